Background: an optimization exercise with open tools, aiming at small area, a short achievable clock period and few clock cycles per item. Do not read the settings as production practice. The RTL was checked by simulation tests, not by an equivalence proof against the original design. Order is by start time. A run may have started before the one above it ended, and the first run may already hold edits. The series may have gaps, and a smaller design here may also do less where the tests do not look. Power is estimated from default activity; no workload was simulated.

==> flow/design.v <==
package ght_pkg;
  localparam int unsigned SLOT_COUNT_DEFAULT = 32;
  localparam int unsigned MAX_RESULTS        = 32;
  localparam int unsigned TODO_W             = $clog2(MAX_RESULTS + 1);
  localparam int unsigned HIDX_W = 32;
  localparam int unsigned GEN_W  = 32;
  localparam int unsigned PAY_W  = 64;
  localparam logic [GEN_W-1:0] GEN_FIRST = GEN_W'(1);
  typedef enum logic [1:0] {
    KIND_SPAWN   = 2'd0,
    KIND_VIEW    = 2'd1,
    KIND_DESTROY = 2'd2,
    KIND_FLUSH   = 2'd3
  } kind_e;
  typedef enum logic [2:0] {
    ST_OK        = 3'd0,
    ST_NULL      = 3'd1,
    ST_FULL      = 3'd2,
    ST_BAD_INDEX = 3'd3,
    ST_STALE     = 3'd4,
    ST_PENDING   = 3'd5
  } status_e;
  typedef enum logic [2:0] {
    S_IDLE    = 3'd0,
    S_EXEC    = 3'd1,
    S_SPAWN   = 3'd2,
    S_FL_SLOT = 3'd3,
    S_FL_EMIT = 3'd4
  } state_e;
  typedef struct packed {
    logic capture;
    logic slot_rd_free;
    logic slot_rd_queue;
    logic exec;
    logic flush_start;
    logic emit;
  } ght_cmd_t;
  typedef struct packed {
    kind_e kind;
    logic  spawn_reuse;
    logic  queue_empty;
    logic  out_free;
    logic  todo_last;
  } ght_stat_t;
endpackage
module ght_ctrl (
  input  logic              clk_i,
  input  logic              rst_ni,
  input  logic              in_valid_i,
  output logic              in_ready_o,
  input  ght_pkg::ght_stat_t stat_i,
  output ght_pkg::ght_cmd_t  cmd_o
);
  ght_pkg::state_e state_q, state_d;
  always_ff @(posedge clk_i or negedge rst_ni) begin
    if (!rst_ni) begin
      state_q <= ght_pkg::S_IDLE;
    end else begin
      state_q <= state_d;
    end
  end
  always_comb begin
    state_d = state_q;
    case (state_q)
      ght_pkg::S_IDLE: begin
        if (in_valid_i) state_d = ght_pkg::S_EXEC;
      end
      ght_pkg::S_EXEC: begin
        case (stat_i.kind)
          ght_pkg::KIND_FLUSH: state_d = stat_i.queue_empty ? ght_pkg::S_IDLE : ght_pkg::S_FL_SLOT;
          ght_pkg::KIND_SPAWN: begin
            if (stat_i.spawn_reuse) begin
              state_d = ght_pkg::S_SPAWN;
            end else if (stat_i.out_free) begin
              state_d = ght_pkg::S_IDLE;
            end
          end
          default: begin
            if (stat_i.out_free) state_d = ght_pkg::S_IDLE;
          end
        endcase
      end
      ght_pkg::S_SPAWN: begin
        if (stat_i.out_free) state_d = ght_pkg::S_IDLE;
      end
      ght_pkg::S_FL_SLOT: state_d = ght_pkg::S_FL_EMIT;
      ght_pkg::S_FL_EMIT: begin
        if (stat_i.out_free) state_d = stat_i.todo_last ? ght_pkg::S_IDLE : ght_pkg::S_FL_SLOT;
      end
      default: state_d = ght_pkg::S_IDLE;
    endcase
  end
  always_comb begin
    in_ready_o = 1'b0;
    cmd_o      = '0;
    case (state_q)
      ght_pkg::S_IDLE: begin
        in_ready_o    = 1'b1;
        cmd_o.capture = in_valid_i;
      end
      ght_pkg::S_EXEC: begin
        case (stat_i.kind)
          ght_pkg::KIND_FLUSH: cmd_o.flush_start = !stat_i.queue_empty;
          ght_pkg::KIND_SPAWN: begin
            if (stat_i.spawn_reuse) begin
              cmd_o.slot_rd_free = 1'b1;
            end else begin
              cmd_o.exec = stat_i.out_free;
            end
          end
          default: cmd_o.exec = stat_i.out_free;
        endcase
      end
      ght_pkg::S_SPAWN:   cmd_o.exec          = stat_i.out_free;
      ght_pkg::S_FL_SLOT: cmd_o.slot_rd_queue = 1'b1;
      ght_pkg::S_FL_EMIT: cmd_o.emit          = stat_i.out_free;
      default: begin
        in_ready_o = 1'b0;
      end
    endcase
  end
endmodule
module ght_dp #(
  parameter int unsigned SLOT_COUNT = ght_pkg::SLOT_COUNT_DEFAULT
) (
  input  logic                        clk_i,
  input  logic                        rst_ni,
  input  ght_pkg::kind_e              in_kind_i,
  input  logic [ght_pkg::HIDX_W-1:0]  in_index_i,
  input  logic [ght_pkg::GEN_W-1:0]   in_gen_i,
  input  logic [ght_pkg::PAY_W-1:0]   in_payload_i,
  input  ght_pkg::ght_cmd_t           cmd_i,
  output ght_pkg::ght_stat_t          stat_o,
  output logic                        out_valid_o,
  input  logic                        out_ready_i,
  output ght_pkg::status_e            out_status_o,
  output logic [ght_pkg::HIDX_W-1:0]  out_index_o,
  output logic [ght_pkg::GEN_W-1:0]   out_gen_o,
  output logic [ght_pkg::PAY_W-1:0]   out_payload_o,
  output logic                        out_freed_o,
  output logic                        out_last_o
);
  localparam int unsigned IDX_W = $clog2(SLOT_COUNT);
  localparam int unsigned CNT_W = $clog2(SLOT_COUNT + 1);
  localparam logic [CNT_W-1:0] CNT_FULL = CNT_W'(SLOT_COUNT);
  localparam logic [IDX_W-1:0] IDX_LAST = IDX_W'(SLOT_COUNT - 1);
  logic [ght_pkg::PAY_W-1:0] pay_mem   [SLOT_COUNT];
  logic [ght_pkg::GEN_W-1:0] gen_mem   [SLOT_COUNT];
  logic [IDX_W-1:0] free_mem  [SLOT_COUNT];
  logic [IDX_W-1:0] queue_mem [SLOT_COUNT];
  ght_pkg::kind_e             kind_q;
  logic [ght_pkg::HIDX_W-1:0] hidx_q;
  logic [ght_pkg::GEN_W-1:0]  hgen_q;
  logic [ght_pkg::PAY_W-1:0]  pay_q;
  logic [ght_pkg::PAY_W-1:0]  pay_rd_q;
  logic [ght_pkg::GEN_W-1:0]  gen_rd_q;
  logic [IDX_W-1:0]  free_rd_q;
  logic [IDX_W-1:0]  queue_rd_q;
  logic [SLOT_COUNT-1:0] alive_q, pend_q;
  logic [CNT_W-1:0]      fc_q, hw_q, qcnt_q;
  logic [IDX_W-1:0]      qhead_q, qtail_q;
  logic [ght_pkg::TODO_W-1:0]     todo_q, todo_d;
  logic              out_valid_q;
  ght_pkg::status_e           out_status_q;
  logic [ght_pkg::HIDX_W-1:0] out_index_q;
  logic [ght_pkg::GEN_W-1:0]  out_gen_q;
  logic [ght_pkg::PAY_W-1:0]  out_pay_q;
  logic              out_freed_q, out_last_q;
  logic [IDX_W-1:0] slot_raddr, queue_raddr, qhead_inc, qtail_inc, h, spawn_idx;
  logic [IDX_W-1:0] gen_waddr;
  logic [ght_pkg::GEN_W-1:0] gen_wdata;
  logic             slot_ren, queue_ren, gen_we, load;
  logic             hidx_ok, free_room;
  ght_pkg::status_e          chk;
  ght_pkg::status_e           res_status;
  logic [ght_pkg::HIDX_W-1:0] res_index;
  logic [ght_pkg::GEN_W-1:0]  res_gen;
  logic [ght_pkg::PAY_W-1:0]  res_pay;
  logic              res_freed, res_last;
  logic              spawn_free, spawn_new, enqueue;
  assign h         = hidx_q[IDX_W-1:0];
  assign qhead_inc = (qhead_q == IDX_LAST) ? '0 : qhead_q + 1'b1;
  assign qtail_inc = (qtail_q == IDX_LAST) ? '0 : qtail_q + 1'b1;
  assign free_room = (fc_q != CNT_FULL);
  assign load      = cmd_i.exec || cmd_i.emit;
  always_comb begin
    slot_raddr = in_index_i[IDX_W-1:0];
    if (cmd_i.slot_rd_free) begin
      slot_raddr = free_rd_q;
    end else if (cmd_i.slot_rd_queue) begin
      slot_raddr = queue_rd_q;
    end
  end
  assign slot_ren    = cmd_i.capture || cmd_i.slot_rd_free || cmd_i.slot_rd_queue;
  assign queue_raddr = cmd_i.emit ? qhead_inc : qhead_q;
  assign queue_ren   = cmd_i.capture || cmd_i.emit;
  assign hidx_ok = (hidx_q < ght_pkg::HIDX_W'(hw_q));
  always_comb begin
    if (!hidx_ok) begin
      chk = ght_pkg::ST_BAD_INDEX;
    end else if (!alive_q[h] || (gen_rd_q != hgen_q)) begin
      chk = ght_pkg::ST_STALE;
    end else begin
      chk = ght_pkg::ST_OK;
    end
  end
  always_comb begin
    res_status = ght_pkg::ST_OK;
    res_index  = hidx_q;
    res_gen    = hgen_q;
    res_pay    = '0;
    res_freed  = 1'b0;
    res_last   = 1'b1;
    spawn_free = 1'b0;
    spawn_new  = 1'b0;
    enqueue    = 1'b0;
    if (cmd_i.emit) begin
      res_index = ght_pkg::HIDX_W'(queue_rd_q);
      res_gen   = gen_rd_q;
      res_pay   = pay_rd_q;
      res_freed = 1'b1;
      res_last  = (todo_q == ght_pkg::TODO_W'(1));
    end else begin
      case (kind_q)
        ght_pkg::KIND_SPAWN: begin
          res_index = '0;
          res_gen   = '0;
          if (pay_q == '0) begin
            res_status = ght_pkg::ST_NULL;
          end else if (fc_q != '0) begin
            res_index  = ght_pkg::HIDX_W'(free_rd_q);
            res_gen    = gen_rd_q;
            spawn_free = 1'b1;
          end else if (hw_q != CNT_FULL) begin
            res_index = ght_pkg::HIDX_W'(hw_q);
            res_gen   = ght_pkg::GEN_FIRST;
            spawn_new = 1'b1;
          end else begin
            res_status = ght_pkg::ST_FULL;
          end
        end
        ght_pkg::KIND_VIEW: begin
          if (chk != ght_pkg::ST_OK) begin
            res_status = chk;
          end else if (pend_q[h]) begin
            res_status = ght_pkg::ST_STALE;
          end else begin
            res_pay = pay_rd_q;
          end
        end
        ght_pkg::KIND_DESTROY: begin
          if (chk != ght_pkg::ST_OK) begin
            res_status = chk;
          end else if (pend_q[h]) begin
            res_status = ght_pkg::ST_PENDING;
          end else if (qcnt_q == CNT_FULL) begin
            res_status = ght_pkg::ST_FULL;
          end else begin
            enqueue = 1'b1;
          end
        end
        default: begin
          res_last = 1'b1;
        end
      endcase
    end
  end
  assign spawn_idx = spawn_free ? free_rd_q : hw_q[IDX_W-1:0];
  assign gen_we    = (cmd_i.exec && spawn_new) || cmd_i.emit;
  assign gen_waddr = cmd_i.emit ? queue_rd_q : spawn_idx;
  assign gen_wdata = cmd_i.emit ? gen_rd_q + ght_pkg::GEN_W'(1) : ght_pkg::GEN_FIRST;
  always_comb begin
    todo_d = todo_q;
    if (cmd_i.flush_start) begin
      if (32'(qcnt_q) > ght_pkg::MAX_RESULTS) begin
        todo_d = ght_pkg::TODO_W'(ght_pkg::MAX_RESULTS);
      end else begin
        todo_d = ght_pkg::TODO_W'(qcnt_q);
      end
    end else if (cmd_i.emit) begin
      todo_d = todo_q - 1'b1;
    end
  end
  always_ff @(posedge clk_i) begin
    if (cmd_i.capture) begin
      kind_q    <= in_kind_i;
      hidx_q    <= in_index_i;
      hgen_q    <= in_gen_i;
      pay_q     <= in_payload_i;
      free_rd_q <= free_mem[IDX_W'(fc_q - 1'b1)];
    end
    if (slot_ren) begin
      pay_rd_q <= pay_mem[slot_raddr];
      gen_rd_q <= gen_mem[slot_raddr];
    end
    if (queue_ren) begin
      queue_rd_q <= queue_mem[queue_raddr];
    end
    if (cmd_i.exec && (spawn_free || spawn_new)) begin
      pay_mem[spawn_idx] <= pay_q;
    end
    if (gen_we) begin
      gen_mem[gen_waddr] <= gen_wdata;
    end
    if (cmd_i.emit && free_room) begin
      free_mem[fc_q[IDX_W-1:0]] <= queue_rd_q;
    end
    if (cmd_i.exec && enqueue) begin
      queue_mem[qtail_q] <= h;
    end
    if (load) begin
      out_status_q <= res_status;
      out_index_q  <= res_index;
      out_gen_q    <= res_gen;
      out_pay_q    <= res_pay;
      out_freed_q  <= res_freed;
      out_last_q   <= res_last;
    end
  end
  always_ff @(posedge clk_i or negedge rst_ni) begin
    if (!rst_ni) begin
      alive_q     <= '0;
      pend_q      <= '0;
      fc_q        <= '0;
      hw_q        <= '0;
      qcnt_q      <= '0;
      qhead_q     <= '0;
      qtail_q     <= '0;
      todo_q      <= '0;
      out_valid_q <= 1'b0;
    end else begin
      todo_q <= todo_d;
      if (cmd_i.exec && (spawn_free || spawn_new)) begin
        alive_q[spawn_idx] <= 1'b1;
        pend_q[spawn_idx]  <= 1'b0;
      end
      if (cmd_i.exec && spawn_free) begin
        fc_q <= fc_q - 1'b1;
      end
      if (cmd_i.exec && spawn_new) begin
        hw_q <= hw_q + 1'b1;
      end
      if (cmd_i.exec && enqueue) begin
        pend_q[h] <= 1'b1;
        qtail_q   <= qtail_inc;
        qcnt_q    <= qcnt_q + 1'b1;
      end
      if (cmd_i.emit) begin
        alive_q[queue_rd_q] <= 1'b0;
        pend_q[queue_rd_q]  <= 1'b0;
        qhead_q             <= qhead_inc;
        qcnt_q              <= qcnt_q - 1'b1;
        if (free_room) begin
          fc_q <= fc_q + 1'b1;
        end
      end
      if (load) begin
        out_valid_q <= 1'b1;
      end else if (out_ready_i) begin
        out_valid_q <= 1'b0;
      end
    end
  end
  assign stat_o.kind        = kind_q;
  assign stat_o.spawn_reuse = (kind_q == ght_pkg::KIND_SPAWN) && (pay_q != '0) && (fc_q != '0);
  assign stat_o.queue_empty = (qcnt_q == '0);
  assign stat_o.out_free    = !out_valid_q || out_ready_i;
  assign stat_o.todo_last   = (todo_q == ght_pkg::TODO_W'(1));
  assign out_valid_o   = out_valid_q;
  assign out_status_o  = out_status_q;
  assign out_index_o   = out_index_q;
  assign out_gen_o     = out_gen_q;
  assign out_payload_o = out_pay_q;
  assign out_freed_o   = out_freed_q;
  assign out_last_o    = out_last_q;
endmodule
module generational_handle_table (
  input  logic        clk_i,
  input  logic        rst_ni,
  input  logic        in_valid_i,
  output logic        in_ready_o,
  input  logic [1:0]  in_kind_i,
  input  logic [31:0] in_index_i,
  input  logic [31:0] in_gen_i,
  input  logic [63:0] in_payload_i,
  output logic        out_valid_o,
  input  logic        out_ready_i,
  output logic [2:0]  out_status_o,
  output logic [31:0] out_index_o,
  output logic [31:0] out_gen_o,
  output logic [63:0] out_payload_o,
  output logic        out_freed_o,
  output logic        out_last_o
);
  ght_pkg::ght_cmd_t  cmd;
  ght_pkg::ght_stat_t stat;
  ght_pkg::status_e   status;
  ght_ctrl u_ctrl (
    .clk_i      (clk_i),
    .rst_ni     (rst_ni),
    .in_valid_i (in_valid_i),
    .in_ready_o (in_ready_o),
    .stat_i     (stat),
    .cmd_o      (cmd)
  );
  ght_dp #(
    .SLOT_COUNT (ght_pkg::SLOT_COUNT_DEFAULT)
  ) u_dp (
    .clk_i         (clk_i),
    .rst_ni        (rst_ni),
    .in_kind_i     (ght_pkg::kind_e'(in_kind_i)),
    .in_index_i    (in_index_i),
    .in_gen_i      (in_gen_i),
    .in_payload_i  (in_payload_i),
    .cmd_i         (cmd),
    .stat_o        (stat),
    .out_valid_o   (out_valid_o),
    .out_ready_i   (out_ready_i),
    .out_status_o  (status),
    .out_index_o   (out_index_o),
    .out_gen_o     (out_gen_o),
    .out_payload_o (out_payload_o),
    .out_freed_o   (out_freed_o),
    .out_last_o    (out_last_o)
  );
  assign out_status_o = status;
endmodule
==> flow/run.sh <==
#!/bin/bash
# synth_recipe.tcl (not shown) runs the flow's synth.tcl, then flattens the netlist and writes it again
# the make line also repeats each setting of config.mk as NAME=value (left out here)
make -C /OpenROAD-flow-scripts/flow DESIGN_CONFIG=/design/flow/config.mk WORK_HOME=/design/flow/orfs CLKGATE_MAP_FILE= SYNTH_SCRIPT=/design/flow/synth_recipe.tcl finish
==> flow/config.mk <==
export PLATFORM = sky130hd
export DESIGN_NAME = generational_handle_table
export DESIGN_NICKNAME = generational_handle_table
export VERILOG_FILES = /design/flow/design.v
export SDC_FILE = /design/flow/constraint.sdc
export NUM_CORES = 4
export LEC_CHECK = 0
export CAP_MARGIN = 20
export CORE_MARGIN = 2
export CORE_UTILIZATION = 45
export PLACE_DENSITY = 0.6
export SLEW_MARGIN = 20
==> flow/constraint.sdc <==
create_clock -name core_clock -period 8.0 [get_ports {clk_i}]
set_input_delay 1.6000 -clock core_clock [delete_from_list [all_inputs] [get_ports {clk_i}]]
set_output_delay 1.6000 -clock core_clock [all_outputs]
set_load 0.01 [all_outputs]
==> impl_metrics.yaml, run 1 <==
floorplanning:
  start_util_pct: 45.15
  die_w_um: 590.2
  die_y_um: 590.2
  fp-row-count: 215
  ioPinCount: 269
  core_um2: 342400
  die-area_um2: 348300
critical_path:
  cp.arrival_ns: 7.31
  cp.required_ns: 8.64
  start_kind: "flip-flop"
  cpMostUsedCell: "buf_4"
  cpMaxStageDelayCell: "nor4_1"
  critPathKind: "flip-flop to flip-flop"
  max_stage_delay_ns: 0.86
  endpoint_kind: "flip-flop"
  crit_fanout: 33
  worstPathCellList: "nor4_1 -> nand4_1 -> nor3_2 -> buf_4 -> a21o_1 -> buf_4 -> nor2_1 -> buf_4 -> a21oi_1 -> ha_1 -> buf_4 -> and3_1 -> xnor2_1 -> a21boi_0 -> o221a_2 -> and3_4 -> buf_12"
clock_tree:
  cts_resized: 0
  ctsHoldBuffers: 0
  htree_levels: 5
  insertion_delay_ns: 0.98
  cts_tree: "done"
  post_cts_buffers: 0
  clk_pin_slew_ns: 0.06
  clock-sinks: 3863
  clock_tree.buffer_depth: 4
  numCtsBuffers: 403
  clockRootBuffer: "clkbuf_16"
power:
  irDropWorstVdd_mv: 0.3066
  cellPowerDensity_nw_per_um2: 319.6
  p_leak_nw: 60.87
  total_power_w: 0.05674
logic_synthesis:
  synth_top_cell_by_area: "edfxtp_1"
  yosysUniqueCellTypes: 80
  synth.net_count: 10270
  synthTopCellsByArea: "edfxtp_1, mux2i_1, nand2_1"
  yosysSeqAreaShare_pct: 74.70
  syn_avg_cell_area_um2: 15.32
  yosys_warnings: 2
  ys_async_sr_fraction_pct: 2.640
  synth_top_cell_area_share_pct: 73.05
  syn-instance-count: 10090
  ys_dominant_reg_cell: "edfxtp_1"
  ys_seq_elements: 3863
  syn-cell-area_um2: 154600
  synth_edf_count: 3761
hold_path:
  hold_path.class: "flip-flop to flip-flop"
global_routing:
  grt_pass1_vias: 89880
  grt_max_degree: 163
  grt_pass1_wl_mm: 632.9
  grt_antenna_before_repair: 12
  busiest_layer: "met2"
  grt_use_met1_pct: 33.81
  grt-ovfl-total: 0
  met2_usage_pct: 40.90
  met3_usage_pct: 3.649
  globalRouteTotalUtil_pct: 24.80
sta:
  rsz0062_at_grt: "false"
  fin_crit_sh_pct: 83.34
  finalSetupViolations: 0
  relSlewSlack_pct: 19.16
  min_period_ns: 6.667
  setup_tns_ns: 0
  holdWs_ns: 0.4845
  hold_viol: 0
  drv_slew: 0
  clock.fmax_mhz: 150.0
  worst_slew_pin_slew_ns: 1.210
  skew_ns: 0.06381
cells_and_area:
  final_area_um2: 177500
  fin_nets: 10630
  post-route-util_pct: 51.84
  fillCellCount: 27660
  area_growth_pct: 14.82
  drive_gt1_share_pct: 10.37
  final_common_cell: "edfxtp_1"
  mostFrequentLayoutCells: "edfxtp_1, nand2_1, mux2i_1, nand3_1, a211oi_1"
placed_design:
  dpl_cell_area_um2: 164600
  dpl.hpwl_mm: 243.0
  gp_congestion: 0.8444
  port_buffers: 268
detailed_routing:
  first_iter_violations: 10260
  drc: 0
  dr.pass1.iters: 6
  route.detailed.wl_per_inst_um: 28.92
  vias_per_cell: 6.009
  routed_wirelength_mm: 444.2
  drt.antenna.violating_nets: 0
  vias: 92280
outcome:
  status: "complete, no violations"
job:
  drv_cap: 0
-- power by group --
part / internal [W] / total (W) / switching [W]
Sequential: 0.0242 / 0.0250 / 0.000876
Combinational: 0.00432 / 0.0135 / 0.00914
Clock: 0.0105 / 0.0182 / 0.00777
Total: 0.0390 / 0.0567 / 0.0178
-- worst max-delay path, delay by kind of cell, from the launching register on --
family                     cells  cell delay [ns]
AOI/OAI and AO/OA              4             1.15
xor gates and xnor gates       1             0.13
adders and majority gates      1             0.30
buffers and inverters          5             1.15
DFF                            1             0.82
and+or+nand+nor                6             2.67
-- metal layers --
layer | up-vias | part of all wire, %
met5 | - | 0.0016
li1 | 39760 | -
met1 | 47410 | 41
met3 | 851 | 8.0
met4 | 2 | 3.5
met2 | 4257 | 48
-- per-stage QoR --
stage                     instances  setup slack (ns)
after floorplan               10090            0.7002
after global placement        14600             1.442
after detailed placement      14600             1.552
after CTS                     15340             1.483
after global routing          15350             1.178
final                         15360             1.333
-- layout make-up --
cell class / instances / area [um2] / area share, %
multi-input combinational: 5327 / 36290 / 20.45
tap: 4557 / 5702 / 3.212
timing repair buffer: 615 / 6301 / 3.550
inverter: 248 / 938.4 / 0.5286
clock buffer: 496 / 10540 / 5.938
antenna: 7 / 17.52 / 0.009868
sequential: 3863 / 115500 / 65.06
clock inverter: 244 / 2230 / 1.256
-- synthesized netlist by cell type, drive strengths merged (132+ instances only) --
| master | number |
|---|---|
| a211oi | 418 |
| a21oi | 241 |
| a311oi | 132 |
| a31oi | 139 |
| buf | 279 |
| clkbuf | 374 |
| edfxtp | 3761 |
| inv | 245 |
| mux2i | 1039 |
| nand2 | 1421 |
| nand3 | 476 |
| nor2 | 233 |
| o21ai | 150 |
-- final timing paths --
kind                                             from                       endpoint  slack [ns]  cells past startpoint
min in group asynchronous                      rst_ni      u_dp.qhead_q[4]$_DFF_PN0_        0.61                      1
min reg2reg                u_dp.alive_q[30]$_DFF_PN0_     u_dp.alive_q[30]$_DFF_PN0_        0.48                      1
max in group asynchronous                      rst_ni         u_dp.fc_q[0]$_DFF_PN0_        6.05                      2
max reg2reg                  u_dp.pay_q[33]$_DFFE_PP_  u_dp.pay_mem[4][52]$_DFFE_PP_        1.33                     17
max                          u_dp.pay_q[33]$_DFFE_PP_  u_dp.pay_mem[4][52]$_DFFE_PP_        1.33                     17
min                        u_dp.alive_q[30]$_DFF_PN0_     u_dp.alive_q[30]$_DFF_PN0_        0.48                      1
-- registers in the layout, indices dropped and copies added, names as in the netlist, 64 cells and up --
signal          cells
u_dp.gen_mem     1024
u_dp.out_pay_q     64
u_dp.pay_mem     2048
u_dp.pay_q         64
u_dp.free_mem     160
u_dp.queue_mem    160
u_dp.pay_rd_q      64
-- logic make-up after synthesis --
kind of cell,count (synthesis),synth area share (%)
buffers and inverters,901,2.400
adder cells (fa/ha/maj),42,0.3448
flip-flops,3863,74.70
multiplexers,1126,7.834
XOR/XNOR,90,0.5098
AO/OA/AOI/OAI,1564,7.118
AND/OR/NAND/NOR,2505,7.095
Testbench counts, summed over its fixed seeds: cycles 12,182, items 4,800.
==> inputs of run 2 (changes only) <==
==> flow/design.v (replaced) <==
package ght_pkg;
  localparam int unsigned SLOT_COUNT = 32;
  localparam logic [1:0] KIND_SPAWN   = 2'd0;
  localparam logic [1:0] KIND_VIEW    = 2'd1;
  localparam logic [1:0] KIND_DESTROY = 2'd2;
  localparam logic [1:0] KIND_FLUSH   = 2'd3;
  localparam logic [2:0] ST_OK        = 3'd0;
  localparam logic [2:0] ST_NULL      = 3'd1;
  localparam logic [2:0] ST_FULL      = 3'd2;
  localparam logic [2:0] ST_BAD_INDEX = 3'd3;
  localparam logic [2:0] ST_STALE     = 3'd4;
  localparam logic [2:0] ST_PENDING   = 3'd5;
endpackage
module generational_handle_table (
  input  logic        clk_i,
  input  logic        rst_ni,
  input  logic        in_valid_i,
  output logic        in_ready_o,
  input  logic [1:0]  in_kind_i,
  input  logic [31:0] in_index_i,
  input  logic [31:0] in_gen_i,
  input  logic [63:0] in_payload_i,
  output logic        out_valid_o,
  input  logic        out_ready_i,
  output logic [2:0]  out_status_o,
  output logic [31:0] out_index_o,
  output logic [31:0] out_gen_o,
  output logic [63:0] out_payload_o,
  output logic        out_freed_o,
  output logic        out_last_o
);
  localparam int N = ght_pkg::SLOT_COUNT;
  logic [63:0]  pay_mem [N];
  logic [31:0]  gen_mem [N];
  logic [N-1:0] alive_q, pend_q;
  logic [5:0]   hw_q;
  logic [4:0]   fs_q [N];           
  logic [5:0]   fc_q;
  logic [4:0]   dq_q [N];           
  logic [5:0]   qc_q;
  logic        in_rdy_q;
  logic        r_v;
  logic [1:0]  r_kind;
  logic [31:0] r_idx, r_gen;
  logic [63:0] r_pay;
  logic        c_v;
  logic [1:0]  c_kind;
  logic [31:0] c_idx, c_gen;
  logic        c_hi0, c_pnz;
  logic [31:0] x_gen;               
  logic [63:0] x_pay;               
  logic        o_v, s_v;
  logic [2:0]  o_st, s_st;
  logic [31:0] o_idx, s_idx, o_gen, s_gen;
  logic [63:0] o_pay, s_pay;
  logic        o_fr, s_fr, o_last, s_last;
  logic [4:0]  c_i5, dq0, sp_slot;
  logic        c_spawn, c_view, c_destroy, c_flush;
  logic        fs_any, hw_room, in_range, gen_eq, al, pd, chk_ok;
  logic        sp_reuse, sp_new, dq_push, emit;
  logic        c_fire, c_out, c_done, c_free, r_adv;
  logic [31:0] x_gen_inc;
  assign c_i5      = c_idx[4:0];
  assign dq0       = dq_q[0];
  assign c_spawn   = c_kind == ght_pkg::KIND_SPAWN;
  assign c_view    = c_kind == ght_pkg::KIND_VIEW;
  assign c_destroy = c_kind == ght_pkg::KIND_DESTROY;
  assign c_flush   = c_kind == ght_pkg::KIND_FLUSH;
  assign fs_any    = fc_q != 6'd0;
  assign hw_room   = hw_q != 6'd32;
  assign sp_slot   = fs_any ? fs_q[0] : hw_q[4:0];
  assign in_range  = c_hi0 && ({1'b0, c_i5} < hw_q);
  assign gen_eq    = x_gen == c_gen;
  assign al        = alive_q[c_i5];
  assign pd        = pend_q[c_i5];
  assign chk_ok    = in_range && al && gen_eq;
  assign x_gen_inc = x_gen + 32'd1;
  assign c_fire   = c_v && !s_v;
  assign sp_reuse = c_fire && c_spawn && c_pnz && fs_any;
  assign sp_new   = c_fire && c_spawn && c_pnz && !fs_any && hw_room;
  assign dq_push  = c_fire && c_destroy && chk_ok && !pd;
  assign emit     = c_fire && c_flush && (qc_q != 6'd0);
  assign c_out    = c_fire && !(c_flush && (qc_q == 6'd0));
  assign c_done   = c_fire && !(c_flush && (qc_q > 6'd1));
  assign c_free   = !c_v || c_done;
  assign r_adv    = r_v && c_free;
  logic [2:0]  res_st;
  logic [31:0] res_idx, res_gen;
  logic [63:0] res_pay;
  logic        res_fr, res_last;
  always_comb begin
    res_st   = ght_pkg::ST_OK;
    res_idx  = c_idx;
    res_gen  = c_gen;
    res_pay  = '0;
    res_fr   = 1'b0;
    res_last = 1'b1;
    case (c_kind)
      ght_pkg::KIND_SPAWN: begin
        res_idx = '0;
        res_gen = '0;
        if (!c_pnz) begin
          res_st = ght_pkg::ST_NULL;
        end else if (fs_any) begin
          res_idx = {27'd0, fs_q[0]};
          res_gen = x_gen;
        end else if (hw_room) begin
          res_idx = {27'd0, hw_q[4:0]};
          res_gen = 32'd1;
        end else begin
          res_st = ght_pkg::ST_FULL;
        end
      end
      ght_pkg::KIND_VIEW: begin
        if (!in_range)                res_st = ght_pkg::ST_BAD_INDEX;
        else if (!al || !gen_eq || pd) res_st = ght_pkg::ST_STALE;
        else                          res_pay = x_pay;
      end
      ght_pkg::KIND_DESTROY: begin
        if (!in_range)          res_st = ght_pkg::ST_BAD_INDEX;
        else if (!al || !gen_eq) res_st = ght_pkg::ST_STALE;
        else if (pd)            res_st = ght_pkg::ST_PENDING;
      end
      default: begin
        res_idx  = {27'd0, dq0};
        res_gen  = x_gen;
        res_pay  = x_pay;
        res_fr   = 1'b1;
        res_last = qc_q == 6'd1;
      end
    endcase
  end
  logic       serve_fl, c_pop_pred, c_emit_pred, c_new_pred, c_spok_pred;
  logic [4:0] raddr;
  logic [31:0] rd_gen;
  logic [63:0] rd_pay;
  assign serve_fl    = c_v && c_flush && (qc_q > 6'd1);
  assign c_pop_pred  = c_v && c_spawn && c_pnz && fs_any;
  assign c_new_pred  = c_v && c_spawn && c_pnz && !fs_any && hw_room;
  assign c_spok_pred = c_pop_pred || c_new_pred;
  assign c_emit_pred = c_v && c_flush && (qc_q != 6'd0);
  always_comb begin
    if (serve_fl) begin
      raddr = dq_q[1];
    end else begin
      case (r_kind)
        ght_pkg::KIND_SPAWN: raddr = c_pop_pred ? fs_q[1] : (c_emit_pred ? dq0 : fs_q[0]);
        ght_pkg::KIND_FLUSH: raddr = (qc_q == 6'd0) ? c_i5 : dq0;
        default:             raddr = r_idx[4:0];
      endcase
    end
  end
  always_comb begin
    if (c_emit_pred && (raddr == dq0))                     rd_gen = x_gen_inc;
    else if (c_new_pred && (raddr == hw_q[4:0]))           rd_gen = 32'd1;
    else                                                  rd_gen = gen_mem[raddr];
    if (!serve_fl && (r_kind == ght_pkg::KIND_SPAWN))      rd_pay = r_pay;
    else if (c_spok_pred && (raddr == sp_slot))            rd_pay = x_pay;
    else                                                  rd_pay = pay_mem[raddr];
  end
  logic       r_v_d, c_v_d, s_v_d, c_flush_d, in_rdy_d;
  logic [5:0] qc_d;
  assign r_v_d     = in_rdy_q ? in_valid_i : (r_v && !r_adv);
  assign c_v_d     = c_free ? r_v : c_v;
  assign c_flush_d = c_free ? (r_kind == ght_pkg::KIND_FLUSH) : c_flush;
  assign qc_d      = qc_q + {5'd0, dq_push} - {5'd0, emit};
  assign s_v_d     = (!o_v || out_ready_i) ? 1'b0 : (s_v || c_out);
  assign in_rdy_d  = !r_v_d || !c_v_d || (!s_v_d && !(c_flush_d && (qc_d > 6'd1)));
  always_ff @(posedge clk_i or negedge rst_ni) begin
    if (!rst_ni) begin
      in_rdy_q <= 1'b1;
      r_v      <= 1'b0;
      c_v      <= 1'b0;
      o_v      <= 1'b0;
      s_v      <= 1'b0;
      alive_q  <= '0;
      pend_q   <= '0;
      hw_q     <= '0;
      fc_q     <= '0;
      qc_q     <= '0;
    end else begin
      in_rdy_q <= in_rdy_d;
      r_v      <= r_v_d;
      c_v      <= c_v_d;
      s_v      <= s_v_d;
      if (!o_v || out_ready_i) o_v <= s_v || c_out;
      if (sp_reuse || sp_new) begin
        alive_q[sp_slot] <= 1'b1;
        pend_q[sp_slot]  <= 1'b0;
      end
      if (sp_reuse) fc_q <= fc_q - 6'd1;
      if (sp_new)   hw_q <= hw_q + 6'd1;
      if (dq_push) pend_q[c_i5] <= 1'b1;
      if (emit) begin
        alive_q[dq0] <= 1'b0;
        pend_q[dq0]  <= 1'b0;
        fc_q         <= fc_q + 6'd1;
      end
      qc_q <= qc_d;
    end
  end
  always_ff @(posedge clk_i) begin
    if (in_rdy_q) begin
      r_kind <= in_kind_i;
      r_idx  <= in_index_i;
      r_gen  <= in_gen_i;
      r_pay  <= in_payload_i;
    end
    if (c_free) begin
      c_kind <= r_kind;
      c_idx  <= r_idx;
      c_gen  <= r_gen;
      c_hi0  <= r_idx[31:5] == 27'd0;
      c_pnz  <= r_pay != 64'd0;
    end
    if (!c_v || c_fire) begin
      x_gen <= rd_gen;
      x_pay <= rd_pay;
    end
    if (sp_reuse || sp_new) pay_mem[sp_slot] <= x_pay;
    if (sp_new) gen_mem[hw_q[4:0]] <= 32'd1;
    if (emit)   gen_mem[dq0] <= x_gen_inc;
    if (sp_reuse) begin
      for (int i = 0; i < N - 1; i++) fs_q[i] <= fs_q[i+1];
    end else if (emit) begin
      fs_q[0] <= dq0;
      for (int i = 1; i < N; i++) fs_q[i] <= fs_q[i-1];
    end
    if (emit) begin
      for (int i = 0; i < N - 1; i++) dq_q[i] <= dq_q[i+1];
    end else if (dq_push) begin
      dq_q[qc_q[4:0]] <= c_i5;
    end
    if (!o_v || out_ready_i) begin
      if (s_v) begin
        o_st <= s_st; o_idx <= s_idx; o_gen <= s_gen; o_pay <= s_pay; o_fr <= s_fr; o_last <= s_last;
      end else begin
        o_st <= res_st; o_idx <= res_idx; o_gen <= res_gen; o_pay <= res_pay; o_fr <= res_fr;
        o_last <= res_last;
      end
    end else if (c_out) begin
      s_st <= res_st; s_idx <= res_idx; s_gen <= res_gen; s_pay <= res_pay; s_fr <= res_fr;
      s_last <= res_last;
    end
  end
  assign in_ready_o    = in_rdy_q;
  assign out_valid_o   = o_v;
  assign out_status_o  = o_st;
  assign out_index_o   = o_idx;
  assign out_gen_o     = o_gen;
  assign out_payload_o = o_pay;
  assign out_freed_o   = o_fr;
  assign out_last_o    = o_last;
endmodule
==> impl_metrics.yaml, run 2 <==
critical_path:
  reg2reg_slack_ns: 2.18
  critPathKind: "flip-flop to flip-flop"
  r2r_cells: 12
  crit_fanout: 140
  cp.arrival_ns: 6.60
  reg2reg_from: "c_kind[0]$_DFFE_PN_"
  endpoint_kind: "flip-flop"
  start_kind: "flip-flop"
  worst_r2r_endpoint: "x_pay[2]$_DFFE_PP_"
  cp.required_ns: 8.78
detailed_routing:
  drc: 0
  top_layer: "met5"
  routed_wirelength_mm: 451.2
  first_iter_violations: 12650
  drt.antenna.violating_nets: 0
  met2_length_mm: 208.9
  wl_met3_mm: 39.63
  vias_per_cell: 6.062
  dr.pass1.iters: 9
  wl_met1_mm: 186.9
  route.detailed.wl_per_inst_um: 27.97
  vias: 97780
floorplanning:
  die-area_um2: 358600
  fp-row-count: 218
  ioPinCount: 269
  die_w_um: 598.9
  die_y_um: 598.9
  start_util_pct: 45.18
  core_um2: 352400
logic_synthesis:
  syn-instance-count: 10830
  syn-cell-area_um2: 159200
  syn_avg_cell_area_um2: 14.71
  yosysSeqAreaShare_pct: 75.90
  ys_dominant_reg_cell: "edfxtp_1"
  synth.net_count: 11000
  synth_edf_count: 3952
  ys_async_sr_fraction_pct: 2.154
  synth_top_cell_by_area: "edfxtp_1"
  synthTopCellsByArea: "edfxtp_1, nand2_1, a32oi_1"
  yosys_warnings: 2
  synth_common_cells: "edfxtp_1, nand2_1, a21oi_1, a32oi_1, clkbuf_1"
  yosys.cell_count.top_type: "edfxtp_1"
  yosysUniqueCellTypes: 86
  synth_top_cell_area_share_pct: 74.53
  ys_seq_elements: 4039
sta:
  skew_ns: 0.07838
  clock.fmax_mhz: 171.8
  rsz0062_at_grt: "false"
  fin_crit_sh_pct: 72.78
  worst_slack_ns: 2.178
  finalSetupViolations: 0
  hold_viol: 0
  min_period_ns: 5.822
  setup_tns_ns: 0
  drv_slew: 0
  worst_slew_pin_slew_ns: 1.321
  relSlewSlack_pct: 11.92
cells_and_area:
  regMostFlops: "pay_mem"
  largest_reg_flops: 2048
  area_growth_pct: 14.11
  final_area_um2: 181700
  reg_top3: "pay_mem x2048, gen_mem x1024"
  fin_nets: 11220
  mostFrequentLayoutCells: "edfxtp_1, nand2_1, a21oi_1, a32oi_1, mux2_2"
  drive_gt1_share_pct: 12.50
  fillCellCount: 28770
  multi_input_area_um2: 35960
  final_common_cell: "edfxtp_1"
  register_area_um2: 120900
  final_cell_count_no_fill: 16130
clock_tree:
  numCtsBuffers: 416
  clock-sinks: 4039
  cts_resized: 0
  ctsHoldBuffers: 0
  clock_tree.buffer_depth: 4
  clockRootBuffer: "clkbuf_16"
  htree_levels: 5
  post_cts_buffers: 0
  insertion_delay_ns: 0.99
  clk_pin_slew_ns: 0.06
  cts_tree: "done"
global_routing:
  grt-ovfl-total: 0
  grt_pass1_wl_mm: 648.2
  grt_antenna_before_repair: 10
  grt_max_degree: 208
  globalRouteTotalUtil_pct: 24.50
  grt_pass1_vias: 93990
outcome:
  status: "complete, no violations"
power:
  irDropWorstVdd_mv: 0.1955
  cellPowerDensity_nw_per_um2: 293.7
  total_power_w: 0.05337
  p_leak_nw: 59.87
hold_path:
  hold_depth: 0
  hold_start: "r_gen[28]$_DFFE_PP_"
  min_to: "c_gen[28]$_DFFE_PN_"
  hold_path.class: "flip-flop to flip-flop"
placed_design:
  place_ws_ns: 2.454
  dp.cells: 15360
  port_buffers: 268
  gp_congestion: 0.8583
  dpl_cell_area_um2: 168200
  dpl.hpwl_mm: 243.0
job:
  drv_cap: 0
==> run 2: cell count changes after synthesis, sizes merged, moves of 95 or more <==
cell / change
mux2: +418
inv: -191
mux2i: -1008
a211oi: -410
nand2: +1072
a21oi: +595
nand3: -380
edfxtp: +191
a32oi: +732
a31oi: -123
a311oi: -129
o2111ai: -95
o22ai: +261
clkbuf: +102
==> run 2: layer usage <==
| layer | vias to the layer above | global-route usage [%] |
|---|---|---|
| li1 | 42080 | - |
| met1 | 50050 | 35.02 |
| met2 | 4883 | 38.33 |
| met3 | 768 | 3.768 |
| met4 | 2 | 8.511 |
| met5 | - | 0 |
==> run 2: report_power, final <==
part,total [W],leakage [nW],internal (W),switching (W)
combinational,0.00713,14.0,0.00231,0.00482
clock,0.0191,6.51,0.0110,0.00811
sequential,0.0272,39.3,0.0256,0.00155
==> run 2: through the flow <==
stage          hold WS, ns  utilization (%)
6_report            0.4077            51.56
5_1_grt             0.4103            51.56
4_1_cts             0.4087            51.53
3_5_place_dp        0.4045            47.73
3_3_place_gp        0.4028            47.64
2_1_floorplan       0.4003                -
==> run 2: worst max-delay path by stage <==
stage / slack (ns) / cells past startpoint / startpoint / endpoint
after floorplan: 0.003 / 14 / qc_q[2]$_DFF_PN0_ / x_pay[0]$_DFFE_PP_
after global placement: 2.51 / 7 / fc_q[5]$_DFFE_PN0P_ / pay_mem[11][48]$_DFFE_PP_
after detailed placement: 2.45 / 12 / c_kind[0]$_DFFE_PN_ / x_pay[2]$_DFFE_PP_
after CTS: 2.38 / 12 / c_kind[0]$_DFFE_PN_ / x_pay[2]$_DFFE_PP_
after global routing: 1.90 / 12 / c_kind[0]$_DFFE_PN_ / x_pay[2]$_DFFE_PP_
final: 2.18 / 12 / c_kind[0]$_DFFE_PN_ / x_pay[2]$_DFFE_PP_
==> run 2: cell families (layout without fill, tap and decap cells) <==
group                    after synthesis  in the layout  share of synthesized area [%]
flip-flops                          4039           4039                          75.90
AND/OR/NAND/NOR                     3127           3127                          8.117
AO/OA/AOI/OAI                       2260           2260                          9.483
buffers and inverters                772           1340                          2.052
multiplexers                         491            491                          3.589
XOR/XNOR                              95             95                         0.5225
adder cells (fa/ha/maj)               42             42                         0.3395
other                                  0              6                              0
==> run 2: area by class of cell <==
| cell class | count | area share [%] |
|---|---|---|
| diodes | 6 | 0.008263 |
| clock buffers | 531 | 6.047 |
| clock inverters | 236 | 1.320 |
| inverters | 54 | 0.1164 |
| multi-input cells | 6015 | 19.79 |
| flip-flops and latches | 4039 | 66.52 |
| well taps | 4730 | 3.257 |
| repair buffers | 519 | 2.946 |
==> run 2: critical path, cell delays in order (launching register included) <==
cell      delay [ns]
edfxtp_1        0.39
ha_1            0.68
nand2_1         0.42
nor2_1          0.35
o221ai_1        0.46
a21oi_4         0.84
buf_4           0.63
buf_12          0.56
a21oi_1         0.15
a32oi_1         0.21
o22ai_1         0.19
or4_1           0.55
o21ai_1         0.12
Testbench counts for the RTL of run 2, summed over its fixed seeds: cycles 5,472, items 4,800.
==> inputs of run 3 (changes only) <==
==> flow/design.v (replaced) <==
package ght_pkg;
  localparam int unsigned SLOT_COUNT = 32;
  localparam logic [1:0] KIND_SPAWN   = 2'd0;
  localparam logic [1:0] KIND_VIEW    = 2'd1;
  localparam logic [1:0] KIND_DESTROY = 2'd2;
  localparam logic [1:0] KIND_FLUSH   = 2'd3;
  localparam logic [2:0] ST_OK        = 3'd0;
  localparam logic [2:0] ST_NULL      = 3'd1;
  localparam logic [2:0] ST_FULL      = 3'd2;
  localparam logic [2:0] ST_BAD_INDEX = 3'd3;
  localparam logic [2:0] ST_STALE     = 3'd4;
  localparam logic [2:0] ST_PENDING   = 3'd5;
endpackage
module generational_handle_table (
  input  logic        clk_i,
  input  logic        rst_ni,
  input  logic        in_valid_i,
  output logic        in_ready_o,
  input  logic [1:0]  in_kind_i,
  input  logic [31:0] in_index_i,
  input  logic [31:0] in_gen_i,
  input  logic [63:0] in_payload_i,
  output logic        out_valid_o,
  input  logic        out_ready_i,
  output logic [2:0]  out_status_o,
  output logic [31:0] out_index_o,
  output logic [31:0] out_gen_o,
  output logic [63:0] out_payload_o,
  output logic        out_freed_o,
  output logic        out_last_o
);
  localparam int N = ght_pkg::SLOT_COUNT;
  logic [63:0]  pay_mem [N];
  logic [31:0]  gen_mem [N];
  logic [N-1:0] alive_q, pend_q;
  logic [5:0]   hw_q;
  logic [4:0]   fs_q [N];           
  logic [5:0]   fc_q;
  logic [4:0]   dq_q [N];           
  logic [5:0]   qc_q;
  logic         fs_any_q;           
  logic         hw_room_q;          
  logic         qc_nz_q;            
  logic         qc_gt1_q;           
  logic [4:0]   sp_slot_q;          
  logic [N-1:0] sp_oh_q;            
  logic        in_rdy_q, r_ld_q;    
  logic        r_v;
  logic [1:0]  r_kind;
  logic [31:0] r_idx, r_gen;
  logic [63:0] r_pay;
  logic [4:0]  raddr_q;             
  logic        c_v;
  logic [1:0]  c_kind;
  logic [31:0] c_idx, c_gen;
  logic        c_pnz;
  logic [31:0] x_gen;               
  logic [63:0] x_pay;               
  logic        x_al, x_pd, x_inr;   
  logic        o_v, s_v;
  logic [2:0]  o_st, s_st;
  logic [31:0] o_idx, s_idx, o_gen, s_gen;
  logic [63:0] o_pay, s_pay;
  logic        o_fr, s_fr, o_last, s_last;
  logic [4:0]  c_i5, dq0;
  logic        c_spawn, c_flush, gen_eq, chk_ok;
  logic        sp_fire, sp_reuse, sp_new, dq_push, emit;
  logic        c_fire, c_out, c_done, c_free, r_adv;
  logic [31:0] x_gen_inc;
  assign c_i5      = c_idx[4:0];
  assign dq0       = dq_q[0];
  assign c_spawn   = c_kind == ght_pkg::KIND_SPAWN;
  assign c_flush   = c_kind == ght_pkg::KIND_FLUSH;
  assign gen_eq    = x_gen == c_gen;
  assign chk_ok    = x_inr && x_al && gen_eq;
  assign x_gen_inc = x_gen + 32'd1;
  assign c_fire   = c_v && !s_v;
  assign sp_fire  = c_fire && c_spawn && c_pnz && (fs_any_q || hw_room_q);
  assign sp_reuse = sp_fire && fs_any_q;
  assign sp_new   = sp_fire && !fs_any_q;
  assign dq_push  = c_fire && (c_kind == ght_pkg::KIND_DESTROY) && chk_ok && !x_pd;
  assign emit     = c_fire && c_flush && qc_nz_q;
  assign c_out    = c_fire && !(c_flush && !qc_nz_q);
  assign c_done   = c_fire && !(c_flush && qc_gt1_q);
  assign c_free   = !c_v || c_done;
  assign r_adv    = r_v && c_free;
  logic [2:0]  res_st;
  logic [31:0] res_idx, res_gen;
  logic [63:0] res_pay;
  logic        res_fr, res_last;
  always_comb begin
    res_st   = ght_pkg::ST_OK;
    res_idx  = c_idx;
    res_gen  = c_gen;
    res_pay  = '0;
    res_fr   = 1'b0;
    res_last = 1'b1;
    case (c_kind)
      ght_pkg::KIND_SPAWN: begin
        res_idx = '0;
        res_gen = '0;
        if (!c_pnz) begin
          res_st = ght_pkg::ST_NULL;
        end else if (fs_any_q || hw_room_q) begin
          res_idx = {27'd0, sp_slot_q};
          res_gen = fs_any_q ? x_gen : 32'd1;
        end else begin
          res_st = ght_pkg::ST_FULL;
        end
      end
      ght_pkg::KIND_VIEW: begin
        if (!x_inr)                         res_st = ght_pkg::ST_BAD_INDEX;
        else if (!x_al || !gen_eq || x_pd)  res_st = ght_pkg::ST_STALE;
        else                                res_pay = x_pay;
      end
      ght_pkg::KIND_DESTROY: begin
        if (!x_inr)                res_st = ght_pkg::ST_BAD_INDEX;
        else if (!x_al || !gen_eq) res_st = ght_pkg::ST_STALE;
        else if (x_pd)             res_st = ght_pkg::ST_PENDING;
      end
      default: begin
        res_idx  = {27'd0, dq0};
        res_gen  = x_gen;
        res_pay  = x_pay;
        res_fr   = 1'b1;
        res_last = !qc_gt1_q;
      end
    endcase
  end
  logic        serve_fl, c_pop_pred, c_emit_pred, c_new_pred, c_spok_pred;
  logic [31:0] rd_gen;
  logic [63:0] rd_pay;
  logic        rd_al, rd_pd, r_inr;
  assign serve_fl    = c_v && c_flush && qc_gt1_q;
  assign c_spok_pred = c_v && c_spawn && c_pnz && (fs_any_q || hw_room_q);
  assign c_pop_pred  = c_spok_pred && fs_any_q;
  assign c_new_pred  = c_spok_pred && !fs_any_q;
  assign c_emit_pred = c_v && c_flush && qc_nz_q;
  always_comb begin
    if (c_emit_pred && (raddr_q == dq0))                 rd_gen = x_gen_inc;
    else if (c_new_pred && (raddr_q == sp_slot_q))       rd_gen = 32'd1;
    else                                                rd_gen = gen_mem[raddr_q];
    if (!serve_fl && (r_kind == ght_pkg::KIND_SPAWN))    rd_pay = r_pay;
    else if (c_spok_pred && (raddr_q == sp_slot_q))      rd_pay = x_pay;
    else                                                rd_pay = pay_mem[raddr_q];
    rd_al = alive_q[raddr_q];
    rd_pd = pend_q[raddr_q];
    if (c_spok_pred && (raddr_q == sp_slot_q)) begin
      rd_al = 1'b1;
      rd_pd = 1'b0;
    end
    if (c_emit_pred && (raddr_q == dq0)) begin
      rd_al = 1'b0;
      rd_pd = 1'b0;
    end
    if (dq_push && (raddr_q == c_i5)) rd_pd = 1'b1;
  end
  assign r_inr = (r_idx[31:5] == 27'd0) &&
                 (({1'b0, r_idx[4:0]} < hw_q) || (c_new_pred && (r_idx[4:0] == hw_q[4:0])));
  logic [5:0]  fc_d, hw_d, qc_d;
  logic        fs_any_d, hw_room_d, qc_nz_d, qc_gt1_d;
  logic [4:0]  fs0_d, fs1_d, dq0_d, dq1_d, sp_slot_d;
  logic        r_v_d, c_v_d, s_v_d, in_rdy_d;
  logic [1:0]  r_kind_d, c_kind_d;
  logic [4:0]  r_i5_d, c_i5_d, raddr_d;
  logic        c_pnz_d, c_flush_d, c_spawn_d;
  logic        serve_fl_d, c_pop_pred_d, c_emit_pred_d;
  assign fc_d      = fc_q + {5'd0, emit} - {5'd0, sp_reuse};
  assign hw_d      = hw_q + {5'd0, sp_new};
  assign qc_d      = qc_q + {5'd0, dq_push} - {5'd0, emit};
  logic        d_wr;                
  logic [4:0]  hw_inc;
  assign d_wr      = c_fire && (c_kind == ght_pkg::KIND_DESTROY) && !qc_q[5];
  assign hw_inc    = hw_q[4:0] + 5'd1;
  assign fs_any_d  = emit || (sp_reuse ? (fc_q > 6'd1) : fs_any_q);
  assign hw_room_d = hw_room_q && !(sp_new && (hw_q[4:0] == 5'd31));
  assign qc_nz_d   = dq_push || (emit ? qc_gt1_q : qc_nz_q);
  assign qc_gt1_d  = dq_push ? qc_nz_q : (emit ? (qc_q > 6'd2) : qc_gt1_q);
  assign fs0_d     = sp_reuse ? fs_q[1] : (emit ? dq0 : fs_q[0]);
  assign fs1_d     = sp_reuse ? fs_q[2] : (emit ? fs_q[0] : fs_q[1]);
  assign dq0_d     = emit ? dq_q[1] : ((d_wr && !qc_nz_q) ? c_i5 : dq0);
  assign dq1_d     = emit ? dq_q[2] : ((d_wr && (qc_q == 6'd1)) ? c_i5 : dq_q[1]);
  assign sp_slot_d = fs_any_d ? fs0_d : (sp_new ? hw_inc : hw_q[4:0]);
  assign r_v_d     = r_ld_q ? in_valid_i : (r_v && !r_adv);
  assign r_kind_d  = r_ld_q ? in_kind_i : r_kind;
  assign r_i5_d    = r_ld_q ? in_index_i[4:0] : r_idx[4:0];
  assign c_v_d     = c_free ? r_v : c_v;
  assign c_kind_d  = c_free ? r_kind : c_kind;
  assign c_i5_d    = c_free ? r_idx[4:0] : c_i5;
  assign c_pnz_d   = c_free ? (r_pay != 64'd0) : c_pnz;
  assign c_flush_d = c_kind_d == ght_pkg::KIND_FLUSH;
  assign c_spawn_d = c_kind_d == ght_pkg::KIND_SPAWN;
  assign s_v_d     = (!o_v || out_ready_i) ? 1'b0 : (s_v || c_out);
  assign in_rdy_d  = !r_v_d || !c_v_d || (!s_v_d && !(c_flush_d && qc_gt1_d));
  assign serve_fl_d    = c_v_d && c_flush_d && qc_gt1_d;
  assign c_pop_pred_d  = c_v_d && c_spawn_d && c_pnz_d && fs_any_d;
  assign c_emit_pred_d = c_v_d && c_flush_d && qc_nz_d;
  always_comb begin
    if (serve_fl_d) begin
      raddr_d = dq1_d;
    end else begin
      case (r_kind_d)
        ght_pkg::KIND_SPAWN: raddr_d = c_pop_pred_d ? fs1_d : (c_emit_pred_d ? dq0_d : fs0_d);
        ght_pkg::KIND_FLUSH: raddr_d = qc_nz_d ? dq0_d : c_i5_d;
        default:             raddr_d = r_i5_d;
      endcase
    end
  end
  always_ff @(posedge clk_i or negedge rst_ni) begin
    if (!rst_ni) begin
      in_rdy_q  <= 1'b1;
      r_ld_q    <= 1'b1;
      r_v       <= 1'b0;
      c_v       <= 1'b0;
      o_v       <= 1'b0;
      s_v       <= 1'b0;
      alive_q   <= '0;
      pend_q    <= '0;
      hw_q      <= '0;
      fc_q      <= '0;
      qc_q      <= '0;
      fs_any_q  <= 1'b0;
      hw_room_q <= 1'b1;
      qc_nz_q   <= 1'b0;
      qc_gt1_q  <= 1'b0;
      sp_slot_q <= '0;
      sp_oh_q   <= N'(1);
    end else begin
      in_rdy_q  <= in_rdy_d;
      r_ld_q    <= in_rdy_d;
      r_v       <= r_v_d;
      c_v       <= c_v_d;
      s_v       <= s_v_d;
      if (!o_v || out_ready_i) o_v <= s_v || c_out;
      for (int i = 0; i < N; i++) begin
        if (sp_fire && sp_oh_q[i]) begin
          alive_q[i] <= 1'b1;
          pend_q[i]  <= 1'b0;
        end
      end
      if (dq_push) pend_q[c_i5] <= 1'b1;
      if (emit) begin
        alive_q[dq0] <= 1'b0;
        pend_q[dq0]  <= 1'b0;
      end
      fc_q      <= fc_d;
      hw_q      <= hw_d;
      qc_q      <= qc_d;
      fs_any_q  <= fs_any_d;
      hw_room_q <= hw_room_d;
      qc_nz_q   <= qc_nz_d;
      qc_gt1_q  <= qc_gt1_d;
      sp_slot_q <= sp_slot_d;
      sp_oh_q   <= N'(1) << sp_slot_d;
    end
  end
  always_ff @(posedge clk_i) begin
    if (r_ld_q) begin
      r_kind <= in_kind_i;
      r_idx  <= in_index_i;
      r_gen  <= in_gen_i;
      r_pay  <= in_payload_i;
    end
    raddr_q <= raddr_d;
    if (c_free) begin
      c_kind <= r_kind;
      c_idx  <= r_idx;
      c_gen  <= r_gen;
      c_pnz  <= r_pay != 64'd0;
      x_inr  <= r_inr;
    end
    if (!c_v || c_fire) begin
      x_gen <= rd_gen;
      x_pay <= rd_pay;
      x_al  <= rd_al;
      x_pd  <= rd_pd;
    end
    for (int i = 0; i < N; i++) begin
      if (sp_fire && sp_oh_q[i]) pay_mem[i] <= x_pay;
    end
    for (int i = 0; i < N; i++) begin
      if (sp_new && sp_oh_q[i]) gen_mem[i] <= 32'd1;
    end
    if (emit) gen_mem[dq0] <= x_gen_inc;
    if (sp_reuse) begin
      for (int i = 0; i < N - 1; i++) fs_q[i] <= fs_q[i+1];
    end else if (emit) begin
      fs_q[0] <= dq0;
      for (int i = 1; i < N; i++) fs_q[i] <= fs_q[i-1];
    end
    if (emit) begin
      for (int i = 0; i < N - 1; i++) dq_q[i] <= dq_q[i+1];
    end else if (d_wr) begin
      dq_q[qc_q[4:0]] <= c_i5;
    end
    if (!o_v || out_ready_i) begin
      if (s_v) begin
        o_st <= s_st; o_idx <= s_idx; o_gen <= s_gen; o_pay <= s_pay; o_fr <= s_fr; o_last <= s_last;
      end else begin
        o_st <= res_st; o_idx <= res_idx; o_gen <= res_gen; o_pay <= res_pay; o_fr <= res_fr;
        o_last <= res_last;
      end
    end
    if (!s_v) begin
      s_st <= res_st; s_idx <= res_idx; s_gen <= res_gen; s_pay <= res_pay; s_fr <= res_fr;
      s_last <= res_last;
    end
  end
  assign in_ready_o    = in_rdy_q;
  assign out_valid_o   = o_v;
  assign out_status_o  = o_st;
  assign out_index_o   = o_idx;
  assign out_gen_o     = o_gen;
  assign out_payload_o = o_pay;
  assign out_freed_o   = o_fr;
  assign out_last_o    = o_last;
endmodule
--- a/flow/config.mk
+++ b/flow/config.mk
@@ -9,4 +9,5 @@
 export CORE_MARGIN = 2
 export CORE_UTILIZATION = 45
 export PLACE_DENSITY = 0.6
+export SETUP_SLACK_MARGIN = 4.6
 export SLEW_MARGIN = 20
==> impl_metrics.yaml, run 3 <==
critical_path:
  crit_end: "raddr_q[3]$_DFF_P_"
  cp.required_ns: 8.85
  endpoint_kind: "flip-flop"
  reg2reg_slack_ns: 4.49
  r2r_cells: 8
  max_stage_delay_ns: 0.77
  worstPathCellList: "nor4_2 -> nand4_1 -> nor4_4 -> a21oi_2 -> and3_1 -> a21o_1 -> a221oi_1 -> o22ai_1"
  cp-startpoint: "r_pay[36]$_DFFE_PP_"
  worst_r2r_endpoint: "raddr_q[3]$_DFF_P_"
  reg2reg_from: "r_pay[36]$_DFFE_PP_"
  crit_fanout: 5
  critPathKind: "flip-flop to flip-flop"
  cp.arrival_ns: 4.37
  cpMaxStageDelayCell: "nand4_1"
  start_kind: "flip-flop"
logic_synthesis:
  yosysUniqueCellTypes: 79
  synth_edf_count: 3806
  yosys_warnings: 3
  synth_top_cell_by_area: "edfxtp_1"
  syn-cell-area_um2: 157000
  yosysSeqAreaShare_pct: 76.81
  yosys.cell_count.top_type: "edfxtp_1"
  syn-instance-count: 9455
  ys_dominant_reg_cell: "edfxtp_1"
  synth_top_cell_area_share_pct: 72.81
  syn_avg_cell_area_um2: 16.60
  synth_common_cells: "edfxtp_1, nor2_1, nand2_1, clkbuf_1, a22o_1"
  ys_seq_elements: 4087
  synth.net_count: 9638
  synthTopCellsByArea: "edfxtp_1, mux4_2, nor2_1"
  ys_async_sr_fraction_pct: 3.132
global_routing:
  busiest_layer: "met2"
  grt_pass1_wl_mm: 708.4
  met2_usage_pct: 43.96
  grt_max_degree: 97
  grt-ovfl-total: 0
  grt_antenna_before_repair: 23
  grt_pass1_vias: 90180
  grt_use_met1_pct: 39.84
  met3_usage_pct: 5.141
  globalRouteTotalUtil_pct: 28.37
cells_and_area:
  final_cell_count_no_fill: 14720
  fin_nets: 9957
  final_area_um2: 180500
  register_area_um2: 120600
  final_common_cell: "edfxtp_1"
  largest_reg_flops: 2048
  mostFrequentLayoutCells: "edfxtp_1, nor2_1, nand2_1, clkbuf_16, a22o_1"
  reg_top3: "pay_mem x2048, gen_mem x1024"
  multi_input_area_um2: 34550
  fillCellCount: 27710
  regMostFlops: "pay_mem"
  drive_gt1_share_pct: 15.68
  area_growth_pct: 14.99
power:
  irDropWorstVdd_mv: 0.2298
  cellPowerDensity_nw_per_um2: 282.9
  total_power_w: 0.05106
  p_leak_nw: 64.76
floorplanning:
  start_util_pct: 45.27
  core_um2: 346700
  die_y_um: 594.6
  die-area_um2: 353600
  fp-row-count: 216
  die_w_um: 594.6
  ioPinCount: 269
sta:
  skew_ns: 0.09908
  worst_slew_pin_slew_ns: 1.272
  relSlewSlack_pct: 14.55
  drv_slew: 0
  rsz0062_at_grt: "true"
  fin_crit_sh_pct: 43.94
  clock.fmax_mhz: 284.5
  min_period_ns: 3.515
  worst_slack_ns: 4.485
  hold_viol: 0
  finalSetupViolations: 0
  setup_tns_ns: 0
clock_tree:
  numCtsBuffers: 413
  insertion_delay_ns: 0.99
  ctsHoldBuffers: 0
  htree_levels: 5
  clock-sinks: 4087
  cts_tree: "done"
  clockRootBuffer: "clkbuf_16"
  clk_pin_slew_ns: 0.06
  clock_tree.buffer_depth: 4
detailed_routing:
  drt.antenna.violating_nets: 0
  dr.pass1.iters: 7
  first_iter_violations: 14430
  vias_per_cell: 6.409
  route.detailed.wl_per_inst_um: 35.12
  drc: 0
  routed_wirelength_mm: 516.8
  vias: 94320
outcome:
  status: "complete, no violations"
placed_design:
  dpl_cell_area_um2: 165300
  dpl.hpwl_mm: 269.8
  gp_congestion: 0.8700
  place_ws_ns: 3.470
  port_buffers: 268
  dp.cells: 13880
hold_path:
  hold_path.class: "flip-flop to flip-flop"
job:
  drv_cap: 0
run 3: logic make-up after synthesis:
kind of cell,Yosys count,synth area share (%)
fa+ha+maj,49,0.4001
mux,535,6.215
xor+xnor,94,0.5245
buf+inv,759,2.017
simple gates,2398,6.415
flops,4087,76.81
compound gates,1533,7.622
run 3: critical path, delay by kind of cell, from the launching register on:
| kind | cells | cell delay, ns |
|---|---|---|
| AOI/OAI and AO/OA | 4 | 0.70 |
| DFF | 1 | 0.51 |
| and+or+nand+nor | 4 | 2.16 |
run 3: timing repair:
item                        CTS  global route
setup buffers                25            10
gates resized for setup     352            65
setup endpoints to repair  3879          1236
pin swaps                    12             5
cloned                        8             6
run 3: how the worst min path moves through the flow:
stage	start	end	slack, ns	cells after the start
finish	r_gen[9]$_DFFE_PP_	c_gen[9]$_DFFE_PN_	0.42	0
global route	r_gen[9]$_DFFE_PP_	c_gen[9]$_DFFE_PN_	0.44	0
CTS	r_gen[9]$_DFFE_PP_	c_gen[9]$_DFFE_PN_	0.42	0
detailed placement	r_gen[9]$_DFFE_PP_	c_gen[9]$_DFFE_PN_	0.41	0
global placement	r_gen[9]$_DFFE_PP_	c_gen[9]$_DFFE_PN_	0.41	0
floorplan	r_gen[0]$_DFFE_PP_	c_gen[0]$_DFFE_PN_	0.40	0
run 3: layout make-up:
cell class                 count  area share (%)
antenna                        5        0.006932
clock buffer                 568           6.359
clock inverter               206           1.190
inverter                     114          0.3120
multi-input combinational   4613           19.14
sequential                  4087           66.82
tap                         4578           3.174
timing repair buffer         544           2.998
timing repair inverter         1        0.002773
run 3: routing by layer:
| layer | up-vias | routed length [um] |
|---|---|---|
| li1 | 37810 | - |
| met1 | 49110 | 197400 |
| met2 | 6342 | 235800 |
| met3 | 1044 | 59820 |
| met4 | 6 | 23810 |
| met5 | - | 46 |
run 3: through the flow:
stage	hold WS, ns	util [%]
final	0.4191	52.05
after global placement	0.4098	47.64
after CTS	0.4212	51.86
after global routing	0.4371	52.05
after detailed placement	0.4074	47.66
after floorplan	0.4003	-
run 3: report_power, final:
part           switching (W)  internal (W)  total (W)
Clock                0.00828        0.0112     0.0195
Combinational        0.00290       0.00142    0.00432
Sequential           0.00166        0.0256     0.0272
Testbench counts for the RTL of run 3, summed over its fixed seeds: cycles 5,472, items 4,800.
==> inputs of run 4 (changes only) <==
--- a/flow/design.v
+++ b/flow/design.v
@@ -44,11 +44,15 @@
   logic         qc_gt1_q;           
   logic [4:0]   sp_slot_q;          
   logic [N-1:0] sp_oh_q;            
-  logic        in_rdy_q, r_ld_q;    
+  logic        busy_q, r_ld_q;      
   logic        r_v;
   logic [1:0]  r_kind;
+  logic [63:0] r_dat;               
   logic [31:0] r_idx, r_gen;
   logic [63:0] r_pay;
+  assign r_idx = r_dat[31:0];
+  assign r_gen = r_dat[63:32];
+  assign r_pay = r_dat;
   logic [4:0]  raddr_q;             
   logic        c_v;
   logic [1:0]  c_kind;
@@ -127,33 +131,31 @@
       end
     endcase
   end
-  logic        serve_fl, c_pop_pred, c_emit_pred, c_new_pred, c_spok_pred;
+  logic        c_new_pred, c_spok_pred;
   logic [31:0] rd_gen;
   logic [63:0] rd_pay;
   logic        rd_al, rd_pd, r_inr;
-  assign serve_fl    = c_v && c_flush && qc_gt1_q;
   assign c_spok_pred = c_v && c_spawn && c_pnz && (fs_any_q || hw_room_q);
-  assign c_pop_pred  = c_spok_pred && fs_any_q;
   assign c_new_pred  = c_spok_pred && !fs_any_q;
-  assign c_emit_pred = c_v && c_flush && qc_nz_q;
+  logic f_em_q, f_sp_q, f_new_q, f_ci_q, p_spw_q;
   always_comb begin
-    if (c_emit_pred && (raddr_q == dq0))                 rd_gen = x_gen_inc;
-    else if (c_new_pred && (raddr_q == sp_slot_q))       rd_gen = 32'd1;
-    else                                                rd_gen = gen_mem[raddr_q];
-    if (!serve_fl && (r_kind == ght_pkg::KIND_SPAWN))    rd_pay = r_pay;
-    else if (c_spok_pred && (raddr_q == sp_slot_q))      rd_pay = x_pay;
-    else                                                rd_pay = pay_mem[raddr_q];
+    if (f_em_q)        rd_gen = x_gen_inc;
+    else if (f_new_q)  rd_gen = 32'd1;
+    else               rd_gen = gen_mem[raddr_q];
+    if (p_spw_q)       rd_pay = r_pay;
+    else if (f_sp_q)   rd_pay = x_pay;
+    else               rd_pay = pay_mem[raddr_q];
     rd_al = alive_q[raddr_q];
     rd_pd = pend_q[raddr_q];
-    if (c_spok_pred && (raddr_q == sp_slot_q)) begin
+    if (f_sp_q) begin
       rd_al = 1'b1;
       rd_pd = 1'b0;
     end
-    if (c_emit_pred && (raddr_q == dq0)) begin
+    if (f_em_q) begin
       rd_al = 1'b0;
       rd_pd = 1'b0;
     end
-    if (dq_push && (raddr_q == c_i5)) rd_pd = 1'b1;
+    if (dq_push && f_ci_q) rd_pd = 1'b1;
   end
   assign r_inr = (r_idx[31:5] == 27'd0) &&
                  (({1'b0, r_idx[4:0]} < hw_q) || (c_new_pred && (r_idx[4:0] == hw_q[4:0])));
@@ -183,7 +185,7 @@
   assign sp_slot_d = fs_any_d ? fs0_d : (sp_new ? hw_inc : hw_q[4:0]);
   assign r_v_d     = r_ld_q ? in_valid_i : (r_v && !r_adv);
   assign r_kind_d  = r_ld_q ? in_kind_i : r_kind;
-  assign r_i5_d    = r_ld_q ? in_index_i[4:0] : r_idx[4:0];
+  assign r_i5_d    = r_ld_q ? in_index_i[4:0] : r_idx[4:0];   
   assign c_v_d     = c_free ? r_v : c_v;
   assign c_kind_d  = c_free ? r_kind : c_kind;
   assign c_i5_d    = c_free ? r_idx[4:0] : c_i5;
@@ -195,6 +197,13 @@
   assign serve_fl_d    = c_v_d && c_flush_d && qc_gt1_d;
   assign c_pop_pred_d  = c_v_d && c_spawn_d && c_pnz_d && fs_any_d;
   assign c_emit_pred_d = c_v_d && c_flush_d && qc_nz_d;
+  logic c_spok_pred_d, f_em_d, f_sp_d, f_new_d, f_ci_d, p_spw_d;
+  assign c_spok_pred_d = c_v_d && c_spawn_d && c_pnz_d && (fs_any_d || hw_room_d);
+  assign f_em_d  = c_emit_pred_d && (raddr_d == dq0_d);
+  assign f_sp_d  = c_spok_pred_d && (raddr_d == sp_slot_d);
+  assign f_new_d = f_sp_d && !fs_any_d;
+  assign f_ci_d  = (c_kind_d == ght_pkg::KIND_DESTROY) && (raddr_d == c_i5_d);
+  assign p_spw_d = !serve_fl_d && (r_kind_d == ght_pkg::KIND_SPAWN);
   always_comb begin
     if (serve_fl_d) begin
       raddr_d = dq1_d;
@@ -206,9 +215,17 @@
       endcase
     end
   end
+  logic [N-1:0] gen_we;
+  logic [31:0]  gen_wd;
+  always_comb begin
+    for (int i = 0; i < N; i++) begin
+      gen_we[i] = (sp_new && sp_oh_q[i]) || (emit && (dq0 == 5'(i)));
+    end
+  end
+  assign gen_wd = emit ? x_gen_inc : 32'd1;
   always_ff @(posedge clk_i or negedge rst_ni) begin
     if (!rst_ni) begin
-      in_rdy_q  <= 1'b1;
+      busy_q    <= 1'b0;
       r_ld_q    <= 1'b1;
       r_v       <= 1'b0;
       c_v       <= 1'b0;
@@ -226,7 +243,7 @@
       sp_slot_q <= '0;
       sp_oh_q   <= N'(1);
     end else begin
-      in_rdy_q  <= in_rdy_d;
+      busy_q    <= !in_rdy_d;
       r_ld_q    <= in_rdy_d;
       r_v       <= r_v_d;
       c_v       <= c_v_d;
@@ -257,11 +274,14 @@
   always_ff @(posedge clk_i) begin
     if (r_ld_q) begin
       r_kind <= in_kind_i;
-      r_idx  <= in_index_i;
-      r_gen  <= in_gen_i;
-      r_pay  <= in_payload_i;
+      r_dat  <= (in_kind_i == ght_pkg::KIND_SPAWN) ? in_payload_i : {in_gen_i, in_index_i};
     end
     raddr_q <= raddr_d;
+    f_em_q  <= f_em_d;
+    f_sp_q  <= f_sp_d;
+    f_new_q <= f_new_d;
+    f_ci_q  <= f_ci_d;
+    p_spw_q <= p_spw_d;
     if (c_free) begin
       c_kind <= r_kind;
       c_idx  <= r_idx;
@@ -279,9 +299,8 @@
       if (sp_fire && sp_oh_q[i]) pay_mem[i] <= x_pay;
     end
     for (int i = 0; i < N; i++) begin
-      if (sp_new && sp_oh_q[i]) gen_mem[i] <= 32'd1;
+      if (gen_we[i]) gen_mem[i] <= gen_wd;
     end
-    if (emit) gen_mem[dq0] <= x_gen_inc;
     if (sp_reuse) begin
       for (int i = 0; i < N - 1; i++) fs_q[i] <= fs_q[i+1];
     end else if (emit) begin
@@ -306,7 +325,7 @@
       s_last <= res_last;
     end
   end
-  assign in_ready_o    = in_rdy_q;
+  assign in_ready_o    = !busy_q;
   assign out_valid_o   = o_v;
   assign out_status_o  = o_st;
   assign out_index_o   = o_idx;
--- a/flow/config.mk
+++ b/flow/config.mk
@@ -8,6 +8,8 @@
 export CAP_MARGIN = 20
 export CORE_MARGIN = 2
 export CORE_UTILIZATION = 45
+export CTS_CLUSTER_DIAMETER = 100
+export CTS_CLUSTER_SIZE = 25
 export PLACE_DENSITY = 0.6
 export SETUP_SLACK_MARGIN = 4.6
 export SLEW_MARGIN = 20
==> impl_metrics.yaml, run 4 <==
outcome:
  status: "complete, no violations"
logic_synthesis:
  yosys_warnings: 4
  synth.net_count: 9023
  synth_top_cell_area_share_pct: 75.12
  synth_common_cells: "edfxtp_1, nand2_1, a22oi_1, a22o_1, a221oi_1"
  ys_seq_elements: 4029
  synthTopCellsByArea: "edfxtp_1, a22o_1, a22oi_1"
  synth_edf_count: 3742
  yosysSeqAreaShare_pct: 79.40
  ys_dominant_reg_cell: "edfxtp_1"
  yosysUniqueCellTypes: 81
  yosys.cell_count.top_type: "edfxtp_1"
  ys_async_sr_fraction_pct: 3.202
  syn_avg_cell_area_um2: 16.93
  syn-instance-count: 8837
  syn-cell-area_um2: 149600
  synth_top_cell_by_area: "edfxtp_1"
floorplanning:
  die_w_um: 580.5
  die_y_um: 580.5
  start_util_pct: 45.25
  fp-row-count: 211
  core_um2: 330500
  die-area_um2: 337000
  ioPinCount: 269
sta:
  drv_slew: 0
  finalSetupViolations: 0
  relSlewSlack_pct: 22.04
  clock.fmax_mhz: 267.7
  min_period_ns: 3.735
  skew_ns: 0.08454
  rsz0062_at_grt: "true"
  setup_tns_ns: 0
  fin_crit_sh_pct: 46.69
  hold_viol: 0
  holdWs_ns: 0.4616
  worst_slew_pin_slew_ns: 1.169
clock_tree:
  clock-sinks: 4029
  cts_tree: "done"
  numCtsBuffers: 189
  htree_levels: 4
  clock_tree.buffer_depth: 4
  clk_pin_slew_ns: 0.10
  clockRootBuffer: "clkbuf_16"
  insertion_delay_ns: 0.94
detailed_routing:
  drt.antenna.violating_nets: 0
  vias_per_cell: 6.759
  drc: 0
  routed_wirelength_mm: 532.3
  dr.pass1.iters: 6
  vias: 92190
  first_iter_violations: 15730
  route.detailed.wl_per_inst_um: 39.03
cells_and_area:
  fin_nets: 9306
  mostFrequentLayoutCells: "edfxtp_1, nand2_1, a22oi_1, a22o_1, a221oi_1"
  reg_top3: "pay_mem x2048, gen_mem x1024"
  drive_gt1_share_pct: 10.95
  regMostFlops: "pay_mem"
  area_growth_pct: 11.07
  largest_reg_flops: 2048
  final_common_cell: "edfxtp_1"
placed_design:
  dpl.hpwl_mm: 270.2
  port_buffers: 268
  gp_congestion: 0.8939
critical_path:
  start_kind: "flip-flop"
  r2r_cells: 11
  worst_r2r_endpoint: "f_sp_q$_DFF_P_"
  crit_fanout: 6
  cp.arrival_ns: 4.56
  endpoint_kind: "flip-flop"
  cp-startpoint: "x_gen[15]$_DFFE_PP_"
  cp.required_ns: 8.82
  reg2reg_from: "x_gen[15]$_DFFE_PP_"
  reg2reg_slack_ns: 4.26
  critPathKind: "flip-flop to flip-flop"
global_routing:
  grt_pass1_vias: 86020
  grt_antenna_before_repair: 27
  grt_max_degree: 106
  globalRouteTotalUtil_pct: 30.40
  grt-ovfl-total: 0
  grt_pass1_wl_mm: 714.8
power:
  p_leak_nw: 51.58
  irDropWorstVdd_mv: 0.2155
  cellPowerDensity_nw_per_um2: 257.0
hold_path:
  hold_path.class: "flip-flop to flip-flop"
  hold_start: "fs_q[30][1]$_DFFE_PP_"
  hold_depth: 0
  min_to: "fs_q[31][1]$_DFFE_PP_"
job:
  drv_cap: 0
run 4: cells by family (layout without fill, tap and decap cells):
| family | after synthesis | after routing | synth area share [%] |
|---|---|---|---|
| DFF | 4029 | 4029 | 79.40 |
| xor gates and xnor gates | 85 | 85 | 0.4977 |
| adders and majority gates | 52 | 52 | 0.4450 |
| muxes | 252 | 252 | 2.044 |
| AOI/OAI and AO/OA | 2116 | 2116 | 10.96 |
| other | 0 | 19 | 0 |
| buffers and inverters | 610 | 1022 | 1.536 |
| and+or+nand+nor | 1693 | 1698 | 5.123 |
run 4: final cells by class:
| type | instances | area [um2] |
|---|---|---|
| inverter | 97 | 536.8 |
| clock inverter | 12 | 175.2 |
| antenna | 19 | 47.55 |
| fill | 27040 | 164400 |
| clock buffer | 313 | 5290 |
| tap | 4366 | 5463 |
| timing repair buffer | 600 | 6068 |
| multi-input combinational | 4203 | 29770 |
| sequential | 4029 | 118800 |
run 4: worst max-delay path: stages, from the launching register on:
cell,delay [ns]
edfxtp_1,0.52
xor2_1,0.21
or4_4,0.59
nor4_4,0.41
nand4_4,0.19
mux2i_4,0.40
buf_4,0.21
o211ai_1,0.13
o221ai_1,0.30
nor4_4,0.11
a2111oi_4,0.36
o2111a_1,0.23
run 4: through the flow:
| step | util [%] | std cells | total power [W] | cell area (um2) | setup WS (ns) |
|---|---|---|---|---|---|
| 5_1_grt | 50.25 | 13630 | 0.04367 | 166100 | 4.216 |
| 3_5_place_dp | 47.95 | 13180 | 0.03160 | 158500 | 3.268 |
| 6_report | 50.26 | 13640 | 0.04271 | 166100 | 4.265 |
| 2_1_floorplan | - | 8837 | 0.02873 | 149800 | 4.015 |
| 3_3_place_gp | 47.94 | 13180 | 0.03147 | 158500 | 3.341 |
| 4_1_cts | 50.02 | 13580 | 0.04241 | 165300 | 4.283 |
run 4: worst max-delay path by stage:
stage / endpoint / slack (ns) / depth (start not counted)
after floorplan: fs_q[10][0]$_DFFE_PP_ / 4.02 / 11
after global placement: f_new_q$_DFF_P_ / 3.34 / 12
after detailed placement: f_em_q$_DFF_P_ / 3.27 / 12
after CTS: f_em_q$_DFF_P_ / 4.28 / 13
after global routing: f_new_q$_DFF_P_ / 4.22 / 12
final: f_sp_q$_DFF_P_ / 4.26 / 11
run 4: repair_timing:
item,4_1_cts,5_1_grt
gates cloned,6,10
endpoints found under the setup margin,2801,1569
gates resized for setup,314,77
hold buffers,0,0
setup buffers,69,18
pin swaps,34,21
run 4: layer usage:
| layer | part of all wire [%] | wire length (um) | vias to the layer above | track usage, % |
|---|---|---|---|---|
| met3 | 12 | 64930 | 1021 | 5.313 |
| met2 | 46 | 245300 | 7028 | 47.97 |
| met1 | 37 | 198300 | 48050 | 42.34 |
| met5 | 0.025 | 133 | - | 0 |
| li1 | - | - | 36070 | - |
| met4 | 4.4 | 23640 | 20 | 11.48 |
run 4: where the power goes:
| group | total, W | leakage, nW | internal, W | switching [W] |
|---|---|---|---|---|
| sequential | 0.0269 | 35.1 | 0.0253 | 0.00164 |
| clock | 0.0112 | 2.61 | 0.00468 | 0.00650 |
| combinational | 0.00461 | 13.9 | 0.00157 | 0.00304 |
| total | 0.0427 | 51.6 | 0.0315 | 0.0112 |
Testbench counts for the RTL of run 4, summed over its fixed seeds: cycles 5,472, items 4,800.
==> inputs of run 5 (changes only) <==
--- a/flow/design.v
+++ b/flow/design.v
@@ -34,10 +34,12 @@
   logic [31:0]  gen_mem [N];
   logic [N-1:0] alive_q, pend_q;
   logic [5:0]   hw_q;
-  logic [4:0]   fs_q [N];           
-  logic [5:0]   fc_q;
-  logic [4:0]   dq_q [N];           
-  logic [5:0]   qc_q;
+  logic [4:0]   lst_q [N];
+  logic [5:0]   fc_q;               
+  logic [5:0]   qc_q;               
+  logic [5:0]   tp_q;               
+  logic [4:0]   fs0_q, fs1_q;       
+  logic [4:0]   dq0_q, dq1_q;       
   logic         fs_any_q;           
   logic         hw_room_q;          
   logic         qc_nz_q;            
@@ -53,7 +55,7 @@
   assign r_idx = r_dat[31:0];
   assign r_gen = r_dat[63:32];
   assign r_pay = r_dat;
-  logic [4:0]  raddr_q;             
+  logic [N-1:0] raddr_oh;           
   logic        c_v;
   logic [1:0]  c_kind;
   logic [31:0] c_idx, c_gen;
@@ -69,10 +71,10 @@
   logic [4:0]  c_i5, dq0;
   logic        c_spawn, c_flush, gen_eq, chk_ok;
   logic        sp_fire, sp_reuse, sp_new, dq_push, emit;
-  logic        c_fire, c_out, c_done, c_free, r_adv;
+  logic        c_fire, c_out, c_done, c_free, c_take, r_adv;
   logic [31:0] x_gen_inc;
   assign c_i5      = c_idx[4:0];
-  assign dq0       = dq_q[0];
+  assign dq0       = dq0_q;
   assign c_spawn   = c_kind == ght_pkg::KIND_SPAWN;
   assign c_flush   = c_kind == ght_pkg::KIND_FLUSH;
   assign gen_eq    = x_gen == c_gen;
@@ -87,7 +89,9 @@
   assign c_out    = c_fire && !(c_flush && !qc_nz_q);
   assign c_done   = c_fire && !(c_flush && qc_gt1_q);
   assign c_free   = !c_v || c_done;
-  assign r_adv    = r_v && c_free;
+  assign c_take   = c_free && !(c_v && (c_kind == ght_pkg::KIND_DESTROY) &&
+                                (r_kind == ght_pkg::KIND_FLUSH) && !qc_gt1_q);
+  assign r_adv    = r_v && c_take;
   logic [2:0]  res_st;
   logic [31:0] res_idx, res_gen;
   logic [63:0] res_pay;
@@ -138,15 +142,25 @@
   assign c_spok_pred = c_v && c_spawn && c_pnz && (fs_any_q || hw_room_q);
   assign c_new_pred  = c_spok_pred && !fs_any_q;
   logic f_em_q, f_sp_q, f_new_q, f_ci_q, p_spw_q;
+  logic [31:0] gen_rd;
+  logic [63:0] pay_rd;
+  always_comb begin
+    gen_rd = '0;
+    pay_rd = '0;
+    for (int i = 0; i < N; i++) begin
+      gen_rd = gen_rd | ({32{raddr_oh[i]}} & gen_mem[i]);
+      pay_rd = pay_rd | ({64{raddr_oh[i]}} & pay_mem[i]);
+    end
+  end
   always_comb begin
     if (f_em_q)        rd_gen = x_gen_inc;
     else if (f_new_q)  rd_gen = 32'd1;
-    else               rd_gen = gen_mem[raddr_q];
+    else               rd_gen = gen_rd;
     if (p_spw_q)       rd_pay = r_pay;
     else if (f_sp_q)   rd_pay = x_pay;
-    else               rd_pay = pay_mem[raddr_q];
-    rd_al = alive_q[raddr_q];
-    rd_pd = pend_q[raddr_q];
+    else               rd_pay = pay_rd;
+    rd_al = |(alive_q & raddr_oh);
+    rd_pd = |(pend_q & raddr_oh);
     if (f_sp_q) begin
       rd_al = 1'b1;
       rd_pd = 1'b0;
@@ -166,37 +180,46 @@
   logic [1:0]  r_kind_d, c_kind_d;
   logic [4:0]  r_i5_d, c_i5_d, raddr_d;
   logic        c_pnz_d, c_flush_d, c_spawn_d;
-  logic        serve_fl_d, c_pop_pred_d, c_emit_pred_d;
+  logic        serve_fl_d, c_pop_pred_d, c_emit_pred_d, c_take_d;
+  logic        qc_nz_np_d, qc_gt1_np_d;
   assign fc_d      = fc_q + {5'd0, emit} - {5'd0, sp_reuse};
   assign hw_d      = hw_q + {5'd0, sp_new};
   assign qc_d      = qc_q + {5'd0, dq_push} - {5'd0, emit};
   logic        d_wr;                
   logic [4:0]  hw_inc;
-  assign d_wr      = c_fire && (c_kind == ght_pkg::KIND_DESTROY) && !qc_q[5];
+  assign d_wr      = c_fire && (c_kind == ght_pkg::KIND_DESTROY) && !tp_q[5];
   assign hw_inc    = hw_q[4:0] + 5'd1;
   assign fs_any_d  = emit || (sp_reuse ? (fc_q > 6'd1) : fs_any_q);
   assign hw_room_d = hw_room_q && !(sp_new && (hw_q[4:0] == 5'd31));
   assign qc_nz_d   = dq_push || (emit ? qc_gt1_q : qc_nz_q);
   assign qc_gt1_d  = dq_push ? qc_nz_q : (emit ? (qc_q > 6'd2) : qc_gt1_q);
-  assign fs0_d     = sp_reuse ? fs_q[1] : (emit ? dq0 : fs_q[0]);
-  assign fs1_d     = sp_reuse ? fs_q[2] : (emit ? fs_q[0] : fs_q[1]);
-  assign dq0_d     = emit ? dq_q[1] : ((d_wr && !qc_nz_q) ? c_i5 : dq0);
-  assign dq1_d     = emit ? dq_q[2] : ((d_wr && (qc_q == 6'd1)) ? c_i5 : dq_q[1]);
+  assign qc_nz_np_d  = emit ? qc_gt1_q : qc_nz_q;
+  assign qc_gt1_np_d = emit ? (qc_q > 6'd2) : qc_gt1_q;
+  logic [4:0]  a3, rd3;
+  assign a3        = c_spawn ? 5'(fc_q - 6'd3) : 5'(fc_q + 6'd2);
+  assign rd3       = lst_q[a3];
+  assign fs0_d     = sp_reuse ? fs1_q : (emit ? dq0 : fs0_q);
+  assign fs1_d     = sp_reuse ? rd3 : (emit ? fs0_q : fs1_q);
+  assign dq0_d     = emit ? dq1_q : ((d_wr && !qc_nz_q) ? c_i5 : dq0);
+  assign dq1_d     = emit ? rd3 : ((d_wr && (qc_q == 6'd1)) ? c_i5 : dq1_q);
   assign sp_slot_d = fs_any_d ? fs0_d : (sp_new ? hw_inc : hw_q[4:0]);
   assign r_v_d     = r_ld_q ? in_valid_i : (r_v && !r_adv);
   assign r_kind_d  = r_ld_q ? in_kind_i : r_kind;
   assign r_i5_d    = r_ld_q ? in_index_i[4:0] : r_idx[4:0];   
-  assign c_v_d     = c_free ? r_v : c_v;
-  assign c_kind_d  = c_free ? r_kind : c_kind;
-  assign c_i5_d    = c_free ? r_idx[4:0] : c_i5;
-  assign c_pnz_d   = c_free ? (r_pay != 64'd0) : c_pnz;
+  assign c_v_d     = c_take ? r_v : (c_v && !c_done);
+  assign c_kind_d  = c_take ? r_kind : c_kind;
+  assign c_i5_d    = c_take ? r_idx[4:0] : c_i5;
+  assign c_pnz_d   = c_take ? (r_pay != 64'd0) : c_pnz;
   assign c_flush_d = c_kind_d == ght_pkg::KIND_FLUSH;
   assign c_spawn_d = c_kind_d == ght_pkg::KIND_SPAWN;
   assign s_v_d     = (!o_v || out_ready_i) ? 1'b0 : (s_v || c_out);
-  assign in_rdy_d  = !r_v_d || !c_v_d || (!s_v_d && !(c_flush_d && qc_gt1_d));
-  assign serve_fl_d    = c_v_d && c_flush_d && qc_gt1_d;
+  assign c_take_d  = (!c_v_d || (!s_v_d && !(c_flush_d && qc_gt1_np_d))) &&
+                     !(c_v_d && (c_kind_d == ght_pkg::KIND_DESTROY) &&
+                       (r_kind_d == ght_pkg::KIND_FLUSH) && !qc_gt1_d);
+  assign in_rdy_d  = !r_v_d || c_take_d;
+  assign serve_fl_d    = c_v_d && c_flush_d && qc_gt1_np_d;
   assign c_pop_pred_d  = c_v_d && c_spawn_d && c_pnz_d && fs_any_d;
-  assign c_emit_pred_d = c_v_d && c_flush_d && qc_nz_d;
+  assign c_emit_pred_d = c_v_d && c_flush_d && qc_nz_np_d;
   logic c_spok_pred_d, f_em_d, f_sp_d, f_new_d, f_ci_d, p_spw_d;
   assign c_spok_pred_d = c_v_d && c_spawn_d && c_pnz_d && (fs_any_d || hw_room_d);
   assign f_em_d  = c_emit_pred_d && (raddr_d == dq0_d);
@@ -210,7 +233,7 @@
     end else begin
       case (r_kind_d)
         ght_pkg::KIND_SPAWN: raddr_d = c_pop_pred_d ? fs1_d : (c_emit_pred_d ? dq0_d : fs0_d);
-        ght_pkg::KIND_FLUSH: raddr_d = qc_nz_d ? dq0_d : c_i5_d;
+        ght_pkg::KIND_FLUSH: raddr_d = dq0_d;
         default:             raddr_d = r_i5_d;
       endcase
     end
@@ -235,6 +258,7 @@
       pend_q    <= '0;
       hw_q      <= '0;
       fc_q      <= '0;
+      tp_q      <= '0;
       qc_q      <= '0;
       fs_any_q  <= 1'b0;
       hw_room_q <= 1'b1;
@@ -261,6 +285,7 @@
         pend_q[dq0]  <= 1'b0;
       end
       fc_q      <= fc_d;
+      tp_q      <= tp_q + {5'd0, dq_push} - {5'd0, sp_reuse};
       hw_q      <= hw_d;
       qc_q      <= qc_d;
       fs_any_q  <= fs_any_d;
@@ -276,13 +301,13 @@
       r_kind <= in_kind_i;
       r_dat  <= (in_kind_i == ght_pkg::KIND_SPAWN) ? in_payload_i : {in_gen_i, in_index_i};
     end
-    raddr_q <= raddr_d;
+    raddr_oh <= N'(1) << raddr_d;
     f_em_q  <= f_em_d;
     f_sp_q  <= f_sp_d;
     f_new_q <= f_new_d;
     f_ci_q  <= f_ci_d;
     p_spw_q <= p_spw_d;
-    if (c_free) begin
+    if (c_take) begin
       c_kind <= r_kind;
       c_idx  <= r_idx;
       c_gen  <= r_gen;
@@ -301,17 +326,15 @@
     for (int i = 0; i < N; i++) begin
       if (gen_we[i]) gen_mem[i] <= gen_wd;
     end
-    if (sp_reuse) begin
-      for (int i = 0; i < N - 1; i++) fs_q[i] <= fs_q[i+1];
-    end else if (emit) begin
-      fs_q[0] <= dq0;
-      for (int i = 1; i < N; i++) fs_q[i] <= fs_q[i-1];
-    end
-    if (emit) begin
-      for (int i = 0; i < N - 1; i++) dq_q[i] <= dq_q[i+1];
-    end else if (d_wr) begin
-      dq_q[qc_q[4:0]] <= c_i5;
-    end
+    for (int i = 0; i < N - 1; i++) begin
+      if (sp_reuse && (6'(i) >= fc_q - 6'd1)) lst_q[i] <= lst_q[i+1];
+      else if (d_wr && (tp_q == 6'(i)))       lst_q[i] <= c_i5;
+    end
+    if (d_wr && (tp_q == 6'(N - 1))) lst_q[N-1] <= c_i5;
+    fs0_q <= fs0_d;
+    fs1_q <= fs1_d;
+    dq0_q <= dq0_d;
+    dq1_q <= dq1_d;
     if (!o_v || out_ready_i) begin
       if (s_v) begin
         o_st <= s_st; o_idx <= s_idx; o_gen <= s_gen; o_pay <= s_pay; o_fr <= s_fr; o_last <= s_last;
--- a/flow/config.mk
+++ b/flow/config.mk
@@ -7,9 +7,9 @@
 export LEC_CHECK = 0
 export CAP_MARGIN = 20
 export CORE_MARGIN = 2
-export CORE_UTILIZATION = 45
+export CORE_UTILIZATION = 50
 export CTS_CLUSTER_DIAMETER = 100
 export CTS_CLUSTER_SIZE = 25
-export PLACE_DENSITY = 0.6
-export SETUP_SLACK_MARGIN = 4.6
+export PLACE_DENSITY = 0.65
+export SETUP_SLACK_MARGIN = 4.8
 export SLEW_MARGIN = 20
==> impl_metrics.yaml, run 5 <==
critical_path:
  reg2reg_from: "r_dat[49]$_DFFE_PP_"
  cp-startpoint: "r_dat[49]$_DFFE_PP_"
  cp.arrival_ns: 4.76
  cp.required_ns: 8.82
  critPathKind: "flip-flop to flip-flop"
  endpoint_kind: "flip-flop"
  start_kind: "flip-flop"
  crit_fanout: 7
floorplanning:
  die_y_um: 545.0
  die-area_um2: 297100
  die_w_um: 545.0
  ioPinCount: 269
  core_um2: 291100
  start_util_pct: 50.28
  fp-row-count: 198
detailed_routing:
  vias_per_cell: 7.211
  vias: 93880
  drt.antenna.violating_nets: 0
  drc: 0
  route.detailed.wl_per_inst_um: 42.47
  first_iter_violations: 17910
  routed_wirelength_mm: 552.9
  dr.pass1.iters: 8
global_routing:
  met2_usage_pct: 53.37
  busiest_layer: "met2"
  grt_max_degree: 86
  grt_pass1_vias: 86840
  grt_pass1_wl_mm: 737.5
  globalRouteTotalUtil_pct: 36.40
  grt_use_met1_pct: 51.91
  grt_antenna_before_repair: 31
  met3_usage_pct: 9.726
  grt-ovfl-total: 0
clock_tree:
  clock-sinks: 3922
  numCtsBuffers: 187
  htree_levels: 4
  insertion_delay_ns: 0.95
  cts_tree: "done"
  clk_pin_slew_ns: 0.10
  clock_tree.buffer_depth: 4
  ctsHoldBuffers: 0
  clockRootBuffer: "clkbuf_16"
sta:
  relSlewSlack_pct: 18.76
  rsz0062_at_grt: "true"
  min_period_ns: 3.937
  skew_ns: 0.07827
  setup_tns_ns: 0
  fin_crit_sh_pct: 49.21
  drv_slew: 0
  clock.fmax_mhz: 254.0
  worst_slack_ns: 4.063
  hold_viol: 0
  finalSetupViolations: 0
  worst_slew_pin_slew_ns: 1.206
outcome:
  status: "complete, no violations"
cells_and_area:
  regMostFlops: "pay_mem"
  reg_top3: "pay_mem x2048, gen_mem x1024, lst_q x160"
  final_common_cell: "edfxtp_1"
  mostFrequentLayoutCells: "edfxtp_1, a22oi_1, a22o_1, a221oi_1, buf_4"
  fin_nets: 9194
  final_area_um2: 165500
  drive_gt1_share_pct: 15.96
  area_growth_pct: 13.06
  largest_reg_flops: 2048
  final_cell_count_no_fill: 13020
  fillCellCount: 21990
job:
  drv_cap: 0
logic_synthesis:
  synth_top_cell_by_area: "edfxtp_1"
  yosysSeqAreaShare_pct: 78.68
  yosys_warnings: 4
  ys_seq_elements: 3922
  syn-instance-count: 8516
  synth.net_count: 8718
  syn_avg_cell_area_um2: 17.19
  synthTopCellsByArea: "edfxtp_1, a22oi_1, a22o_1"
  synth_common_cells: "edfxtp_1, a22oi_1, a22o_1, a221oi_1, clkbuf_1"
  yosys.cell_count.top_type: "edfxtp_1"
  synth_edf_count: 3592
  ys_async_sr_fraction_pct: 3.442
  syn-cell-area_um2: 146400
  yosysUniqueCellTypes: 108
  ys_dominant_reg_cell: "edfxtp_1"
  synth_top_cell_area_share_pct: 73.70
placed_design:
  port_buffers: 268
  dp.cells: 12430
  gp_congestion: 0.9323
  dpl.hpwl_mm: 295.1
  place_ws_ns: 2.639
  dpl_cell_area_um2: 155100
power:
  irDropWorstVdd_mv: 0.1903
  total_power_w: 0.04339
  p_leak_nw: 55.36
  cellPowerDensity_nw_per_um2: 262.2
hold_path:
  hold_start: "s_st[0]$_DFF_P_"
  hold_path.class: "flip-flop to flip-flop"
-- run 5: changes by cell type in the layout (fill, tap and decap cells not counted), sizes merged, moves of 70 or more --
| cell | previous run | this run |
|---|---|---|
| buf | 322 | 565 |
| nand2 | 812 | 345 |
| nor2 | 298 | 222 |
| edfxtp | 3742 | 3592 |
| dlygate4sd2 | 113 | 12 |
| clkdlybuf4s15 | 6 | 76 |
-- run 5: logic make-up (layout without fill, tap and decap cells) --
logic type | Yosys count | in the layout | share of synthesized area, %
and+or+nand+nor | 1244 | 1246 | 4.256
adders and majority gates | 68 | 68 | 0.5967
xor gates and xnor gates | 117 | 117 | 0.7284
buffers and inverters | 640 | 1224 | 1.695
AOI/OAI and AO/OA | 2290 | 2291 | 12.27
DFF | 3922 | 3922 | 78.68
other | 0 | 16 | 0
muxes | 235 | 235 | 1.778
-- run 5: where the power goes --
part / leakage (nW) / switching [W] / total, W / internal [W]
registers: 39.0 / 0.00189 / 0.0268 / 0.0249
logic: 13.8 / 0.00387 / 0.00583 / 0.00196
clock network: 2.53 / 0.00634 / 0.0108 / 0.00447
total: 55.4 / 0.0121 / 0.0434 / 0.0313
-- run 5: final timing paths --
path | to | slack [ns] | depth (start not counted)
worst min register to register | s_st[0]$_DFF_P_ | 0.47 | 2
max in group asynchronous | pend_q[8]$_DFF_PN0_ | 5.79 | 2
min in group asynchronous | o_v$_DFFE_PN0P_ | 0.71 | 1
worst min-delay path | s_st[0]$_DFF_P_ | 0.47 | 2
worst max-delay path | raddr_oh[10]$_SDFF_PN0_ | 4.06 | 12
worst max register to register | raddr_oh[10]$_SDFF_PN0_ | 4.06 | 12
-- run 5: area by class of cell --
| type | count | area (um2) | share of cell area, % |
|---|---|---|---|
| repair buffers | 800 | 8270 | 4.998 |
| inverters | 118 | 658.1 | 0.3977 |
| repair inverters | 6 | 46.29 | 0.02798 |
| clock buffers | 285 | 5089 | 3.075 |
| well taps | 3900 | 4880 | 2.949 |
| flip-flops and latches | 3922 | 115300 | 69.68 |
| clock inverters | 15 | 182.7 | 0.1104 |
| multi-input cells | 3957 | 31010 | 18.74 |
| diodes | 16 | 40.04 | 0.02420 |
-- run 5: what timing repair did --
item | in CTS | in global routing
gates cloned | 18 | 4
setup buffers | 173 | 57
pin swaps | 81 | 59
setup endpoints to repair | 4817 | 3010
gates resized for setup | 783 | 204
-- run 5: critical path, stage by stage, from the launching register on --
cell and delay, ns:
edfxtp_1 0.60, inv_1 0.42, nand3_1 0.33, nor4_4 0.50
a21boi_4 0.16, buf_4 0.17, a2111oi_4 0.38, o31ai_1 0.13
o2111a_2 0.38, buf_6 0.15, or2_4 0.23, or2_4 0.29
nor2_2 0.11
-- run 5: stage by stage --
step | hold WS (ns) | util, %
floorplan | 0.4225 | -
global placement | 0.4444 | 53.24
detailed placement | 0.4474 | 53.28
CTS | 0.4701 | 56.23
global route | 0.4957 | 56.83
finish | 0.4733 | 56.85
-- run 5: layer usage --
metal | share of wire [%] | vias to the layer above | wire [um]
li1 | - | 35880 | -
met3 | 15 | 1389 | 84300
met4 | 5.0 | 26 | 27470
met2 | 43 | 8280 | 238000
met5 | 0.041 | - | 226
met1 | 37 | 48310 | 202900
Testbench counts for the RTL of run 5, summed over its fixed seeds: cycles 5,516, items 4,800.
==> inputs of run 6 (changes only) <==
--- a/flow/design.v
+++ b/flow/design.v
@@ -195,13 +195,13 @@
   assign qc_gt1_d  = dq_push ? qc_nz_q : (emit ? (qc_q > 6'd2) : qc_gt1_q);
   assign qc_nz_np_d  = emit ? qc_gt1_q : qc_nz_q;
   assign qc_gt1_np_d = emit ? (qc_q > 6'd2) : qc_gt1_q;
-  logic [4:0]  a3, rd3;
-  assign a3        = c_spawn ? 5'(fc_q - 6'd3) : 5'(fc_q + 6'd2);
-  assign rd3       = lst_q[a3];
+  logic [4:0]  a_fs2_q, a_dq2_q, rd_fs2, rd_dq2;
+  assign rd_fs2    = lst_q[a_fs2_q];
+  assign rd_dq2    = lst_q[a_dq2_q];
   assign fs0_d     = sp_reuse ? fs1_q : (emit ? dq0 : fs0_q);
-  assign fs1_d     = sp_reuse ? rd3 : (emit ? fs0_q : fs1_q);
+  assign fs1_d     = sp_reuse ? rd_fs2 : (emit ? fs0_q : fs1_q);
   assign dq0_d     = emit ? dq1_q : ((d_wr && !qc_nz_q) ? c_i5 : dq0);
-  assign dq1_d     = emit ? rd3 : ((d_wr && (qc_q == 6'd1)) ? c_i5 : dq1_q);
+  assign dq1_d     = emit ? rd_dq2 : ((d_wr && (qc_q == 6'd1)) ? c_i5 : dq1_q);
   assign sp_slot_d = fs_any_d ? fs0_d : (sp_new ? hw_inc : hw_q[4:0]);
   assign r_v_d     = r_ld_q ? in_valid_i : (r_v && !r_adv);
   assign r_kind_d  = r_ld_q ? in_kind_i : r_kind;
@@ -222,10 +222,12 @@
   assign c_emit_pred_d = c_v_d && c_flush_d && qc_nz_np_d;
   logic c_spok_pred_d, f_em_d, f_sp_d, f_new_d, f_ci_d, p_spw_d;
   assign c_spok_pred_d = c_v_d && c_spawn_d && c_pnz_d && (fs_any_d || hw_room_d);
-  assign f_em_d  = c_emit_pred_d && (raddr_d == dq0_d);
-  assign f_sp_d  = c_spok_pred_d && (raddr_d == sp_slot_d);
+  logic r_vd_d;
+  assign r_vd_d  = (r_kind_d == ght_pkg::KIND_VIEW) || (r_kind_d == ght_pkg::KIND_DESTROY);
+  assign f_em_d  = c_emit_pred_d && !serve_fl_d && (!r_vd_d || (r_i5_d == dq0_d));
+  assign f_sp_d  = c_spok_pred_d && r_vd_d && (r_i5_d == sp_slot_d);
   assign f_new_d = f_sp_d && !fs_any_d;
-  assign f_ci_d  = (c_kind_d == ght_pkg::KIND_DESTROY) && (raddr_d == c_i5_d);
+  assign f_ci_d  = (c_kind_d == ght_pkg::KIND_DESTROY) && r_vd_d && (r_i5_d == c_i5_d);
   assign p_spw_d = !serve_fl_d && (r_kind_d == ght_pkg::KIND_SPAWN);
   always_comb begin
     if (serve_fl_d) begin
@@ -258,6 +260,8 @@
       pend_q    <= '0;
       hw_q      <= '0;
       fc_q      <= '0;
+      a_fs2_q   <= 5'd29;
+      a_dq2_q   <= 5'd2;
       tp_q      <= '0;
       qc_q      <= '0;
       fs_any_q  <= 1'b0;
@@ -285,6 +289,8 @@
         pend_q[dq0]  <= 1'b0;
       end
       fc_q      <= fc_d;
+      a_fs2_q   <= 5'(fc_d - 6'd3);
+      a_dq2_q   <= 5'(fc_d + 6'd2);
       tp_q      <= tp_q + {5'd0, dq_push} - {5'd0, sp_reuse};
       hw_q      <= hw_d;
       qc_q      <= qc_d;
--- a/flow/config.mk
+++ b/flow/config.mk
@@ -7,9 +7,9 @@
 export LEC_CHECK = 0
 export CAP_MARGIN = 20
 export CORE_MARGIN = 2
-export CORE_UTILIZATION = 50
+export CORE_UTILIZATION = 45
 export CTS_CLUSTER_DIAMETER = 100
 export CTS_CLUSTER_SIZE = 25
-export PLACE_DENSITY = 0.65
-export SETUP_SLACK_MARGIN = 4.8
+export PLACE_DENSITY = 0.6
+export SETUP_SLACK_MARGIN = 4.6
 export SLEW_MARGIN = 20
==> impl_metrics.yaml, run 6 <==
power:
  irDropWorstVdd_mv: 0.1933
  power_frac_seq_pct: 62.3
  p_leak_nw: 55.45
  p_switching_w: 0.01216
  cellPowerDensity_nw_per_um2: 264.0
  power_frac_clock_pct: 25.7
  p_comb_share_pct: 12.0
  internal_power_w: 0.03130
  swShare_pct: 27.97
  total_power_w: 0.04346
logic_synthesis:
  synth_top_cell_by_area: "edfxtp_1"
  ys_async_sr_fraction_pct: 3.663
  syn-cell-area_um2: 147700
  yosysSeqAreaShare_pct: 78.13
  yosys.cell_count.top_type: "edfxtp_1"
  synthTopCellsByArea: "edfxtp_1, a22o_1, a22oi_1"
  syn-instance-count: 8606
  synth.net_count: 8808
  synth_edf_count: 3592
  ys_seq_elements: 3931
  synth_top_cell_area_share_pct: 73.04
  yosysUniqueCellTypes: 98
  ys_dominant_reg_cell: "edfxtp_1"
  yosys_warnings: 4
  syn_avg_cell_area_um2: 17.16
  synth_common_cells: "edfxtp_1, a22oi_1, a22o_1, a221oi_1, clkbuf_1"
detailed_routing:
  drc: 0
  vias_per_cell: 7.068
  routed_wirelength_mm: 583.8
  dr.pass1.iters: 9
  route.detailed.wl_per_inst_um: 43.39
  drt.antenna.violating_nets: 0
  vias: 95100
  first_iter_violations: 18080
critical_path:
  cp_num_cells: 1
  r2r_cells: 7
  endpoint_kind: "output port"
  cp.arrival_ns: 2.09
  critPathKind: "flip-flop to output port"
  worstPathCellList: "buf_2"
  cpMaxStageDelayCell: "edfxtp_1"
  crit_fanout: 1
  path_delay_family: "flip-flops"
  max_stage_delay_ns: 0.86
  start_kind: "flip-flop"
  cp.required_ns: 6.40
  critPathBufInv: 1
clock_tree:
  clock_tree.buffer_depth: 4
  insertion_delay_ns: 0.98
  clk_pin_slew_ns: 0.11
  htree_levels: 4
  numCtsBuffers: 186
  clockRootBuffer: "clkbuf_16"
  clock-sinks: 3931
  cts_tree: "done"
floorplanning:
  fp-row-count: 210
  die_y_um: 576.9
  ioPinCount: 269
  die_w_um: 576.9
  start_util_pct: 45.18
  core_um2: 326900
  die-area_um2: 332800
sta:
  min_period_ns: 3.692
  hold_viol: 0
  rsz0062_at_grt: "true"
  worst_slew_pin_slew_ns: 1.197
  clock.fmax_mhz: 270.9
  skew_ns: 0.08435
  fin_crit_sh_pct: 46.14
  setup_tns_ns: 0
  finalSetupViolations: 0
  relSlewSlack_pct: 20.18
  drv_slew: 0
cells_and_area:
  fillCellCount: 26740
  reg_top3: "pay_mem x2048, gen_mem x1024, lst_q x160"
  register_area_um2: 115500
  drive_gt1_share_pct: 13.18
  final_cell_count_no_fill: 13450
  mostFrequentLayoutCells: "edfxtp_1, a22oi_1, a22o_1, a221oi_1, buf_4"
  regMostFlops: "pay_mem"
  multi_input_area_um2: 31330
  area_growth_pct: 11.46
  post-route-util_pct: 50.36
  largest_reg_flops: 2048
  final_common_cell: "edfxtp_1"
  fin_nets: 9135
global_routing:
  grt_antenna_before_repair: 48
  grt_max_degree: 112
  grt_pass1_wl_mm: 773.5
  grt_pass1_vias: 87230
  globalRouteTotalUtil_pct: 34.08
  grt-ovfl-total: 0
placed_design:
  dp.cells: 12920
  dpl.hpwl_mm: 312.5
  gp_congestion: 0.9748
  port_buffers: 268
hold_path:
  hold_depth: 1
  hold_path.class: "flip-flop to flip-flop"
job:
  drv_cap: 0
outcome:
  status: "complete, no violations"
run 6: what timing repair did:
action | 4_1_cts | 5_1_grt
cloned | 22 | 6
hold buffers | 0 | 0
gates resized for setup | 367 | 125
pin swaps | 38 | 42
setup endpoints to repair | 3108 | 1141
setup buffers | 76 | 47
run 6: cell families (layout without fill, tap and decap cells):
group / Yosys count / count (layout) / share of synthesized area, %
DFF: 3931 / 3931 / 78.13
AOI/OAI and AO/OA: 2223 / 2224 / 12.01
and+or+nand+nor: 1351 / 1373 / 4.793
buffers and inverters: 656 / 1103 / 1.795
muxes: 268 / 268 / 2.029
xor gates and xnor gates: 109 / 109 / 0.6465
adders and majority gates: 68 / 68 / 0.5914
other: 0 / 32 / 0
run 6: routing by layer:
layer / vias up / GRT usage [%] / part of all wire, %
met5: - / 0 / 0.038
met2: 7824 / 50.49 / 43
met1: 50030 / 48.54 / 38
li1: 36070 / - / -
met3: 1154 / 9.261 / 14
met4: 20 / 11.87 / 4.1
run 6: per-stage QoR:
step	worst slack [ns]	cell area [um2]	hold WS (ns)
after floorplan	4.332	147700	0.4264
after global placement	3.105	156000	0.4603
after detailed placement	2.942	156100	0.4593
after CTS	4.405	163100	0.4784
after global routing	4.318	164500	0.5006
final	4.308	164600	0.4808
run 6: power by group through the flow:
stage / combinational (W) / clock, W / sequential [W]
2_1_floorplan: 0.00217 / 0 / 0.0266
5_1_grt: 0.00537 / 0.0118 / 0.0271
3_3_place_gp: 0.00440 / 0 / 0.0276
6_report: 0.00522 / 0.0112 / 0.0271
4_1_cts: 0.00448 / 0.0112 / 0.0272
3_5_place_dp: 0.00441 / 0 / 0.0278
run 6: path summary, 6_finish.rpt:
path,startpoint,to,slack [ns]
min,hw_q[5]$_DFF_PN0_,hw_q[5]$_DFF_PN0_,0.48
min reg2reg,hw_q[5]$_DFF_PN0_,hw_q[5]$_DFF_PN0_,0.48
max,o_pay[46]$_DFFE_PP_,out_payload_o[46],4.31
min in group asynchronous,rst_ni,qc_q[5]$_DFF_PN0_,0.63
max in group asynchronous,rst_ni,sp_oh_q[30]$_DFF_PN0_,6.09
max reg2reg,raddr_oh[3]$_SDFF_PP0_,x_pay[24]$_DFFE_PP_,4.55
run 6: layout make-up:
cell class                      count  area share (%)
Clock inverter                     24          0.2037
Timing Repair Buffer              658           3.777
Antenna cell                       32         0.04865
Tap cell                         4346           3.304
Sequential cell                  3931           70.19
Clock buffer                      307           3.168
Multi-Input combinational cell   4042           19.03
Inverter                          114          0.2759
Testbench counts for the RTL of run 6, summed over its fixed seeds: cycles 5,516, items 4,800.
==> inputs of run 7 (changes only) <==
--- a/flow/config.mk
+++ b/flow/config.mk
@@ -11,5 +11,5 @@
 export CTS_CLUSTER_DIAMETER = 100
 export CTS_CLUSTER_SIZE = 25
 export PLACE_DENSITY = 0.6
-export SETUP_SLACK_MARGIN = 4.6
+export SETUP_SLACK_MARGIN = 4.8
 export SLEW_MARGIN = 20
==> impl_metrics.yaml, run 7 <==
floorplanning:
  core_um2: 326900
  die_w_um: 576.9
  ioPinCount: 269
  die-area_um2: 332800
  fp-row-count: 210
  die_y_um: 576.9
  start_util_pct: 45.18
power:
  power_frac_seq_pct: 62.1
  power_frac_clock_pct: 25.5
  p_comb_share_pct: 12.5
  internal_power_w: 0.03136
  swShare_pct: 27.99
  p_switching_w: 0.01219
  irDropWorstVdd_mv: 0.1750
  cellPowerDensity_nw_per_um2: 261.8
  p_leak_nw: 56.23
critical_path:
  cpMaxStageDelayCell: "edfxtp_1"
  path_delay_family: "simple AND/OR/NAND/NOR gates"
  critPathKind: "flip-flop to flip-flop"
  crit_fanout: 3
  cp.arrival_ns: 4.21
  cpMostUsedCell: "inv_2"
  critPathBufInv: 3
  cp.required_ns: 8.84
  endpoint_kind: "flip-flop"
  reg2reg_slack_ns: 4.63
  start_kind: "flip-flop"
  worstPathCellList: "xor2_1 -> or3b_1 -> nor4_2 -> nand3_1 -> nor3_4 -> nand2_4 -> ha_4 -> inv_2 -> ha_4 -> inv_2 -> fa_2 -> inv_2 -> a21oi_2 -> nor2_1 -> nor2_1 -> xnor2_1"
  reg2reg_from: "x_gen[26]$_DFFE_PP_"
  cp-startpoint: "x_gen[26]$_DFFE_PP_"
  max_stage_delay_ns: 0.53
hold_path:
  hold_start: "c_idx[7]$_DFFE_PP_"
  hold_path.class: "flip-flop to flip-flop"
logic_synthesis:
  synth_top_cell_area_share_pct: 73.04
  synth.net_count: 8808
  syn-cell-area_um2: 147700
  yosysUniqueCellTypes: 98
  ys_async_sr_fraction_pct: 3.663
  ys_dominant_reg_cell: "edfxtp_1"
  synth_common_cells: "edfxtp_1, a22oi_1, a22o_1, a221oi_1, clkbuf_1"
  synth_edf_count: 3592
  synth_top_cell_by_area: "edfxtp_1"
  ys_seq_elements: 3931
  yosysSeqAreaShare_pct: 78.13
  syn-instance-count: 8606
  syn_avg_cell_area_um2: 17.16
  synthTopCellsByArea: "edfxtp_1, a22o_1, a22oi_1"
  yosys.cell_count.top_type: "edfxtp_1"
  yosys_warnings: 4
cells_and_area:
  regMostFlops: "pay_mem"
  multi_input_area_um2: 31940
  fin_nets: 9265
  final_common_cell: "edfxtp_1"
  drive_gt1_share_pct: 16.58
  register_area_um2: 115500
  final_area_um2: 166400
  reg_top3: "pay_mem x2048, gen_mem x1024, lst_q x160"
  largest_reg_flops: 2048
  mostFrequentLayoutCells: "edfxtp_1, a22oi_1, a22o_1, a221oi_1, buf_4"
  area_growth_pct: 12.66
  fillCellCount: 26500
sta:
  rsz0062_at_grt: "true"
  finalSetupViolations: 0
  worst_slack_ns: 4.634
  hold_viol: 0
  clock.fmax_mhz: 297.1
  worst_slew_pin_slew_ns: 1.326
  min_period_ns: 3.366
  drv_slew: 0
  fin_crit_sh_pct: 42.08
  skew_ns: 0.07806
  setup_tns_ns: 0
  holdWs_ns: 0.4852
  relSlewSlack_pct: 11.61
placed_design:
  gp_congestion: 1.011
  dpl_cell_area_um2: 156200
  place_ws_ns: 3.151
  port_buffers: 268
  dpl.hpwl_mm: 308.7
clock_tree:
  insertion_delay_ns: 0.95
  clock-sinks: 3931
  clockRootBuffer: "clkbuf_16"
  htree_levels: 4
  clock_tree.buffer_depth: 4
  ctsHoldBuffers: 0
  cts_tree: "done"
  clk_pin_slew_ns: 0.11
  numCtsBuffers: 184
detailed_routing:
  first_iter_violations: 18800
  vias_per_cell: 7.088
  route.detailed.wl_per_inst_um: 43.63
  wl_met1_mm: 217.4
  wl_met3_mm: 91.91
  drt.antenna.violating_nets: 0
  drc: 0
  dr.pass1.iters: 10
  routed_wirelength_mm: 592.5
  top_layer: "met5"
  vias: 96250
  met2_length_mm: 253.6
global_routing:
  globalRouteTotalUtil_pct: 34.41
  grt_antenna_before_repair: 58
  grt_max_degree: 120
  grt_pass1_wl_mm: 779.7
  grt-ovfl-total: 0
  grt_pass1_vias: 88200
job:
  drv_cap: 0
outcome:
  status: "complete, no violations"
==> run 7: through the flow <==
stage	std cells	util, %	total power [W]
detailed placement	12920	47.79	0.03219
finish	13580	50.90	0.04356
floorplan	8606	-	0.02877
global placement	12910	47.74	0.03200
global route	13550	50.87	0.04443
CTS	13420	50.23	0.04291
==> run 7: power groups by stage <==
| stage | clock, W | combinational, W | sequential [W] |
|---|---|---|---|
| finish | 0.0111 | 0.00543 | 0.0270 |
| global route | 0.0117 | 0.00558 | 0.0271 |
| CTS | 0.0111 | 0.00464 | 0.0272 |
| detailed placement | 0 | 0.00444 | 0.0277 |
| global placement | 0 | 0.00428 | 0.0277 |
| floorplan | 0 | 0.00218 | 0.0266 |
==> run 7: logic make-up after synthesis <==
logic type / Yosys count / synth area share (%)
xor+xnor: 109 / 0.6465
flops: 3931 / 78.13
compound gates: 2223 / 12.01
fa+ha+maj: 68 / 0.5914
buf+inv: 656 / 1.795
mux: 268 / 2.029
simple gates: 1351 / 4.793
==> run 7: worst paths after layout <==
| check | endpoint | cells after the start |
|---|---|---|
| setup / recovery | tp_q[4]$_DFF_PN0_ | 16 |
| hold / removal | s_idx[7]$_DFF_P_ | 1 |
| max in group asynchronous | sp_oh_q[8]$_DFF_PN0_ | 3 |
| min in group asynchronous | tp_q[5]$_DFF_PN0_ | 1 |
| setup reg to reg | tp_q[4]$_DFF_PN0_ | 16 |
| hold reg to reg | s_idx[7]$_DFF_P_ | 1 |
==> run 7: layout make-up <==
class                   count  area share (%)
flip-flops and latches   3931           69.45
multi-input cells        4060           19.20
repair buffers            772           4.469
well taps                4346           3.269
clock buffers             307           3.122
inverters                 114          0.2753
clock inverters            19          0.1722
diodes                     30         0.04513
==> run 7: per-layer routing <==
metal  track usage, %  up-vias
met1            47.80    50160
met3            11.14     1359
li1                 -    36330
met5                0        -
met4            13.82       32
met2            50.16     8371
==> run 7: timing repair <==
item / CTS / global route
gates cloned: 42 / 16
pin swaps: 81 / 66
resized for setup: 883 / 181
setup buffers: 132 / 95
setup endpoints to repair: 4660 / 1760
endpoints found under the hold margin: 0 / 0
==> inputs of run 8 (changes only) <==
--- a/flow/config.mk
+++ b/flow/config.mk
@@ -11,5 +11,5 @@
 export CTS_CLUSTER_DIAMETER = 100
 export CTS_CLUSTER_SIZE = 25
 export PLACE_DENSITY = 0.6
-export SETUP_SLACK_MARGIN = 4.8
+export SETUP_SLACK_MARGIN = 5.0
 export SLEW_MARGIN = 20
==> impl_metrics.yaml, run 8 <==
outcome:
  status: "complete, no violations"
detailed_routing:
  vias: 96650
  first_iter_violations: 18480
  drc: 0
  drt.antenna.violating_nets: 0
  dr.pass1.iters: 8
  vias_per_cell: 7.070
  route.detailed.wl_per_inst_um: 43.51
  routed_wirelength_mm: 594.9
global_routing:
  grt_pass1_vias: 88470
  grt_pass1_wl_mm: 781.5
  grt-ovfl-total: 0
  globalRouteTotalUtil_pct: 34.49
  grt_antenna_before_repair: 55
  grt_max_degree: 117
cells_and_area:
  final_area_um2: 168800
  drive_gt1_share_pct: 18.67
  area_growth_pct: 14.28
  final_cell_count_no_fill: 13670
  largest_reg_flops: 2048
  fillCellCount: 26330
  reg_top3: "pay_mem x2048, gen_mem x1024, lst_q x160"
  regMostFlops: "pay_mem"
  final_common_cell: "edfxtp_1"
  mostFrequentLayoutCells: "edfxtp_1, a22oi_1, a22o_1, a221oi_1, buf_4"
  fin_nets: 9367
critical_path:
  cp-startpoint: "c_kind[0]$_DFF_P_"
  start_kind: "flip-flop"
  cp.arrival_ns: 4.08
  endpoint_kind: "flip-flop"
  crit_fanout: 37
  reg2reg_from: "c_kind[0]$_DFF_P_"
  cp.required_ns: 8.57
  critPathKind: "flip-flop to flip-flop"
  reg2reg_slack_ns: 4.49
logic_synthesis:
  synth_top_cell_by_area: "edfxtp_1"
  yosysUniqueCellTypes: 98
  yosys_warnings: 4
  ys_async_sr_fraction_pct: 3.663
  ys_dominant_reg_cell: "edfxtp_1"
  yosys.cell_count.top_type: "edfxtp_1"
  synth_common_cells: "edfxtp_1, a22oi_1, a22o_1, a221oi_1, clkbuf_1"
  synth_top_cell_area_share_pct: 73.04
  syn-cell-area_um2: 147700
  ys_seq_elements: 3931
  syn-instance-count: 8606
  syn_avg_cell_area_um2: 17.16
  yosysSeqAreaShare_pct: 78.13
  synth_edf_count: 3592
  synthTopCellsByArea: "edfxtp_1, a22o_1, a22oi_1"
  synth.net_count: 8808
clock_tree:
  insertion_delay_ns: 0.98
  clk_pin_slew_ns: 0.10
  cts_tree: "done"
  ctsHoldBuffers: 0
  clock_tree.buffer_depth: 4
  clock-sinks: 3931
  numCtsBuffers: 185
  htree_levels: 4
  clockRootBuffer: "clkbuf_16"
floorplanning:
  start_util_pct: 45.18
  die_w_um: 576.9
  die_y_um: 576.9
  core_um2: 326900
  die-area_um2: 332800
  fp-row-count: 210
  ioPinCount: 269
placed_design:
  dpl_cell_area_um2: 156500
  place_ws_ns: 3.623
  gp_congestion: 1.014
  port_buffers: 268
  dpl.hpwl_mm: 315.2
  dp.cells: 12930
power:
  p_leak_nw: 57.27
  irDropWorstVdd_mv: 0.2021
  cellPowerDensity_nw_per_um2: 260.2
sta:
  worst_slew_pin_slew_ns: 1.278
  setup_tns_ns: 0
  worst_slack_ns: 4.491
  relSlewSlack_pct: 14.80
  rsz0062_at_grt: "true"
  clock.fmax_mhz: 285.0
  drv_slew: 0
  hold_viol: 0
  min_period_ns: 3.509
  fin_crit_sh_pct: 43.87
  skew_ns: 0.1043
  finalSetupViolations: 0
job:
  drv_cap: 0
hold_path:
  hold_start: "hw_q[5]$_DFF_PN0_"
  hold_path.class: "flip-flop to flip-flop"
[run 8: logic make-up after synthesis]
| family | share of synthesized area [%] |
|---|---|
| adder cells (fa/ha/maj) | 0.5914 |
| flip-flops | 78.13 |
| AND/OR/NAND/NOR | 4.793 |
| AO/OA/AOI/OAI | 12.01 |
| XOR/XNOR | 0.6465 |
| buffers and inverters | 1.795 |
| multiplexers | 2.029 |
[run 8: final timing paths]
kind,to,cells after the start
max,pay_mem[19][19]$_DFFE_PP_,7
min,hw_q[5]$_DFF_PN0_,1
max reg2reg,pay_mem[19][19]$_DFFE_PP_,7
min reg2reg,hw_q[5]$_DFF_PN0_,1
max in group asynchronous,sp_oh_q[28]$_DFF_PN0_,3
min in group asynchronous,hw_q[4]$_DFF_PN0_,1
[run 8: layout make-up]
cell class | count | area [um2] | share of cell area [%]
timing repair inverter | 2 | 22.52 | 0.01335
tap | 4346 | 5438 | 3.222
clock inverter | 27 | 329.1 | 0.1950
sequential | 3931 | 115500 | 68.46
multi-input combinational | 4048 | 32610 | 19.32
antenna | 26 | 65.06 | 0.03855
clock buffer | 294 | 5070 | 3.004
timing repair buffer | 883 | 9194 | 5.448
inverter | 114 | 495.5 | 0.2936
[run 8: what timing repair did]
action / 4_1_cts / 5_1_grt
setup endpoints to repair: 4658 / 1643
pin swaps: 109 / 99
setup buffers: 185 / 119
gates cloned: 48 / 12
resized for setup: 1028 / 296
[run 8: worst max-delay path: stages (launching register included)]
cell and delay (ns):
dfxtp_4 0.36, inv_1 0.15, ha_4 0.19, nand4b_1 0.11
buf_4 0.25, nor2_4 0.36, and2_4 0.85, buf_4 0.74
[run 8: where the power goes]
group | internal (W) | leakage (nW) | switching (W)
clock network | 0.00450 | 2.58 | 0.00653
registers | 0.0250 | 39.2 | 0.00188
logic | 0.00205 | 15.5 | 0.00398
total | 0.0315 | 57.3 | 0.0124
[run 8: routing by layer]
metal  track usage (%)  up-vias  share of wire (%)
met3             10.62     1360                 15
met1             47.80    50310                 37
met5                 0        -              0.038
met4             13.84       34                4.8
met2             50.82     8392                 43
li1                  -    36560                  -
[run 8: through the flow]
step           hold slack (ns)  total power [W]  util, %
2_1_floorplan           0.4264          0.02880        -
3_3_place_gp            0.4615          0.03214    47.84
3_5_place_dp            0.4639          0.03230    47.88
4_1_cts                 0.4771          0.04308    50.69
5_1_grt                 0.4998          0.04477    51.61
6_report                0.4787          0.04391    51.63

port drivers added, routing unchanged:
Ports are ideal in the flow. The routed layouts listed here were re-timed in OpenROAD.
Step 1 sets driving cells, clkbuf_16 on the clock port and buf_2 on the other inputs (assumed; they add their load-dependent delay and slew).
Step 2 adds t to the input delays and takes it off the output delays; t is the mean of the earliest and latest rising clock arrival at the registers after step 1. Input paths then give back, and output paths get back, about the clock's delay inside the block.
a / b / c = no drivers / after step 1 / after step 2; a / b = the first two.
run	t (ns)	setup slack, ns	clock arrival spread, ns	slew at the worst register clock pin (ns)
run 1	1.056	1.333 / 1.333 / 1.333	0.067 / 0.066	0.06 / 0.06
run 2	1.062	2.178 / 2.178 / 2.178	0.080 / 0.081	0.07 / 0.07
run 3	1.052	4.485 / 4.381 / 3.974	0.106 / 0.106	0.07 / 0.07
run 4	1.003	4.265 / 4.265 / 3.422	0.086 / 0.087	0.11 / 0.11
run 5	1.005	4.063 / 4.063 / 3.293	0.080 / 0.080	0.11 / 0.11
run 6	1.031	4.308 / 4.204 / 3.754	0.106 / 0.106	0.11 / 0.11
run 7	1.033	4.634 / 4.554 / 3.721	0.107 / 0.106	0.11 / 0.11
run 8	1.026	4.491 / 4.491 / 4.001	0.123 / 0.123	0.11 / 0.11
After both steps every run listed still meets setup and hold. The setup slack of run 7, which loses most, moves by -0.080 ns with the drivers and by -0.913 ns with both steps.
